This is an optimization exercise on Yosys and OpenROAD, whose aim is a short achievable clock period and few clock cycles, not a production implementation.
In this exercise RTL edits were held to simulation tests only and were not proved equivalent to the original.
Order is by start time. A run may have started before the one above it ended, and the first run may already hold edits.
Some runs may be left out. An edit can pass the tests and still lose a function that they never use.
Power is estimated from default activity; no workload was simulated.

==> flow/design.v <==
package vm_pkg;
  localparam int VM_NUM_THREADS = 64;
  localparam int VM_PC_W        = 16;
  localparam int TID_W          = $clog2(VM_NUM_THREADS);
  localparam logic [VM_PC_W-1:0] INACTIVE = 16'hFFFF;
  localparam logic [VM_PC_W-1:0] KILL_REQ = 16'hFFFE;
  typedef enum logic {
    OP_SETVEC         = 1'b0,
    OP_UPDATE_CHANNEL = 1'b1
  } cmd_op_e;
  typedef enum logic [1:0] {
    CH_RESUME = 2'd0,
    CH_PAUSE  = 2'd1,
    CH_KILL   = 2'd2,
    CH_NONE   = 2'd3
  } chan_type_e;
endpackage
module vm_thread_table
#(
  parameter int NUM_THREADS = vm_pkg::VM_NUM_THREADS,
  parameter int PC_W        = vm_pkg::VM_PC_W
) (
  input  logic                           clk,
  input  logic                           reset,
  input  logic [$clog2(NUM_THREADS)-1:0] main_idx,
  output logic [PC_W-1:0]                pc_rd,
  output logic                           paused_rd,
  output logic [PC_W-1:0]                req_pc_rd,
  output logic                           req_paused_rd,
  input  logic                           pc_we,
  input  logic [PC_W-1:0]                pc_wdata,
  input  logic                           paused_we,
  input  logic                           paused_wdata,
  input  logic                           req_clr,
  input  logic [$clog2(NUM_THREADS)-1:0] cmd_idx,
  input  logic                           req_pc_we,
  input  logic [PC_W-1:0]                req_pc_wdata,
  input  logic                           req_paused_we,
  input  logic                           req_paused_wdata
);
  localparam logic [PC_W-1:0] PC_INACTIVE = PC_W'(vm_pkg::INACTIVE);
  logic [PC_W-1:0]        pc_mem     [NUM_THREADS];
  logic [PC_W-1:0]        req_pc_mem [NUM_THREADS];
  logic [NUM_THREADS-1:0] paused_vec;
  logic [NUM_THREADS-1:0] req_paused_vec;
  assign pc_rd         = pc_mem[main_idx];
  assign paused_rd     = paused_vec[main_idx];
  assign req_pc_rd     = req_pc_mem[main_idx];
  assign req_paused_rd = req_paused_vec[main_idx];
  always_ff @(posedge clk) begin
    if (!reset) begin
      for (int i = 0; i < NUM_THREADS; i++) pc_mem[i] <= (i == 0) ? '0 : PC_INACTIVE;
    end else if (pc_we) begin
      pc_mem[main_idx] <= pc_wdata;
    end
  end
  always_ff @(posedge clk) begin
    if (!reset) paused_vec <= '0;
    else if (paused_we) paused_vec[main_idx] <= paused_wdata;
  end
  always_ff @(posedge clk) begin
    if (!reset) begin
      for (int i = 0; i < NUM_THREADS; i++) req_pc_mem[i] <= PC_INACTIVE;
    end else begin
      if (req_clr)   req_pc_mem[main_idx] <= PC_INACTIVE;
      if (req_pc_we) req_pc_mem[cmd_idx]  <= req_pc_wdata;
    end
  end
  always_ff @(posedge clk) begin
    if (!reset) req_paused_vec <= '0;
    else if (req_paused_we) req_paused_vec[cmd_idx] <= req_paused_wdata;
  end
endmodule
module vm_thread_scheduler
#(
  parameter int NUM_THREADS = vm_pkg::VM_NUM_THREADS,
  parameter int PC_W        = vm_pkg::VM_PC_W
) (
  input  logic                           clk,
  input  logic                           reset,
  input  logic                           frame_start,
  output logic                           frame_done,
  output logic                           busy,
  output logic                           run_valid,
  output logic [$clog2(NUM_THREADS)-1:0] run_thread,
  output logic [PC_W-1:0]                run_pc,
  input  logic                           yield_valid,
  input  logic                           yield_kill,
  input  logic [PC_W-1:0]                yield_pc,
  input  logic                           cmd_valid,
  output logic                           cmd_ready,
  input  logic                           cmd_op,
  input  logic [$clog2(NUM_THREADS)-1:0] cmd_first,
  input  logic [$clog2(NUM_THREADS)-1:0] cmd_last,
  input  logic [PC_W-1:0]                cmd_arg
);
  localparam int TW = $clog2(NUM_THREADS);
  localparam logic [TW-1:0]   LAST_IDX    = TW'(NUM_THREADS - 1);
  localparam logic [PC_W-1:0] PC_INACTIVE = PC_W'(vm_pkg::INACTIVE);
  localparam logic [PC_W-1:0] PC_KILL     = PC_W'(vm_pkg::KILL_REQ);
  localparam logic [2:0] S_IDLE  = 3'd0;
  localparam logic [2:0] S_APPLY = 3'd1;
  localparam logic [2:0] S_SCAN  = 3'd2;
  localparam logic [2:0] S_RUN   = 3'd3;
  localparam logic [2:0] S_DONE  = 3'd4;
  localparam logic [1:0] C_IDLE  = 2'd0;
  localparam logic [1:0] C_RANGE = 2'd1;
  localparam logic [1:0] C_ACK   = 2'd2;
  logic [2:0]      state;
  logic [TW-1:0]   idx;
  logic [1:0]      cstate;
  logic [TW-1:0]   cmd_t;
  logic [TW-1:0]   cmd_end;
  vm_pkg::chan_type_e      cmd_type;
  logic [PC_W-1:0] pc_rd;
  logic            paused_rd;
  logic [PC_W-1:0] req_pc_rd;
  logic            req_paused_rd;
  logic            pc_we;
  logic [PC_W-1:0] pc_wdata;
  logic            req_clr;
  logic [TW-1:0]   cmd_idx;
  logic            req_pc_we;
  logic [PC_W-1:0] req_pc_wdata;
  logic            req_paused_we;
  logic            req_paused_wdata;
  logic            runnable;
  logic            is_setvec;
  assign runnable   = (pc_rd != PC_INACTIVE) && !paused_rd;
  assign is_setvec  = (cmd_op == vm_pkg::OP_SETVEC);
  assign busy       = (state != S_IDLE);
  assign frame_done = (state == S_DONE);
  assign run_valid  = (state == S_RUN);
  assign run_thread = run_valid ? idx : '0;
  assign run_pc     = run_valid ? pc_rd : '0;
  assign cmd_ready  = (cstate == C_ACK);
  always_ff @(posedge clk) begin
    if (!reset) begin
      state <= S_IDLE;
      idx   <= '0;
    end else begin
      case (state)
        S_IDLE: if (frame_start) begin
          state <= S_APPLY;
          idx   <= '0;
        end
        S_APPLY: begin
          idx <= idx + 1'b1;
          if (idx == LAST_IDX) state <= S_SCAN;
        end
        S_SCAN: begin
          if (runnable) begin
            state <= S_RUN;
          end else begin
            idx <= idx + 1'b1;
            if (idx == LAST_IDX) state <= S_DONE;
          end
        end
        S_RUN: if (yield_valid) begin
          idx   <= idx + 1'b1;
          state <= (idx == LAST_IDX) ? S_DONE : S_SCAN;
        end
        S_DONE:  state <= S_IDLE;
        default: state <= S_IDLE;
      endcase
    end
  end
  always_comb begin
    pc_we    = 1'b0;
    pc_wdata = pc_rd;
    req_clr  = 1'b0;
    if (state == S_APPLY && req_pc_rd != PC_INACTIVE) begin
      pc_we    = 1'b1;
      pc_wdata = (req_pc_rd == PC_KILL) ? PC_INACTIVE : req_pc_rd;
      req_clr  = 1'b1;
    end else if (state == S_RUN && yield_valid) begin
      pc_we    = 1'b1;
      pc_wdata = yield_kill ? PC_INACTIVE : yield_pc;
    end
  end
  always_ff @(posedge clk) begin
    if (!reset) begin
      cstate   <= C_IDLE;
      cmd_t    <= '0;
      cmd_end  <= '0;
      cmd_type <= vm_pkg::CH_NONE;
    end else begin
      case (cstate)
        C_IDLE: if (cmd_valid) begin
          if (is_setvec || cmd_first > cmd_last) begin
            cstate <= C_ACK;
          end else begin
            cstate   <= C_RANGE;
            cmd_t    <= cmd_first;
            cmd_end  <= cmd_last;
            cmd_type <= vm_pkg::chan_type_e'(cmd_arg[1:0]);
          end
        end
        C_RANGE: begin
          if (cmd_t == cmd_end) cstate <= C_ACK;
          else cmd_t <= cmd_t + 1'b1;
        end
        C_ACK:   cstate <= C_IDLE;
        default: cstate <= C_IDLE;
      endcase
    end
  end
  always_comb begin
    cmd_idx          = cmd_t;
    req_pc_we        = 1'b0;
    req_pc_wdata     = cmd_arg;
    req_paused_we    = 1'b0;
    req_paused_wdata = (cmd_type == vm_pkg::CH_PAUSE);
    if (cstate == C_IDLE) begin
      cmd_idx   = cmd_first;
      req_pc_we = cmd_valid && is_setvec;
    end else if (cstate == C_RANGE) begin
      req_pc_we     = (cmd_type == vm_pkg::CH_KILL);
      req_pc_wdata  = PC_KILL;
      req_paused_we = (cmd_type == vm_pkg::CH_RESUME) || (cmd_type == vm_pkg::CH_PAUSE);
    end
  end
  vm_thread_table #(
    .NUM_THREADS(NUM_THREADS),
    .PC_W       (PC_W)
  ) u_table (
    .clk             (clk),
    .reset           (reset),
    .main_idx        (idx),
    .pc_rd           (pc_rd),
    .paused_rd       (paused_rd),
    .req_pc_rd       (req_pc_rd),
    .req_paused_rd   (req_paused_rd),
    .pc_we           (pc_we),
    .pc_wdata        (pc_wdata),
    .paused_we       (state == S_APPLY),
    .paused_wdata    (req_paused_rd),
    .req_clr         (req_clr),
    .cmd_idx         (cmd_idx),
    .req_pc_we       (req_pc_we),
    .req_pc_wdata    (req_pc_wdata),
    .req_paused_we   (req_paused_we),
    .req_paused_wdata(req_paused_wdata)
  );
endmodule
==> flow/run.sh <==
#!/bin/bash
# synth_recipe.tcl (not shown) runs the flow's synth.tcl, then flattens the netlist and writes it again
# the make line also repeats each setting of config.mk as NAME=value (left out here)
make -C /OpenROAD-flow-scripts/flow DESIGN_CONFIG=/design/flow/config.mk WORK_HOME=/design/flow/orfs CLKGATE_MAP_FILE= SYNTH_SCRIPT=/design/flow/synth_recipe.tcl finish
==> flow/config.mk <==
export PLATFORM = sky130hd
export DESIGN_NAME = vm_thread_scheduler
export DESIGN_NICKNAME = vm_thread_scheduler
export VERILOG_FILES = /design/flow/design.v
export SDC_FILE = /design/flow/constraint.sdc
export NUM_CORES = 4
export LEC_CHECK = 0
export CAP_MARGIN = 20
export CORE_MARGIN = 2
export CORE_UTILIZATION = 40
export SETUP_SLACK_MARGIN = 0.3
export SLEW_MARGIN = 20
==> flow/constraint.sdc <==
create_clock -name core_clock -period 10.0 [get_ports {clk}]
set_input_delay 2.0000 -clock core_clock [delete_from_list [all_inputs] [get_ports {clk}]]
set_output_delay 2.0000 -clock core_clock [all_outputs]
set_load 0.01 [all_outputs]
==> flow_metrics.py, run 1 <==
metrics = {
    "route": {
        "via_per_inst": 6.172,
        "wl_per_cell_um": 32.68,
        "drt_iter0_drc": 11150,
        "firstDrtPassIters": 8,
        "dr_total_vias": 67260,
        "route.detailed.drc": 0,
        "ant_nets": 0,
        "routed_wl_um": 356100,
    },
    "clocking": {
        "insertion_delay_ns": 0.93,
        "hold_buffers": 0,
        "htree_levels": 4,
        "clkSlewWorstSetupHoldPaths_ns": 0.06,
        "post-cts-setup-buffers": 0,
        "clock_path_buffers": 3,
        "cts_buffers": 225,
        "post_cts_resized": 0,
        "cts_tree": "done",
        "clock_sinks": 2207,
        "cts_root_buf": "clkbuf_16",
    },
    "die": {
        "rows": 184,
        "start_util_pct": 40.10,
        "dieArea_mm2": 0.2554,
        "num_io_pins": 77,
        "die_h_um": 505.4,
        "core-area_mm2": 0.2507,
        "fp.dieW_um": 505.4,
    },
    "status": {
        "status": "finished clean",
    },
    "cells_and_area": {
        "area_growth_pct": 11.42,
        "fin_util_pct": 44.68,
        "most-common-layout-cells": "nand2_1, edfxtp_1, mux4_2, mux2i_1, buf_4",
        "drive_gt1_share_pct": 16.19,
        "final_common_cell": "nand2_1",
        "final_nets": 7419,
    },
    "global_routing": {
        "use_met2_pct": 39.68,
        "grt_overflow": 0,
        "grt_pass1_vias": 63610,
        "grt.busiest_layer": "met2",
        "grt_pass1_wl_um": 497100,
        "grt_use_met1_pct": 36.54,
        "grt_max_degree": 126,
        "grtUsageTotal_pct": 27.30,
        "antenna_found_initial": 14,
        "met3_usage_pct": 8.401,
    },
    "setup_path": {
        "regToRegSetupSlack_ns": 2.55,
        "crit_path_max_fanout": 44,
        "critPathArrivalTime_ns": 5.92,
        "crit_path_cell_trace": "buf_12 > buf_4 > mux2i_1 > a22oi_1 > a21oi_1 > o32ai_1 > o211ai_1 > nor2_1 > clkdlybuf4s50_1",
        "path_class": "reg -> out",
        "crit_required_ns": 8.00,
        "slowest_delay_ns": 0.89,
        "end_kind": "output port",
        "cp-start-kind": "register",
        "slowest_stage": "dfxtp_4",
    },
    "synthesis": {
        "async_flop_share_pct": 0,
        "yosysSeqAreaShare_pct": 64.33,
        "netlist_area_mm2": 0.1005,
        "yosys_most_used_dff": "edfxtp_1",
        "synth_edf_count": 2048,
        "ys_ff_latch": 2207,
        "syn_area_per_cell_um2": 13.50,
        "synth_warnings": 2,
        "synth.distinct_cells": 98,
        "syn-instance-count": 7450,
        "synth_nets": 7514,
    },
    "sta": {
        "whs_ns": 0.4701,
        "hold_viol_final": 0,
        "grt_setup_unrepaired": "false",
        "worst_pin_slew_ns": 1.275,
        "fmax_mhz": 126.3,
        "tns_ns": 0,
        "finalSetupViolations": 0,
        "finClkSkew_ns": 0.1011,
        "maxSlewViolCount": 0,
        "max_slew_margin_pct": 14.69,
        "finalCritPeriodShare_pct": 79.18,
        "finalCriticalPeriod_ns": 7.918,
        "finalWorstSetupSlack_ns": 2.082,
    },
    "hold_path": {
        "min_path_type": "reg -> reg",
    },
    "power": {
        "powerDensity_mw_per_mm2": 178.7,
        "p_total_mw": 20.02,
        "power_leakage_nw": 28.94,
        "ir_worst_vdd_mv": 0.1556,
    },
    "place": {
        "io_buffer_count": 76,
        "post-place-ws_ns": 2.827,
        "dp.final_hpwl_um": 231500,
        "place.gp.congestion": 1.058,
    },
    "run": {
        "maxCapViolCount": 0,
    },
}
## path summary, 6_finish.rpt
kind                                                           from                                    to  depth (start not counted)
worst min-delay path            u_table.paused_vec[40]$_SDFFE_PN0P_   u_table.paused_vec[40]$_SDFFE_PN0P_                          2
worst max-delay path                                       register                             run_pc[0]                          9
worst max register to register                             register  u_table.pc_mem[54][14]$_SDFFCE_PN1P_                         13
worst min register to register  u_table.paused_vec[40]$_SDFFE_PN0P_   u_table.paused_vec[40]$_SDFFE_PN0P_                          2
## Yosys cell counts (all sizes together), types with 5 or more instances
cell type | instances | area [um2]
o21a | 6 | 45.04
buf | 308 | 2347
a22o | 13 | 113.9
and3 | 12 | 75.07
and2b | 9 | 76.32
o31ai | 15 | 112.6
nand2b | 78 | 488.0
nor3b | 19 | 142.6
a311oi | 8 | 70.07
o21ai | 135 | 675.6
a32oi | 9 | 78.83
o211ai | 5 | 37.54
a221oi | 32 | 286.5
o22ai | 52 | 337.8
nor2b | 55 | 344.1
and2 | 58 | 366.6
edfxtp | 2048 | 61500
mux2 | 37 | 416.7
or3 | 50 | 312.8
a31oi | 18 | 112.6
a21oi | 90 | 473.0
nand4 | 27 | 168.9
or2 | 16 | 100.1
mux2i | 252 | 2597
a21boi | 42 | 315.3
a32o | 9 | 97.59
nor3 | 61 | 305.3
o221ai | 69 | 604.3
xnor2 | 12 | 105.1
nor2 | 239 | 907.1
clkbuf | 364 | 1744
nand3 | 95 | 475.5
or4 | 8 | 63.81
inv | 18 | 67.57
nor4 | 23 | 158.9
a22oi | 173 | 1299
mux4 | 412 | 9635
dfxtp | 159 | 3183
ha | 13 | 162.7
a211oi | 64 | 790.8
o221a | 33 | 371.6
o32ai | 7 | 61.31
nand2 | 2239 | 8404
## cell type report
| type | count | area, um2 |
|---|---|---|
| well taps | 3348 | 4189 |
| repair buffers | 351 | 3082 |
| inverters | 20 | 76.32 |
| diodes | 7 | 17.52 |
| fillers | 22130 | 138700 |
| multi-input cells | 4550 | 32850 |
| clock inverters | 130 | 1237 |
| flip-flops and latches | 2207 | 64700 |
| clock buffers | 284 | 5872 |
## cells by family after synthesis
kind of cell	synth area share, %
compound gates	6.124
xor+xnor	0.1394
fa+ha+maj	0.1618
buf+inv	4.154
flops	64.33
mux	12.58
simple gates	12.51
## report_power, final
part	switching, mW	internal (mW)
Combinational	1.18	0.322
Sequential	0.0619	10.2
Clock	3.70	4.55
Total	4.94	15.1
## worst max-delay path: cells and delay by family, from the launching register on
kind | cells | cell delay [ns]
AOI/OAI and AO/OA | 4 | 1.99
buffers and inverters | 3 | 1.58
DFF | 1 | 0.89
muxes | 1 | 0.22
and+or+nand+nor | 1 | 0.19
## per-stage QoR
stage,area [um2],std cells
after floorplan,100500,7450
after global placement,104200,10450
after detailed placement,104600,10470
after CTS,111700,10880
after global routing,112000,10890
final,112000,10900
## routing by layer
layer / vias to the layer above / wire (um)
met5: - / 53
met4: 8 / 22390
met3: 928 / 46060
met2: 4641 / 155300
met1: 34230 / 132300
li1: 27450 / -
## flip-flops by register name, summed over array words and instances (netlist names), named ones only
name                    flops
u_table.paused_vec         64
cstate                      2
u_table.pc_mem           1024
cmd_t                       6
cmd_type                    2
u_table.req_paused_vec     64
u_table.req_pc_mem       1024
idx                         6
cmd_end                     6
state                       3
Testbench counts, summed over its fixed seeds: cycles 76,429.
==> inputs of run 2 (changes only) <==
==> flow/design.v (replaced) <==
package vm_pkg;
  localparam int VM_NUM_THREADS = 64;
  localparam int VM_PC_W        = 16;
  localparam int TID_W          = $clog2(VM_NUM_THREADS);
  localparam logic [VM_PC_W-1:0] INACTIVE = 16'hFFFF;
  localparam logic [VM_PC_W-1:0] KILL_REQ = 16'hFFFE;
  typedef enum logic {
    OP_SETVEC         = 1'b0,
    OP_UPDATE_CHANNEL = 1'b1
  } cmd_op_e;
  typedef enum logic [1:0] {
    CH_RESUME = 2'd0,
    CH_PAUSE  = 2'd1,
    CH_KILL   = 2'd2,
    CH_NONE   = 2'd3
  } chan_type_e;
endpackage
module vm_thread_table
#(
  parameter int NUM_THREADS = vm_pkg::VM_NUM_THREADS,
  parameter int PC_W        = vm_pkg::VM_PC_W
) (
  input  logic                           clk,
  input  logic                           reset,
  input  logic                           commit,
  input  logic                           y_we,
  input  logic [$clog2(NUM_THREADS)-1:0] y_idx,
  input  logic                           y_kill,
  input  logic [PC_W-1:0]                y_pc,
  input  logic                           c_we,
  input  logic                           c_op,
  input  logic [$clog2(NUM_THREADS)-1:0] c_first,
  input  logic [$clog2(NUM_THREADS)-1:0] c_last,
  input  logic [PC_W-1:0]                c_arg,
  output logic [NUM_THREADS-1:0][PC_W-1:0] pc_q,
  output logic [NUM_THREADS-1:0][PC_W-1:0] req_pc_q,
  output logic [NUM_THREADS-1:0]         req_none_q,   
  output logic [NUM_THREADS-1:0]         next_run      
);
  localparam int TW = $clog2(NUM_THREADS);
  localparam logic [PC_W-1:0] PC_INACTIVE = PC_W'(vm_pkg::INACTIVE);
  localparam logic [PC_W-1:0] PC_KILL     = PC_W'(vm_pkg::KILL_REQ);
  logic [NUM_THREADS-1:0] pc_act;      
  logic [NUM_THREADS-1:0] req_kill;    
  logic [NUM_THREADS-1:0] req_paused;
  logic y_inact;
  logic c_setvec;
  logic c_arg_none, c_arg_kill;
  assign y_inact    = y_kill || (y_pc == PC_INACTIVE);
  assign c_setvec   = (c_op == vm_pkg::OP_SETVEC);
  assign c_arg_none = (c_arg == PC_INACTIVE);
  assign c_arg_kill = (c_arg == PC_KILL);
  for (genvar t = 0; t < NUM_THREADS; t++) begin : g_thr
    logic hit, set_rpc, set_kill, set_pa;
    assign hit      = c_we && (c_setvec ? (c_first == TW'(t))
                                        : (c_first <= TW'(t) && TW'(t) <= c_last));
    assign set_rpc  = hit && c_setvec;
    assign set_kill = hit && !c_setvec && (c_arg[1:0] == vm_pkg::CH_KILL);
    assign set_pa   = hit && !c_setvec && !c_arg[1];
    always_ff @(posedge clk) begin
      if (!reset) begin
        pc_q[t]       <= (t == 0) ? '0 : PC_INACTIVE;
        pc_act[t]     <= (t == 0);
        req_pc_q[t]   <= PC_INACTIVE;
        req_none_q[t] <= 1'b1;
        req_kill[t]   <= 1'b0;
        req_paused[t] <= 1'b0;
      end else begin
        if (y_we && y_idx == TW'(t)) begin
          pc_q[t]   <= y_inact ? PC_INACTIVE : y_pc;
          pc_act[t] <= !y_inact;
        end else if (commit && !req_none_q[t]) begin
          pc_q[t]   <= req_kill[t] ? PC_INACTIVE : req_pc_q[t];
          pc_act[t] <= !req_kill[t];
        end
        if (set_rpc) begin
          req_pc_q[t]   <= c_arg;
          req_none_q[t] <= c_arg_none;
          req_kill[t]   <= c_arg_kill;
        end else if (set_kill) begin
          req_pc_q[t]   <= PC_KILL;
          req_none_q[t] <= 1'b0;
          req_kill[t]   <= 1'b1;
        end else if (commit) begin
          req_pc_q[t]   <= PC_INACTIVE;
          req_none_q[t] <= 1'b1;
          req_kill[t]   <= 1'b0;
        end
        if (set_pa) req_paused[t] <= c_arg[0];
      end
    end
    assign next_run[t] = !req_paused[t] && (req_none_q[t] ? pc_act[t] : !req_kill[t]);
  end
endmodule
module vm_thread_scheduler
#(
  parameter int NUM_THREADS = vm_pkg::VM_NUM_THREADS,
  parameter int PC_W        = vm_pkg::VM_PC_W
) (
  input  logic                           clk,
  input  logic                           reset,
  input  logic                           frame_start,
  output logic                           frame_done,
  output logic                           busy,
  output logic                           run_valid,
  output logic [$clog2(NUM_THREADS)-1:0] run_thread,
  output logic [PC_W-1:0]                run_pc,
  input  logic                           yield_valid,
  input  logic                           yield_kill,
  input  logic [PC_W-1:0]                yield_pc,
  input  logic                           cmd_valid,
  output logic                           cmd_ready,
  input  logic                           cmd_op,
  input  logic [$clog2(NUM_THREADS)-1:0] cmd_first,
  input  logic [$clog2(NUM_THREADS)-1:0] cmd_last,
  input  logic [PC_W-1:0]                cmd_arg
);
  localparam int TW = $clog2(NUM_THREADS);
  localparam int GS = 8;                     
  localparam int NG = NUM_THREADS / GS;
  localparam int GW = $clog2(GS);
  logic                   busy_q, done_q, run_q, start_pend;
  logic [TW-1:0]          thr_q;
  logic [PC_W-1:0]        pc_q;
  logic [NUM_THREADS-1:0] todo;               
  logic                   rdy_q;
  logic                   ys_v, ys_kill;
  logic [TW-1:0]          ys_idx;
  logic [PC_W-1:0]        ys_pc;
  logic                   cs_v, cs_op;
  logic [TW-1:0]          cs_first, cs_last;
  logic [PC_W-1:0]        cs_arg;
  logic [NUM_THREADS-1:0][PC_W-1:0] tpc, trpc;
  logic [NUM_THREADS-1:0]           trnone, next_run;
  logic accept, commit, yield_take, load;
  assign accept     = !busy_q && frame_start;
  assign commit     = (accept && !cs_v) || start_pend;
  assign yield_take = run_q && yield_valid;
  assign load       = commit || yield_take;
  logic                   use_todo;
  logic [NUM_THREADS-1:0] cand;
  logic [NUM_THREADS-1:0][PC_W-1:0] cpc;
  assign use_todo = busy_q && !start_pend;
  assign cand     = use_todo ? todo : next_run;
  for (genvar t = 0; t < NUM_THREADS; t++) begin : g_cpc
    assign cpc[t] = (use_todo || trnone[t]) ? tpc[t] : trpc[t];
  end
  logic [NG-1:0]                     gany, goh;
  logic [NG-1:0][GS-1:0]             loh;
  logic [NG-1:0][GW-1:0]             lidx;
  logic [NG-1:0][PC_W-1:0]           lpc;
  logic [NUM_THREADS-1:0]            sel_oh;
  logic                              sel_any;
  logic [TW-1:0]                     sel_idx;
  logic [PC_W-1:0]                   sel_pc;
  for (genvar g = 0; g < NG; g++) begin : g_grp
    assign gany[g] = |cand[g*GS +: GS];
    always_comb begin
      logic seen;
      seen    = 1'b0;
      lidx[g] = '0;
      lpc[g]  = '0;
      for (int j = 0; j < GS; j++) begin
        loh[g][j] = cand[g*GS + j] && !seen;
        seen      = seen || cand[g*GS + j];
        lidx[g]   = lidx[g] | ({GW{loh[g][j]}} & GW'(j));
        lpc[g]    = lpc[g]  | ({PC_W{loh[g][j]}} & cpc[g*GS + j]);
      end
    end
  end
  always_comb begin
    logic seen;
    seen    = 1'b0;
    sel_idx = '0;
    sel_pc  = '0;
    for (int g = 0; g < NG; g++) begin
      goh[g]  = gany[g] && !seen;
      seen    = seen || gany[g];
      sel_idx = sel_idx | ({TW{goh[g]}} & {GW'(g), lidx[g]});
      sel_pc  = sel_pc  | ({PC_W{goh[g]}} & lpc[g]);
    end
    sel_any = seen;
    for (int t = 0; t < NUM_THREADS; t++) sel_oh[t] = goh[t / GS] && loh[t / GS][t % GS];
  end
  always_ff @(posedge clk) begin
    if (!reset) begin
      busy_q     <= 1'b0;
      done_q     <= 1'b0;
      run_q      <= 1'b0;
      start_pend <= 1'b0;
      thr_q      <= '0;
      pc_q       <= '0;
      todo       <= '0;
    end else begin
      if (load) begin
        busy_q     <= 1'b1;
        start_pend <= 1'b0;
        run_q      <= sel_any;
        done_q     <= !sel_any;
        thr_q      <= sel_idx;
        pc_q       <= sel_pc;
        todo       <= cand & ~sel_oh;
      end else if (done_q) begin
        busy_q <= 1'b0;
        done_q <= 1'b0;
      end else if (accept) begin
        busy_q     <= 1'b1;
        start_pend <= 1'b1;
      end
    end
  end
  always_ff @(posedge clk) begin
    if (!reset) begin
      ys_v  <= 1'b0;
      cs_v  <= 1'b0;
      rdy_q <= 1'b0;
    end else begin
      ys_v  <= yield_take;
      cs_v  <= cmd_valid && rdy_q;
      rdy_q <= 1'b1;
    end
  end
  always_ff @(posedge clk) begin
    ys_idx   <= thr_q;
    ys_kill  <= yield_kill;
    ys_pc    <= yield_pc;
    cs_op    <= cmd_op;
    cs_first <= cmd_first;
    cs_last  <= cmd_last;
    cs_arg   <= cmd_arg;
  end
  vm_thread_table #(
    .NUM_THREADS(NUM_THREADS),
    .PC_W       (PC_W)
  ) u_table (
    .clk       (clk),
    .reset     (reset),
    .commit    (commit),
    .y_we      (ys_v),
    .y_idx     (ys_idx),
    .y_kill    (ys_kill),
    .y_pc      (ys_pc),
    .c_we      (cs_v),
    .c_op      (cs_op),
    .c_first   (cs_first),
    .c_last    (cs_last),
    .c_arg     (cs_arg),
    .pc_q      (tpc),
    .req_pc_q  (trpc),
    .req_none_q(trnone),
    .next_run  (next_run)
  );
  assign busy       = busy_q;
  assign frame_done = done_q;
  assign run_valid  = run_q;
  assign run_thread = thr_q;
  assign run_pc     = pc_q;
  assign cmd_ready  = rdy_q;
endmodule
==> run 2 against run 1 <==
Still clean on timing, DRC and antenna. Wire length grew 47%. Count of clock-buffer cells in the layout grew 133. Register-to-register slack gained 1.2 ns. Sequential share of layout area shrank 19 points. Non-clock buffer count grew 83. Setup slack gained 1.7 ns. Maximum frequency grew 27%. Combinational power grew 37%. Via count grew 72%. Die area grew 13%.
==> flow_metrics.py, run 2 <==
metrics = {
    "sta": {
        "finalSetupViolations": 0,
        "tns_ns": 0,
        "hold_viol_final": 0,
        "maxSlewViolCount": 0,
        "finalCriticalPeriod_ns": 6.215,
        "finalWorstSetupSlack_ns": 3.785,
        "worst_pin_slew_ns": 1.350,
        "max_slew_margin_pct": 9.078,
        "finClkSkew_ns": 0.07271,
        "grt_setup_unrepaired": "false",
        "fmax_mhz": 160.9,
        "finalCritPeriodShare_pct": 62.15,
    },
    "route": {
        "ant_nets": 0,
        "wl_per_cell_um": 30.22,
        "via_per_inst": 6.652,
        "drt_iter0_drc": 19650,
        "routed_wl_um": 524300,
        "route.detailed.drc": 0,
        "dr_total_vias": 115400,
        "firstDrtPassIters": 10,
    },
    "cells_and_area": {
        "final_nets": 13410,
        "most-common-layout-cells": "dfxtp_1, nand2_1, o22ai_1, nor2_1, o21ai_0",
        "drive_gt1_share_pct": 9.073,
        "top_regs": "u_table.pc_q: 1024 flops, u_table.req_pc_q: 1024 flops",
        "area_growth_pct": 11.33,
        "final_common_cell": "dfxtp_1",
        "fin_cells": 17350,
    },
    "place": {
        "io_buffer_count": 76,
        "post-place-ws_ns": 4.087,
        "place.gp.congestion": 1.092,
        "dp.final_hpwl_um": 328000,
        "dp_cells": 16810,
    },
    "status": {
        "status": "finished clean",
    },
    "global_routing": {
        "grtUsageTotal_pct": 34.59,
        "grt_overflow": 0,
        "grt_pass1_wl_um": 743500,
        "grt_max_degree": 243,
        "grt_pass1_vias": 101400,
        "antenna_found_initial": 58,
    },
    "synthesis": {
        "netlist.area_leader.share_pct": 43.20,
        "yosys-top-cells-count": "dfxtp_1, nand2_1, o22ai_1, nor2_1, o21ai_0",
        "ys_ff_latch": 2449,
        "synth_area_leaders": "dfxtp_1, o22ai_1, nand2_1",
        "synth_edf_count": 0,
        "syn_area_per_cell_um2": 8.113,
        "yosys_most_used_dff": "dfxtp_1",
        "netlist_area_mm2": 0.1135,
        "syn-instance-count": 13990,
        "synth.distinct_cells": 99,
        "async_flop_share_pct": 0,
        "synth_most_common_cell": "dfxtp_1",
        "yosysSeqAreaShare_pct": 43.20,
        "synth_nets": 14040,
        "synth_warnings": 2,
        "synth_area_leader_cell": "dfxtp_1",
    },
    "setup_path": {
        "cp-start-kind": "register",
        "crit_path_max_fanout": 94,
        "r2r-start": "busy_q$_SDFFE_PN0P_",
        "crit_start": "busy_q$_SDFFE_PN0P_",
        "crit_required_ns": 10.85,
        "end_kind": "register",
        "path_class": "reg -> reg",
        "critPathArrivalTime_ns": 7.07,
    },
    "die": {
        "num_io_pins": 77,
        "dieArea_mm2": 0.2880,
        "start_util_pct": 40.20,
        "die_h_um": 536.6,
        "rows": 195,
        "core-area_mm2": 0.2823,
        "fp.dieW_um": 536.6,
    },
    "clocking": {
        "htree_levels": 5,
        "cts_tree": "done",
        "insertion_delay_ns": 0.93,
        "cts_buffers": 282,
        "hold_buffers": 0,
        "cts_root_buf": "clkbuf_16",
        "clock_sinks": 2449,
        "post_cts_resized": 0,
        "post-cts-setup-buffers": 0,
        "clkSlewWorstSetupHoldPaths_ns": 0.07,
        "clock_path_buffers": 4,
    },
    "power": {
        "power_leakage_nw": 40.86,
        "powerDensity_mw_per_mm2": 179.3,
        "ir_worst_vdd_mv": 0.1580,
    },
    "hold_path": {
        "holdCritStartpoint": "todo[42]$_SDFFE_PN0P_",
        "min_path_type": "reg -> reg",
    },
    "run": {
        "maxCapViolCount": 0,
    },
}
[run 2: final cells by class]
cell class,count,area (um2)
fillers,27720,156000
clock buffers,417,8250
diodes,40,100.1
inverters,20,76.32
flip-flops and latches,2449,49100
clock inverters,76,972.2
multi-input cells,10170,59530
well taps,3743,4683
repair buffers,434,3635
[run 2: path summary, 6_finish.rpt]
path	endpoint	slack [ns]	depth (start not counted)
worst max-delay path	pc_q[11]$_SDFFE_PN0P_	3.78	11
worst min-delay path	todo[42]$_SDFFE_PN0P_	0.46	2
worst min register to register	todo[42]$_SDFFE_PN0P_	0.46	2
worst max register to register	pc_q[11]$_SDFFE_PN0P_	3.78	11
[run 2: per-layer routing]
metal	routed length, um	track usage, %
met1	202300	45.37
met2	211500	47.86
met3	68150	10.96
met4	41980	24.01
met5	348	0
[run 2: report_power, final]
part / total [mW] / switching, mW / internal [mW] / leakage (nW)
clock network: 10.6 / 4.49 / 6.13 / 4.53
logic: 2.05 / 1.65 / 0.393 / 16.5
registers: 9.98 / 0.166 / 9.81 / 19.8
total: 22.6 / 6.31 / 16.3 / 40.9
[run 2: worst max-delay path: stages (launching register included)]
cell and delay [ns]:
dfxtp_4 0.71, and2b_4 0.69, buf_12 0.54, o41a_1 0.24
buf_4 0.28, nand4_1 0.35, and4b_4 0.60, nand4_4 0.39
nor3_4 0.82, o21ai_0 0.73, and4_1 0.47, a31oi_1 0.17
[run 2: cells by family (layout without fill, tap and decap cells)]
| group | count (synthesis) | in the layout | synth area share [%] |
|---|---|---|---|
| other | 0 | 40 | 0 |
| DFF | 2449 | 2449 | 43.20 |
| and+or+nand+nor | 4631 | 4631 | 17.76 |
| muxes | 884 | 884 | 8.020 |
| AOI/OAI and AO/OA | 4656 | 4656 | 26.22 |
| buffers and inverters | 1367 | 947 | 4.806 |
[run 2: through the flow]
stage / cell area [um2] / hold slack (ns) / util, % / power (mW)
6_report: 126300 / 0.4586 / 44.76 / 22.65
5_1_grt: 126300 / 0.4872 / 44.73 / 23.02
4_1_cts: 126100 / 0.4563 / 44.69 / 22.49
3_5_place_dp: 116900 / 0.4470 / 41.42 / 12.09
3_3_place_gp: 116800 / 0.4432 / 41.39 / 12.09
2_1_floorplan: 113500 / 0.3904 / - / 11.07
Testbench counts for the RTL of run 2, summed over its fixed seeds: cycles 21,619.
==> inputs of run 3 (changes only) <==
--- a/flow/design.v
+++ b/flow/design.v
@@ -131,56 +131,25 @@
   logic [TW-1:0]          cs_first, cs_last;
   logic [PC_W-1:0]        cs_arg;
-  logic [NUM_THREADS-1:0][PC_W-1:0] tpc, trpc;
+  logic [NUM_THREADS-1:0][PC_W-1:0] tpc, trpc, npc;
   logic [NUM_THREADS-1:0]           trnone, next_run;
-  logic accept, commit, yield_take, load;
+  logic accept, commit, yield_take, load, in_frame;
   assign accept     = !busy_q && frame_start;
   assign commit     = (accept && !cs_v) || start_pend;
   assign yield_take = run_q && yield_valid;
   assign load       = commit || yield_take;
-  logic                   use_todo;
-  logic [NUM_THREADS-1:0] cand;
-  logic [NUM_THREADS-1:0][PC_W-1:0] cpc;
-  assign use_todo = busy_q && !start_pend;
-  assign cand     = use_todo ? todo : next_run;
-  for (genvar t = 0; t < NUM_THREADS; t++) begin : g_cpc
-    assign cpc[t] = (use_todo || trnone[t]) ? tpc[t] : trpc[t];
-  end
-  logic [NG-1:0]                     gany, goh;
-  logic [NG-1:0][GS-1:0]             loh;
-  logic [NG-1:0][GW-1:0]             lidx;
-  logic [NG-1:0][PC_W-1:0]           lpc;
-  logic [NUM_THREADS-1:0]            sel_oh;
-  logic                              sel_any;
-  logic [TW-1:0]                     sel_idx;
-  logic [PC_W-1:0]                   sel_pc;
-  for (genvar g = 0; g < NG; g++) begin : g_grp
-    assign gany[g] = |cand[g*GS +: GS];
-    always_comb begin
-      logic seen;
-      seen    = 1'b0;
-      lidx[g] = '0;
-      lpc[g]  = '0;
-      for (int j = 0; j < GS; j++) begin
-        loh[g][j] = cand[g*GS + j] && !seen;
-        seen      = seen || cand[g*GS + j];
-        lidx[g]   = lidx[g] | ({GW{loh[g][j]}} & GW'(j));
-        lpc[g]    = lpc[g]  | ({PC_W{loh[g][j]}} & cpc[g*GS + j]);
-      end
-    end
-  end
-  always_comb begin
-    logic seen;
-    seen    = 1'b0;
-    sel_idx = '0;
-    sel_pc  = '0;
-    for (int g = 0; g < NG; g++) begin
-      goh[g]  = gany[g] && !seen;
-      seen    = seen || gany[g];
-      sel_idx = sel_idx | ({TW{goh[g]}} & {GW'(g), lidx[g]});
-      sel_pc  = sel_pc  | ({PC_W{goh[g]}} & lpc[g]);
-    end
-    sel_any = seen;
-    for (int t = 0; t < NUM_THREADS; t++) sel_oh[t] = goh[t / GS] && loh[t / GS][t % GS];
-  end
+  assign in_frame   = busy_q && !start_pend;
+  for (genvar t = 0; t < NUM_THREADS; t++) begin : g_npc
+    assign npc[t] = trnone[t] ? tpc[t] : trpc[t];
+  end
+  logic                   a_any, b_any;
+  logic [TW-1:0]          a_idx, b_idx;
+  logic [PC_W-1:0]        a_pc, b_pc;
+  logic [NUM_THREADS-1:0] a_oh, b_oh;
+  vm_sched_pick #(.N(NUM_THREADS), .W(PC_W), .GS(GS)) u_pick_a (
+    .vec(todo), .data(tpc), .any(a_any), .idx(a_idx), .oh(a_oh), .sel(a_pc)
+  );
+  vm_sched_pick #(.N(NUM_THREADS), .W(PC_W), .GS(GS)) u_pick_b (
+    .vec(next_run), .data(npc), .any(b_any), .idx(b_idx), .oh(b_oh), .sel(b_pc)
+  );
   always_ff @(posedge clk) begin
     if (!reset) begin
@@ -196,9 +165,9 @@
         busy_q     <= 1'b1;
         start_pend <= 1'b0;
-        run_q      <= sel_any;
-        done_q     <= !sel_any;
-        thr_q      <= sel_idx;
-        pc_q       <= sel_pc;
-        todo       <= cand & ~sel_oh;
+        run_q      <= in_frame ? a_any : b_any;
+        done_q     <= in_frame ? !a_any : !b_any;
+        thr_q      <= in_frame ? a_idx : b_idx;
+        pc_q       <= in_frame ? a_pc : b_pc;
+        todo       <= in_frame ? (todo & ~a_oh) : (next_run & ~b_oh);
       end else if (done_q) begin
         busy_q <= 1'b0;
@@ -258,2 +227,52 @@
   assign cmd_ready  = rdy_q;
 endmodule
+module vm_sched_pick
+#(
+  parameter int N  = 64,
+  parameter int W  = 16,
+  parameter int GS = 8
+) (
+  input  logic [N-1:0]        vec,
+  input  logic [N-1:0][W-1:0] data,
+  output logic                any,
+  output logic [$clog2(N)-1:0] idx,
+  output logic [N-1:0]        oh,
+  output logic [W-1:0]        sel
+);
+  localparam int NG = N / GS;
+  localparam int GW = $clog2(GS);
+  localparam int TW = $clog2(N);
+  logic [NG-1:0]          gany, goh;
+  logic [NG-1:0][GS-1:0]  loh;
+  logic [NG-1:0][GW-1:0]  lidx;
+  logic [NG-1:0][W-1:0]   lsel;
+  for (genvar g = 0; g < NG; g++) begin : g_grp
+    assign gany[g] = |vec[g*GS +: GS];
+    always_comb begin
+      logic seen;
+      seen    = 1'b0;
+      lidx[g] = '0;
+      lsel[g] = '0;
+      for (int j = 0; j < GS; j++) begin
+        loh[g][j] = vec[g*GS + j] && !seen;
+        seen      = seen || vec[g*GS + j];
+        lidx[g]   = lidx[g] | ({GW{loh[g][j]}} & GW'(j));
+        lsel[g]   = lsel[g] | ({W{loh[g][j]}} & data[g*GS + j]);
+      end
+    end
+  end
+  always_comb begin
+    logic seen;
+    seen = 1'b0;
+    idx  = '0;
+    sel  = '0;
+    for (int g = 0; g < NG; g++) begin
+      goh[g] = gany[g] && !seen;
+      seen   = seen || gany[g];
+      idx    = idx | ({TW{goh[g]}} & {GW'(g), lidx[g]});
+      sel    = sel | ({W{goh[g]}} & lsel[g]);
+    end
+    any = seen;
+    for (int t = 0; t < N; t++) oh[t] = goh[t / GS] && loh[t / GS][t % GS];
+  end
+endmodule
--- a/flow/config.mk
+++ b/flow/config.mk
@@ -9,4 +9,4 @@
 export CORE_MARGIN = 2
 export CORE_UTILIZATION = 40
-export SETUP_SLACK_MARGIN = 0.3
+export SETUP_SLACK_MARGIN = 5
 export SLEW_MARGIN = 20
==> run 3 against run 2 <==
Largest power group unchanged. Maximum frequency increased by 21%. Critical path type unchanged. Critical path depth increased by 1. Wire length increased by 27%.
==> flow_metrics.py, run 3 <==
metrics = {
    "status": {
        "status": "finished clean",
    },
    "synthesis": {
        "async_flop_share_pct": 0,
        "synth_area_leaders": "dfxtp_1, o22ai_1, nand2_1",
        "synth_nets": 15380,
        "syn_area_per_cell_um2": 7.941,
        "synth_edf_count": 0,
        "yosys-top-cells-count": "dfxtp_1, nand2_1, o22ai_1, nor2_1, clkbuf_1",
        "synth-xor-area-share_pct": 0,
        "synth_warnings": 3,
        "synth_comb_area_leader": "compound AO/OA/AOI/OAI gates",
        "synth-compound-area-share_pct": 28.99,
        "synth_most_common_cell": "dfxtp_1",
        "netlist.area_leader.share_pct": 40.28,
        "yosys.area_share.simple_pct": 18.58,
        "synth.distinct_cells": 93,
        "yosys-mux-area-fraction_pct": 7.139,
        "synth_fa_ha_area_share_pct": 0,
        "netlist_area_mm2": 0.1217,
        "yosysSeqAreaShare_pct": 40.28,
        "synth_area_leader_cell": "dfxtp_1",
        "syn-instance-count": 15330,
        "ys_ff_latch": 2449,
        "yosys_most_used_dff": "dfxtp_1",
    },
    "place": {
        "io_buffer_count": 76,
        "place.gp.congestion": 1.077,
        "dp.final_hpwl_um": 444100,
        "place_area_mm2": 0.1260,
        "dp_cells": 18290,
        "post-place-ws_ns": 3.791,
    },
    "global_routing": {
        "antenna_found_initial": 52,
        "grt.busiest_layer": "met2",
        "grt_pass1_wl_um": 924600,
        "grt_overflow": 0,
        "use_met2_pct": 56.23,
        "grt_use_met1_pct": 51.81,
        "grt_max_degree": 207,
        "grt_pass1_vias": 117800,
        "grtUsageTotal_pct": 41.14,
        "met3_usage_pct": 13.69,
    },
    "die": {
        "dieArea_mm2": 0.3087,
        "core-area_mm2": 0.3028,
        "rows": 202,
        "start_util_pct": 40.20,
        "fp.dieW_um": 555.6,
        "num_io_pins": 77,
        "die_h_um": 555.6,
    },
    "setup_path": {
        "r2r-start": "u_table.req_none_q[24]$_SDFFE_PN1P_",
        "end_kind": "register",
        "path_class": "reg -> reg",
        "crit_path_max_fanout": 30,
        "crit_required_ns": 10.90,
        "crit_start": "u_table.req_none_q[24]$_SDFFE_PN1P_",
        "cp-start-kind": "register",
        "critPathArrivalTime_ns": 6.03,
    },
    "route": {
        "routed_wl_um": 666300,
        "route.detailed.drc": 0,
        "via_per_inst": 6.997,
        "wl_per_cell_um": 35.34,
        "firstDrtPassIters": 9,
        "ant_nets": 0,
        "drt_iter0_drc": 22350,
        "dr_total_vias": 131900,
    },
    "cells_and_area": {
        "drive_gt1_share_pct": 9.071,
        "multi_input_area_mm2": 0.06738,
        "top_regs": "u_table.pc_q: 1024 flops, u_table.req_pc_q: 1024 flops",
        "final_nets": 14660,
        "fin_area_mm2": 0.1361,
        "seqCellArea_mm2": 0.04909,
        "most-common-layout-cells": "dfxtp_1, nand2_1, o22ai_1, nor2_1, o21ai_0",
        "nFillCells": 30370,
        "fin_cells": 18860,
        "final_common_cell": "dfxtp_1",
        "area_growth_pct": 11.82,
    },
    "clocking": {
        "clock_sinks": 2449,
        "cts_tree": "done",
        "clock_path_buffers": 4,
        "hold_buffers": 0,
        "cts_buffers": 288,
        "cts_root_buf": "clkbuf_16",
        "clkSlewWorstSetupHoldPaths_ns": 0.06,
        "htree_levels": 5,
        "insertion_delay_ns": 0.98,
    },
    "hold_path": {
        "holdCritStartpoint": "u_table.pc_q[0]$_SDFFE_PN0P_",
        "min_path_type": "reg -> reg",
    },
    "sta": {
        "fmax_mhz": 194.9,
        "finalCriticalPeriod_ns": 5.130,
        "tns_ns": 0,
        "finalCritPeriodShare_pct": 51.30,
        "whs_ns": 0.4836,
        "grt_setup_unrepaired": "true",
        "finalSetupViolations": 0,
        "finClkSkew_ns": 0.06895,
        "finalWorstSetupSlack_ns": 4.870,
        "hold_viol_final": 0,
        "maxSlewViolCount": 0,
        "max_slew_margin_pct": 8.088,
        "worst_pin_slew_ns": 1.379,
    },
    "run": {
        "maxCapViolCount": 0,
    },
    "power": {
        "powerDensity_mw_per_mm2": 172.0,
        "power_leakage_nw": 48.72,
        "ir_worst_vdd_mv": 0.1620,
    },
}
-- run 3: changes by cell type in the layout (fill, tap and decap cells not counted), moves of 52 or more --
cell	delta
o22ai_1	-192
o21ai_0	-82
o211ai_1	+422
nor2_1	+63
nand2_1	+93
a21oi_1	+141
buf_4	+130
nor3_1	-52
mux2_2	-80
a221oi_1	+205
nor2_2	-55
or3_1	+231
nor2b_1	-58
a22oi_1	+104
-- run 3: final timing paths --
path | end | slack [ns] | cells after the start
min | u_table.pc_q[0]$_SDFFE_PN0P_ | 0.48 | 2
max | thr_q[0]$_SDFFE_PN0P_ | 4.87 | 12
min reg2reg | u_table.pc_q[0]$_SDFFE_PN0P_ | 0.48 | 2
max reg2reg | thr_q[0]$_SDFFE_PN0P_ | 4.87 | 12
-- run 3: area by class of cell --
cell class / instances / share of cell area, %
diodes: 39 / 0.07171
multi-input cells: 11280 / 49.51
clock inverters: 109 / 1.002
flip-flops and latches: 2449 / 36.07
well taps: 3978 / 3.657
clock buffers: 407 / 6.187
repair buffers: 564 / 3.414
inverters: 33 / 0.09193
-- run 3: metrics by stage --
step	util, %	total power, mW
finish	44.95	23.41
CTS	44.84	23.20
global route	44.93	23.71
global placement	41.59	12.34
detailed placement	41.61	12.33
floorplan	-	11.09
-- run 3: worst max-delay path: stages, from the launching register on --
cell	delay (ns)
dfxtp_1	0.30
buf_4	0.33
or2_2	0.22
a21oi_4	0.05
buf_4	0.24
nor4_2	0.84
and4b_1	0.72
nand4_1	0.37
a2111oi_4	0.73
buf_4	0.39
inv_1	0.13
o21bai_1	0.55
o31a_1	0.19
-- run 3: what timing repair did --
action,4_1_cts,5_1_grt
endpoints found under the setup margin,15,17
resized for setup,3,6
pin swaps,0,2
setup buffers,0,3
-- run 3: kinds of logic (layout without fill, tap and decap cells) --
| logic type | after synthesis | in the layout |
|---|---|---|
| simple gates | 5071 | 5071 |
| mux | 853 | 853 |
| compound gates | 5352 | 5352 |
| flops | 2449 | 2449 |
| buf+inv | 1603 | 1113 |
| other cells | 0 | 39 |
-- run 3: power breakdown --
part	switching (mW)	internal [mW]	leakage, nW
logic	1.88	0.464	24.1
clock network	4.73	6.37	4.79
registers	0.153	9.81	19.8
-- run 3: layer usage --
layer  up-vias  part of all wire [%]  wire length (um)
met5         -                 0.036               237
met4        30                   9.8             65120
met3      2398                    14             90270
met2      9873                    40            263300
met1     63860                    37            247400
li1      55780                     -                 -
Testbench counts for the RTL of run 3, summed over its fixed seeds: cycles 21,619.
==> inputs of run 4 (changes only) <==
--- a/flow/design.v
+++ b/flow/design.v
@@ -120,23 +120,16 @@
   localparam int NG = NUM_THREADS / GS;
   localparam int GW = $clog2(GS);
-  logic                   busy_q, done_q, run_q, start_pend;
+  logic                   busy_q, done_q, run_q;
   logic [TW-1:0]          thr_q;
   logic [PC_W-1:0]        pc_q;
   logic [NUM_THREADS-1:0] todo;               
   logic                   rdy_q;
-  logic                   ys_v, ys_kill;
-  logic [TW-1:0]          ys_idx;
-  logic [PC_W-1:0]        ys_pc;
-  logic                   cs_v, cs_op;
-  logic [TW-1:0]          cs_first, cs_last;
-  logic [PC_W-1:0]        cs_arg;
   logic [NUM_THREADS-1:0][PC_W-1:0] tpc, trpc, npc;
   logic [NUM_THREADS-1:0]           trnone, next_run;
-  logic accept, commit, yield_take, load, in_frame;
-  assign accept     = !busy_q && frame_start;
-  assign commit     = (accept && !cs_v) || start_pend;
+  logic commit, yield_take, load, cmd_take;
+  assign commit     = !busy_q && frame_start;
   assign yield_take = run_q && yield_valid;
   assign load       = commit || yield_take;
-  assign in_frame   = busy_q && !start_pend;
+  assign cmd_take   = cmd_valid && rdy_q;
   for (genvar t = 0; t < NUM_THREADS; t++) begin : g_npc
     assign npc[t] = trnone[t] ? tpc[t] : trpc[t];
@@ -157,5 +150,4 @@
       done_q     <= 1'b0;
       run_q      <= 1'b0;
-      start_pend <= 1'b0;
       thr_q      <= '0;
       pc_q       <= '0;
@@ -164,38 +156,18 @@
       if (load) begin
         busy_q     <= 1'b1;
-        start_pend <= 1'b0;
-        run_q      <= in_frame ? a_any : b_any;
-        done_q     <= in_frame ? !a_any : !b_any;
-        thr_q      <= in_frame ? a_idx : b_idx;
-        pc_q       <= in_frame ? a_pc : b_pc;
-        todo       <= in_frame ? (todo & ~a_oh) : (next_run & ~b_oh);
+        run_q      <= busy_q ? a_any : b_any;
+        done_q     <= busy_q ? !a_any : !b_any;
+        thr_q      <= busy_q ? a_idx : b_idx;
+        pc_q       <= busy_q ? a_pc : b_pc;
+        todo       <= busy_q ? (todo & ~a_oh) : (next_run & ~b_oh);
       end else if (done_q) begin
         busy_q <= 1'b0;
         done_q <= 1'b0;
-      end else if (accept) begin
-        busy_q     <= 1'b1;
-        start_pend <= 1'b1;
       end
     end
   end
   always_ff @(posedge clk) begin
-    if (!reset) begin
-      ys_v  <= 1'b0;
-      cs_v  <= 1'b0;
-      rdy_q <= 1'b0;
-    end else begin
-      ys_v  <= yield_take;
-      cs_v  <= cmd_valid && rdy_q;
-      rdy_q <= 1'b1;
-    end
-  end
-  always_ff @(posedge clk) begin
-    ys_idx   <= thr_q;
-    ys_kill  <= yield_kill;
-    ys_pc    <= yield_pc;
-    cs_op    <= cmd_op;
-    cs_first <= cmd_first;
-    cs_last  <= cmd_last;
-    cs_arg   <= cmd_arg;
+    if (!reset) rdy_q <= 1'b0;
+    else        rdy_q <= 1'b1;
   end
   vm_thread_table #(
@@ -206,13 +178,13 @@
     .reset     (reset),
     .commit    (commit),
-    .y_we      (ys_v),
-    .y_idx     (ys_idx),
-    .y_kill    (ys_kill),
-    .y_pc      (ys_pc),
-    .c_we      (cs_v),
-    .c_op      (cs_op),
-    .c_first   (cs_first),
-    .c_last    (cs_last),
-    .c_arg     (cs_arg),
+    .y_we      (yield_take),
+    .y_idx     (thr_q),
+    .y_kill    (yield_kill),
+    .y_pc      (yield_pc),
+    .c_we      (cmd_take),
+    .c_op      (cmd_op),
+    .c_first   (cmd_first),
+    .c_last    (cmd_last),
+    .c_arg     (cmd_arg),
     .pc_q      (tpc),
     .req_pc_q  (trpc),
==> run 4 against run 3 <==
Still clean on timing, DRC and antenna. Hold slack worse by 0.015 ns. Power fell by 2.8%. Clock power decreased by 4%. Synthesized cell count rose by 0.97%. Register-to-register slack worse by 0.12 ns. Critical endpoint is now pc_q[1]$_SDFFE_PN0N_.
==> flow_metrics.py, run 4 <==
metrics = {
    "die": {
        "core-area_mm2": 0.3000,
        "num_io_pins": 77,
        "rows": 201,
        "die_h_um": 553.2,
        "dieArea_mm2": 0.3060,
        "fp.dieW_um": 553.2,
        "start_util_pct": 40.21,
    },
    "status": {
        "status": "finished clean",
    },
    "synthesis": {
        "synth_comb_area_leader": "compound AO/OA/AOI/OAI gates",
        "yosys-mux-area-fraction_pct": 7.510,
        "yosys_most_used_dff": "dfxtp_1",
        "yosys.area_share.simple_pct": 19.87,
        "synth_area_leader_cell": "dfxtp_1",
        "netlist.area_leader.share_pct": 39.72,
        "synth_most_common_cell": "dfxtp_1",
        "synth.distinct_cells": 89,
        "synth-xor-area-share_pct": 0,
        "yosys-top-cells-count": "dfxtp_1, nand2_1, nor2_1, o22ai_1, clkbuf_1",
        "syn-instance-count": 15480,
        "synth_edf_count": 0,
        "netlist_area_mm2": 0.1206,
        "yosysSeqAreaShare_pct": 39.72,
        "synth_nets": 15530,
        "synth_area_leaders": "dfxtp_1, o22ai_1, nand2_1",
        "synth_fa_ha_area_share_pct": 0,
        "synth-compound-area-share_pct": 27.63,
        "async_flop_share_pct": 0,
        "syn_area_per_cell_um2": 7.796,
        "synth_warnings": 3,
        "ys_ff_latch": 2394,
    },
    "setup_path": {
        "cp-start-kind": "register",
        "crit_required_ns": 10.90,
        "crit_path_cell_trace": "buf_4 > or4_1 > nor4b_2 > nand4_4 > nand2b_1 > buf_4 > a31oi_1 > or4_1 > or3_1 > a32o_1",
        "end_kind": "register",
        "crit_family": "simple AND/OR/NAND/NOR gates",
        "critPathArrivalTime_ns": 6.15,
        "worst-path-buf-inv": 2,
        "slowest_stage": "a31oi_1",
        "path_class": "reg -> reg",
        "slowest_delay_ns": 0.94,
        "r2r-start": "todo[8]$_SDFFE_PN0N_",
        "crit_path_max_fanout": 38,
        "crit_start": "todo[8]$_SDFFE_PN0N_",
    },
    "power": {
        "p_switching_mw": 6.496,
        "power_leakage_nw": 46.89,
        "p_seq_share_pct": 42.5,
        "combPwrFrac_pct": 10.5,
        "p_total_mw": 22.75,
        "p_int_mw": 16.25,
        "powerDensity_mw_per_mm2": 169.7,
        "ir_worst_vdd_mv": 0.1673,
        "clock_power_share_pct": 46.9,
        "swShare_pct": 28.56,
    },
    "clocking": {
        "clock_sinks": 2394,
        "clock_path_buffers": 4,
        "insertion_delay_ns": 0.96,
        "htree_levels": 5,
        "hold_buffers": 0,
        "cts_root_buf": "clkbuf_16",
        "cts_tree": "done",
        "clkSlewWorstSetupHoldPaths_ns": 0.06,
        "cts_buffers": 281,
    },
    "route": {
        "via_per_inst": 6.844,
        "dr_wl_met3_um": 75000,
        "drt_iter0_drc": 20630,
        "firstDrtPassIters": 9,
        "wl_per_cell_um": 33.22,
        "dr_wl_met2_um": 258800,
        "highest_layer": "met5",
        "dr_total_vias": 129000,
        "routed_wl_um": 626000,
        "ant_nets": 0,
        "wl_met1_um": 236800,
        "route.detailed.drc": 0,
    },
    "sta": {
        "finalCriticalPeriod_ns": 5.254,
        "finClkSkew_ns": 0.05134,
        "max_slew_margin_pct": 14.98,
        "fmax_mhz": 190.3,
        "hold_viol_final": 0,
        "finalCritPeriodShare_pct": 52.54,
        "worst_pin_slew_ns": 1.269,
        "finalWorstSetupSlack_ns": 4.746,
        "finalSetupViolations": 0,
        "maxSlewViolCount": 0,
        "tns_ns": 0,
        "grt_setup_unrepaired": "true",
    },
    "global_routing": {
        "grt_overflow": 0,
        "grt_max_degree": 206,
        "grt_pass1_wl_um": 875200,
        "grtUsageTotal_pct": 38.75,
        "antenna_found_initial": 46,
        "grt_pass1_vias": 114800,
    },
    "place": {
        "post-place-ws_ns": 3.456,
        "io_buffer_count": 76,
        "dp.final_hpwl_um": 417200,
        "place.gp.congestion": 1.050,
        "place_area_mm2": 0.1240,
    },
    "cells_and_area": {
        "final_nets": 14690,
        "multi_input_area_mm2": 0.06739,
        "final_common_cell": "dfxtp_1",
        "most-common-layout-cells": "dfxtp_1, nand2_1, nor2_1, o22ai_1, o21ai_0",
        "fin_area_mm2": 0.1341,
        "top_regs": "u_table.pc_q: 1024 flops, u_table.req_pc_q: 1024 flops",
        "seqCellArea_mm2": 0.04793,
        "nFillCells": 30040,
        "drive_gt1_share_pct": 9.819,
        "area_growth_pct": 11.12,
        "fin_util_pct": 44.68,
    },
    "hold_path": {
        "min_path_type": "reg -> reg",
        "holdCritStartpoint": "u_table.req_kill[18]$_SDFFE_PN0P_",
    },
    "run": {
        "maxCapViolCount": 0,
    },
}
==> run 4: cell count changes after synthesis, moves of 154 or more <==
cell / previous run / this run
o211ai_1: 710 / 87
o311ai_0: 212 / 587
nor3_1: 317 / 678
o21ai_0: 1081 / 927
or3_1: 370 / 73
nand2_1: 2104 / 2313
nor2_1: 1443 / 1745
==> run 4: power by group through the flow <==
stage	registers, mW	logic [mW]	clock network [mW]
6_report	9.68	2.40	10.7
3_3_place_gp	9.88	2.22	0
4_1_cts	9.67	2.22	10.7
2_1_floorplan	9.84	1.10	0
5_1_grt	9.67	2.36	11.1
3_5_place_dp	9.88	2.21	0
==> run 4: cells by family after synthesis <==
kind of cell	after synthesis
AND/OR/NAND/NOR	5587
AO/OA/AOI/OAI	4938
flip-flops	2394
buffers and inverters	1684
multiplexers	873
==> run 4: metal layers <==
metal	track usage, %	vias to the layer above
li1	-	55610
met4	29.42	34
met1	49.17	62260
met5	0	-
met3	10.50	2117
met2	55.71	8932
==> run 4: cell type report <==
class	count	share of cell area [%]
multi-input combinational	11400	50.27
sequential	2394	35.75
clock buffer	415	6.193
tap	3958	3.694
timing repair buffer	531	3.196
clock inverter	82	0.7438
inverter	29	0.08120
antenna	36	0.06720
==> run 4: worst min-delay path, stage by stage (launching register included) <==
cell	delay, ns
dfxtp_1	0.32
nand2_1	0.05
a21oi_1	0.05
==> run 4: metrics by stage <==
stage / instances / hold slack, ns
floorplan: 15480 / 0.4407
global placement: 18290 / 0.4516
detailed placement: 18290 / 0.4558
CTS: 18790 / 0.4643
global route: 18820 / 0.4907
finish: 18840 / 0.4685
==> run 4: worst paths after layout <==
path / to / cells after the start / slack, ns
setup / recovery: pc_q[1]$_SDFFE_PN0N_ / 10 / 4.75
hold / removal: u_table.req_kill[18]$_SDFFE_PN0P_ / 2 / 0.47
setup reg to reg: pc_q[1]$_SDFFE_PN0N_ / 10 / 4.75
hold reg to reg: u_table.req_kill[18]$_SDFFE_PN0P_ / 2 / 0.47
==> run 4: timing repair <==
action,in CTS,in global routing
resized for setup,23,55
pin swaps,2,1
gates cloned,0,0
setup endpoints to repair,267,509
setup buffers,3,7
Testbench counts for the RTL of run 4, summed over its fixed seeds: cycles 21,413.
==> inputs of run 5 (changes only) <==
==> flow/flow/run.sh (new file) <==
#!/bin/bash
set -euo pipefail
bash standard.sh synth > synth.log 2>&1
bash standard.sh SETUP_SLACK_MARGIN=7 finish > layout.log 2>&1
==> flow/standard.sh (new file) <==
#!/bin/bash
# synth_recipe.tcl (not shown) runs the flow's synth.tcl, then flattens the netlist and writes it again
# the make line also repeats each setting of config.mk as NAME=value (left out here)
make -C /OpenROAD-flow-scripts/flow DESIGN_CONFIG=/design/flow/config.mk WORK_HOME=/design/flow/orfs CLKGATE_MAP_FILE= SYNTH_SCRIPT=/design/flow/synth_recipe.tcl "${@:-finish}"
--- a/flow/config.mk
+++ b/flow/config.mk
@@ -9,4 +9,3 @@
 export CORE_MARGIN = 2
 export CORE_UTILIZATION = 40
-export SETUP_SLACK_MARGIN = 5
 export SLEW_MARGIN = 20
removed: flow/run.sh
==> run 5 against run 4 <==
The layout now fails its checks (max-slew violations). Power grew 7.6%. Maximum frequency is 37% higher. Critical path depth up 1. Core utilization up 12 points. Non-clock buffer count rose by 1101. Area after synthesis unchanged. First-iteration DRC count grew 39%. Sequential power is essentially flat. Via count increased by 15%. Final cell count increased by 7.0%. Global-route usage increased by 5.9 points.
==> flow_metrics.py, run 5 <==
metrics = {
    "route": {
        "drt_iter0_drc": 28730,
        "wl_per_cell_um": 38.53,
        "firstDrtPassIters": 13,
        "route.detailed.drc": 0,
        "dr_total_vias": 148700,
        "ant_nets": 0,
        "via_per_inst": 7.374,
        "routed_wl_um": 776800,
    },
    "synthesis": {
        "yosysSeqAreaShare_pct": 39.72,
        "syn_area_per_cell_um2": 7.796,
        "synth.distinct_cells": 89,
        "synth_warnings": 3,
        "ys_ff_latch": 2394,
        "yosys-top-cells-count": "dfxtp_1, nand2_1, nor2_1, o22ai_1, clkbuf_1",
        "synth_area_leader_cell": "dfxtp_1",
        "synth_edf_count": 0,
        "synth_area_leaders": "dfxtp_1, o22ai_1, nand2_1",
        "netlist.area_leader.share_pct": 39.72,
        "netlist_area_mm2": 0.1206,
        "async_flop_share_pct": 0,
        "synth_most_common_cell": "dfxtp_1",
        "syn-instance-count": 15480,
        "yosys_most_used_dff": "dfxtp_1",
        "synth_nets": 15530,
    },
    "die": {
        "start_util_pct": 40.21,
        "num_io_pins": 77,
        "rows": 201,
        "dieArea_mm2": 0.3060,
        "die_h_um": 553.2,
        "fp.dieW_um": 553.2,
        "core-area_mm2": 0.3000,
    },
    "sta": {
        "finClkSkew_ns": 0.08134,
        "finalCriticalPeriod_ns": 3.828,
        "finalWorstSetupSlack_ns": 6.172,
        "worst_pin_slew_ns": 1.545,
        "tns_ns": 0,
        "finalSetupViolations": 0,
        "max_slew_margin_pct": -2.998,
        "grt_setup_unrepaired": "true",
        "finalCritPeriodShare_pct": 38.28,
        "maxSlewViolCount": 39,
        "hold_viol_final": 0,
        "fmax_mhz": 261.2,
    },
    "place": {
        "io_buffer_count": 76,
        "place_area_mm2": 0.1267,
        "post-place-ws_ns": 3.703,
        "dp.final_hpwl_um": 405500,
        "dp_cells": 18200,
        "place.gp.congestion": 1.075,
    },
    "global_routing": {
        "grt_overflow": 0,
        "grtUsageTotal_pct": 44.69,
        "grt_max_degree": 109,
        "grt_pass1_vias": 127100,
        "antenna_found_initial": 77,
        "grt_pass1_wl_um": 997500,
    },
    "setup_path": {
        "crit_path_max_fanout": 19,
        "crit_family": "compound AO/OA/AOI/OAI gates",
        "cp-start-kind": "register",
        "path_class": "reg -> reg",
        "end_kind": "register",
        "crit_path_cell_trace": "or2_2 > a21oi_2 > nor4_2 > clkbuf_8 > buf_4 > buf_4 > a21oi_2 > o211ai_1 > a2111oi_4 > nand4_1 > a32o_1",
        "crit_required_ns": 10.86,
        "slowest_delay_ns": 0.86,
        "slowest_stage": "a2111oi_4",
        "critPathArrivalTime_ns": 4.69,
        "worst-path-buf-inv": 3,
    },
    "cells_and_area": {
        "fin_util_pct": 56.62,
        "drive_gt1_share_pct": 31.86,
        "most-common-layout-cells": "dfxtp_1, nand2_1, nor2_1, o22ai_2, buf_4",
        "final_common_cell": "dfxtp_1",
        "fin_area_mm2": 0.1699,
        "fin_cells": 20160,
        "area_growth_pct": 40.81,
        "top_regs": "u_table.pc_q: 1024 flops, u_table.req_pc_q: 1024 flops",
        "nFillCells": 25820,
        "final_nets": 15980,
    },
    "power": {
        "power_leakage_nw": 60.82,
        "powerDensity_mw_per_mm2": 144.1,
        "ir_worst_vdd_mv": 0.1382,
    },
    "clocking": {
        "cts_buffers": 278,
        "clock_path_buffers": 4,
        "clock_sinks": 2394,
        "cts_tree": "done",
        "clkSlewWorstSetupHoldPaths_ns": 0.06,
        "cts_root_buf": "clkbuf_16",
        "htree_levels": 5,
        "insertion_delay_ns": 0.97,
        "hold_buffers": 0,
    },
    "hold_path": {
        "min_path_type": "reg -> reg",
    },
    "status": {
        "status": "failed layout checks",
        "so_faults": "max-slew violations",
    },
    "run": {
        "maxCapViolCount": 0,
    },
}
[run 5: area by class of cell]
type | instances | area [um2] | share of cell area (%)
Antenna cell | 64 | 160.2 | 0.09427
Timing Repair inverter | 1 | 5.005 | 0.002946
Sequential cell | 2394 | 48210 | 28.38
Multi-Input combinational cell | 11600 | 86020 | 50.64
Tap cell | 3958 | 4952 | 2.915
Clock inverter | 66 | 910.9 | 0.5362
Inverter | 29 | 155.1 | 0.09132
Clock buffer | 422 | 8303 | 4.887
Timing Repair Buffer | 1632 | 21170 | 12.46
[run 5: worst paths after layout]
path | from | end | slack, ns | cells after the start
worst max-delay path | u_table.req_kill[3]$_SDFFE_PN0P_ | pc_q[10]$_SDFFE_PN0N_ | 6.17 | 11
worst min-delay path | u_table.req_kill[18]$_SDFFE_PN0P_ | u_table.req_kill[18]$_SDFFE_PN0P_ | 0.48 | 2
worst max register to register | u_table.req_kill[3]$_SDFFE_PN0P_ | pc_q[10]$_SDFFE_PN0N_ | 6.17 | 11
worst min register to register | u_table.req_kill[18]$_SDFFE_PN0P_ | u_table.req_kill[18]$_SDFFE_PN0P_ | 0.48 | 2
[run 5: tightest hold or removal path, cell delays in order, from the launching register on]
cell and delay, ns:
dfxtp_1 0.33, nand2_1 0.06, a21oi_1 0.05
[run 5: repair_timing]
item,CTS,global route
endpoints found under the setup margin,2418,2198
cloned,239,116
resized for setup,2636,1691
pin swaps,881,1027
setup buffers,657,391
[run 5: cell families (layout without fill, tap and decap cells)]
logic type	count (synthesis)	after routing	synth area share, %
compound gates	4938	4939	27.63
other cells	0	64	0
flops	2394	2394	39.72
buf+inv	1684	2150	5.272
mux	873	873	7.510
simple gates	5587	5785	19.87
[run 5: metal layers]
| layer | vias to the layer above | GRT usage, % | part of all wire, % |
|---|---|---|---|
| met3 | 4661 | 19.43 | 17 |
| met5 | - | 1.047 | 0.19 |
| met1 | 70900 | 52.69 | 33 |
| met2 | 14350 | 60.14 | 38 |
| li1 | 58730 | - | - |
| met4 | 56 | 41.29 | 12 |
[run 5: power breakdown]
group / total (mW) / leakage (nW) / switching [mW] / internal [mW]
clock network: 10.7 / 4.54 / 4.61 / 6.10
registers: 9.67 / 19.4 / 0.0905 / 9.58
logic: 4.10 / 36.9 / 2.85 / 1.25
total: 24.5 / 60.8 / 7.55 / 16.9
[run 5: through the flow]
| stage | power (mW) | hold slack (ns) |
|---|---|---|
| 4_1_cts | 23.49 | 0.4685 |
| 6_report | 24.48 | 0.4778 |
| 3_3_place_gp | 12.16 | 0.4503 |
| 2_1_floorplan | 11.21 | 0.4348 |
| 3_5_place_dp | 12.16 | 0.4550 |
| 5_1_grt | 24.57 | 0.4904 |
==> inputs of run 6 (changes only) <==
--- a/flow/design.v
+++ b/flow/design.v
@@ -25,5 +25,5 @@
   input  logic                           commit,
   input  logic                           y_we,
-  input  logic [$clog2(NUM_THREADS)-1:0] y_idx,
+  input  logic [NUM_THREADS-1:0]         y_sel,
   input  logic                           y_kill,
   input  logic [PC_W-1:0]                y_pc,
@@ -36,5 +36,5 @@
   output logic [NUM_THREADS-1:0][PC_W-1:0] req_pc_q,
   output logic [NUM_THREADS-1:0]         req_none_q,   
-  output logic [NUM_THREADS-1:0]         next_run      
+  output logic [NUM_THREADS-1:0]         next_run_d    
 );
   localparam int TW = $clog2(NUM_THREADS);
@@ -58,37 +58,50 @@
     assign set_kill = hit && !c_setvec && (c_arg[1:0] == vm_pkg::CH_KILL);
     assign set_pa   = hit && !c_setvec && !c_arg[1];
+    logic act_d, none_d, kill_d, pa_d;
+    always_comb begin
+      act_d  = pc_act[t];
+      none_d = req_none_q[t];
+      kill_d = req_kill[t];
+      pa_d   = req_paused[t];
+      if (y_we && y_sel[t]) act_d = !y_inact;
+      else if (commit && !req_none_q[t]) act_d = !req_kill[t];
+      if (set_rpc) begin
+        none_d = c_arg_none;
+        kill_d = c_arg_kill;
+      end else if (set_kill) begin
+        none_d = 1'b0;
+        kill_d = 1'b1;
+      end else if (commit) begin
+        none_d = 1'b1;
+        kill_d = 1'b0;
+      end
+      if (set_pa) pa_d = c_arg[0];
+    end
+    assign next_run_d[t] = !pa_d && (none_d ? act_d : !kill_d);
     always_ff @(posedge clk) begin
       if (!reset) begin
-        pc_q[t]       <= (t == 0) ? '0 : PC_INACTIVE;
         pc_act[t]     <= (t == 0);
-        req_pc_q[t]   <= PC_INACTIVE;
         req_none_q[t] <= 1'b1;
         req_kill[t]   <= 1'b0;
         req_paused[t] <= 1'b0;
       end else begin
-        if (y_we && y_idx == TW'(t)) begin
-          pc_q[t]   <= y_inact ? PC_INACTIVE : y_pc;
-          pc_act[t] <= !y_inact;
-        end else if (commit && !req_none_q[t]) begin
-          pc_q[t]   <= req_kill[t] ? PC_INACTIVE : req_pc_q[t];
-          pc_act[t] <= !req_kill[t];
-        end
-        if (set_rpc) begin
-          req_pc_q[t]   <= c_arg;
-          req_none_q[t] <= c_arg_none;
-          req_kill[t]   <= c_arg_kill;
-        end else if (set_kill) begin
-          req_pc_q[t]   <= PC_KILL;
-          req_none_q[t] <= 1'b0;
-          req_kill[t]   <= 1'b1;
-        end else if (commit) begin
-          req_pc_q[t]   <= PC_INACTIVE;
-          req_none_q[t] <= 1'b1;
-          req_kill[t]   <= 1'b0;
-        end
-        if (set_pa) req_paused[t] <= c_arg[0];
-      end
-    end
-    assign next_run[t] = !req_paused[t] && (req_none_q[t] ? pc_act[t] : !req_kill[t]);
+        pc_act[t]     <= act_d;
+        req_none_q[t] <= none_d;
+        req_kill[t]   <= kill_d;
+        req_paused[t] <= pa_d;
+      end
+    end
+    always_ff @(posedge clk) begin
+      if (!reset) begin
+        pc_q[t]     <= (t == 0) ? '0 : PC_INACTIVE;
+        req_pc_q[t] <= PC_INACTIVE;
+      end else begin
+        if (y_we && y_sel[t])          pc_q[t] <= y_inact ? PC_INACTIVE : y_pc;
+        else if (commit && !req_none_q[t])    pc_q[t] <= req_kill[t] ? PC_INACTIVE : req_pc_q[t];
+        if (set_rpc)       req_pc_q[t] <= c_arg;
+        else if (set_kill) req_pc_q[t] <= PC_KILL;
+        else if (commit)   req_pc_q[t] <= PC_INACTIVE;
+      end
+    end
   end
 endmodule
@@ -125,23 +138,23 @@
   logic [NUM_THREADS-1:0] todo;               
   logic                   rdy_q;
-  logic [NUM_THREADS-1:0][PC_W-1:0] tpc, trpc, npc;
-  logic [NUM_THREADS-1:0]           trnone, next_run;
+  logic                   idle_n, nodone_n, norun_n, inrst_n;
+  logic [NUM_THREADS-1:0] cur_oh;
+  logic [NUM_THREADS-1:0][PC_W-1:0] tpc, trpc;
+  logic [NUM_THREADS-1:0]           trnone, next_run_d;
   logic commit, yield_take, load, cmd_take;
-  assign commit     = !busy_q && frame_start;
-  assign yield_take = run_q && yield_valid;
+  assign commit     = idle_n && frame_start;
+  assign yield_take = !norun_n && yield_valid;
   assign load       = commit || yield_take;
-  assign cmd_take   = cmd_valid && rdy_q;
-  for (genvar t = 0; t < NUM_THREADS; t++) begin : g_npc
-    assign npc[t] = trnone[t] ? tpc[t] : trpc[t];
-  end
-  logic                   a_any, b_any;
-  logic [TW-1:0]          a_idx, b_idx;
-  logic [PC_W-1:0]        a_pc, b_pc;
-  logic [NUM_THREADS-1:0] a_oh, b_oh;
-  vm_sched_pick #(.N(NUM_THREADS), .W(PC_W), .GS(GS)) u_pick_a (
-    .vec(todo), .data(tpc), .any(a_any), .idx(a_idx), .oh(a_oh), .sel(a_pc)
-  );
-  vm_sched_pick #(.N(NUM_THREADS), .W(PC_W), .GS(GS)) u_pick_b (
-    .vec(next_run), .data(npc), .any(b_any), .idx(b_idx), .oh(b_oh), .sel(b_pc)
+  assign cmd_take   = cmd_valid && !inrst_n;
+  logic [NUM_THREADS-1:0][PC_W-1:0] cpc;
+  for (genvar t = 0; t < NUM_THREADS; t++) begin : g_cpc
+    assign cpc[t] = (idle_n && !trnone[t]) ? trpc[t] : tpc[t];
+  end
+  logic                   p_any;
+  logic [TW-1:0]          p_idx;
+  logic [PC_W-1:0]        p_pc;
+  logic [NUM_THREADS-1:0] p_oh;
+  vm_sched_pick #(.N(NUM_THREADS), .W(PC_W), .GS(GS)) u_pick (
+    .vec(todo), .data(cpc), .any(p_any), .idx(p_idx), .oh(p_oh), .sel(p_pc)
   );
   always_ff @(posedge clk) begin
@@ -152,22 +165,40 @@
       thr_q      <= '0;
       pc_q       <= '0;
-      todo       <= '0;
+      idle_n     <= 1'b1;
+      nodone_n   <= 1'b1;
+      norun_n    <= 1'b1;
+      cur_oh     <= '0;
     end else begin
       if (load) begin
         busy_q     <= 1'b1;
-        run_q      <= busy_q ? a_any : b_any;
-        done_q     <= busy_q ? !a_any : !b_any;
-        thr_q      <= busy_q ? a_idx : b_idx;
-        pc_q       <= busy_q ? a_pc : b_pc;
-        todo       <= busy_q ? (todo & ~a_oh) : (next_run & ~b_oh);
-      end else if (done_q) begin
-        busy_q <= 1'b0;
-        done_q <= 1'b0;
+        run_q      <= p_any;
+        done_q     <= !p_any;
+        thr_q      <= p_idx;
+        pc_q       <= p_pc;
+        idle_n     <= 1'b0;
+        norun_n    <= !p_any;
+        nodone_n   <= p_any;
+        cur_oh     <= p_oh;
+      end else if (!nodone_n) begin
+        busy_q     <= 1'b0;
+        done_q     <= 1'b0;
+        idle_n     <= 1'b1;
+        nodone_n   <= 1'b1;
       end
     end
   end
   always_ff @(posedge clk) begin
-    if (!reset) rdy_q <= 1'b0;
-    else        rdy_q <= 1'b1;
+    if (!reset)                        todo <= NUM_THREADS'(1);
+    else if (load)                     todo <= todo & ~p_oh;
+    else if (idle_n || !nodone_n)      todo <= next_run_d;
+  end
+  always_ff @(posedge clk) begin
+    if (!reset) begin
+      rdy_q   <= 1'b0;
+      inrst_n <= 1'b1;
+    end else begin
+      rdy_q   <= 1'b1;
+      inrst_n <= 1'b0;
+    end
   end
   vm_thread_table #(
@@ -179,5 +210,5 @@
     .commit    (commit),
     .y_we      (yield_take),
-    .y_idx     (thr_q),
+    .y_sel     (cur_oh),
     .y_kill    (yield_kill),
     .y_pc      (yield_pc),
@@ -190,5 +221,5 @@
     .req_pc_q  (trpc),
     .req_none_q(trnone),
-    .next_run  (next_run)
+    .next_run_d(next_run_d)
   );
   assign busy       = busy_q;
--- a/flow/config.mk
+++ b/flow/config.mk
@@ -6,6 +6,6 @@
 export NUM_CORES = 4
 export LEC_CHECK = 0
-export CAP_MARGIN = 20
+export CAP_MARGIN = 40
 export CORE_MARGIN = 2
-export CORE_UTILIZATION = 40
-export SLEW_MARGIN = 20
+export CORE_UTILIZATION = 60
+export SLEW_MARGIN = 40
==> run 6 against run 5 <==
The run now fails in global routing (5_1_grt). Synthesized cell count down 9.7%. Area after synthesis down 7.4%.
==> flow_metrics.py, run 6 <==
metrics = {
    "status": {
        "status": "did not finish",
        "flow.stopped_at": "global routing (5_1_grt)",
        "tool.error": "[ERROR GRT-0232] Routing congestion too high. Check the congestion heatmap in the GUI.",
    },
    "synthesis": {
        "async_flop_share_pct": 0,
        "synth_fa_ha_area_share_pct": 0,
        "synth_warnings": 3,
        "synth_edf_count": 0,
        "yosys_most_used_dff": "dfxtp_1",
        "yosys-top-cells-count": "dfxtp_1, o22ai_1, nand2_1, nor2_1, clkbuf_1",
        "synth-compound-area-share_pct": 24.13,
        "syn_area_per_cell_um2": 8.000,
        "netlist.area_leader.share_pct": 44.10,
        "synth_comb_area_leader": "compound AO/OA/AOI/OAI gates",
        "yosys-mux-area-fraction_pct": 9.239,
        "ys_ff_latch": 2462,
        "synth_most_common_cell": "dfxtp_1",
        "yosys.area_share.simple_pct": 17.82,
        "synth_nets": 14020,
        "synth_area_leaders": "dfxtp_1, o22ai_1, mux2i_1",
        "synth-xor-area-share_pct": 0,
        "yosysSeqAreaShare_pct": 44.10,
        "synth_area_leader_cell": "dfxtp_1",
        "syn-instance-count": 13970,
        "netlist_area_mm2": 0.1118,
        "synth.distinct_cells": 83,
    },
    "die": {
        "num_io_pins": 77,
        "start_util_pct": 60.33,
        "fp.dieW_um": 435.6,
        "rows": 158,
        "die_h_um": 435.6,
    },
    "clocking": {
        "hold_buffers": 0,
        "cts_root_buf": "clkbuf_16",
        "cts_buffers": 278,
        "clock_sinks": 2462,
        "clock_path_buffers": 4,
        "htree_levels": 5,
    },
    "place": {
        "dp.final_hpwl_um": 324800,
        "io_buffer_count": 76,
        "dp_cells": 15470,
        "place.gp.congestion": 1.047,
    },
    "global_routing": {
        "grt_overflow": 443,
        "grtUsageTotal_pct": 82.43,
        "grt_max_degree": 128,
    },
}
-- run 6: cell count changes after synthesis, sizes merged, moves of 213 or more --
cell	previous run	this run
o311ai	587	31
o22ai	1600	2106
nor3	679	256
nand2	2313	1948
mux2i	615	892
a221oi	285	41
o21ai	960	1203
clkbuf	1475	1262
-- run 6: logic make-up after synthesis --
family          after synthesis
buf+inv                    1386
mux                        1016
flops                      2462
simple gates               4629
compound gates             4477
-- run 6: worst max-delay path by stage --
stage	start	endpoint	slack, ns	cells after the start
after global placement	yield_valid	pc_q[12]$_SDFFE_PN0N_	3.45	8
after detailed placement	yield_pc[14]	u_table.pc_q[151]$_SDFFE_PN1P_	3.84	9
after CTS	thr_q[0]$_SDFFE_PN0N_	run_thread[0]	6.45	1
after floorplan	cmd_first[5]	todo[11]$_SDFFE_PN0P_	5.89	9
-- run 6: timing repair --
| action | 4_1_cts |
|---|---|
| endpoints found under the setup margin | 2483 |
| gates cloned | 195 |
| setup buffers | 851 |
| resized for setup | 2758 |
| pin swaps | 1176 |
-- run 6: through the flow --
| step | setup slack [ns] | cell area [um2] |
|---|---|---|
| after global placement | 3.452 | 121900 |
| after detailed placement | 3.838 | 123100 |
| after CTS | 6.453 | 155700 |
| after floorplan | 5.891 | 125800 |
-- run 6: power by group through the flow --
stage | Combinational (mW) | Sequential (mW) | Clock, mW
CTS | 3.13 | 9.94 | 10.1
detailed placement | 2.04 | 10.2 | 0
global placement | 1.99 | 10.2 | 0
floorplan | 1.23 | 10.1 | 0
-- run 6: layer usage --
metal	GRT overflow	GRT usage [%]
met3	29	71.36
met2	201	93.90
met5	7	46.77
met4	182	79.50
met1	24	84.03
Testbench counts for the RTL of run 6, summed over its fixed seeds: cycles 21,413.
==> inputs of run 7 (changes only) <==
==> flow/run.sh (new file) <==
#!/bin/bash
# synth_recipe.tcl (not shown) runs the flow's synth.tcl, then flattens the netlist and writes it again
# the make line also repeats each setting of config.mk as NAME=value (left out here)
make -C /OpenROAD-flow-scripts/flow DESIGN_CONFIG=/design/flow/config.mk WORK_HOME=/design/flow/orfs CLKGATE_MAP_FILE= SYNTH_SCRIPT=/design/flow/synth_recipe.tcl finish
--- a/flow/config.mk
+++ b/flow/config.mk
@@ -8,4 +8,5 @@
 export CAP_MARGIN = 40
 export CORE_MARGIN = 2
-export CORE_UTILIZATION = 60
+export CORE_UTILIZATION = 40
+export SETUP_SLACK_MARGIN = 5
 export SLEW_MARGIN = 40
removed: flow/flow/run.sh
removed: flow/standard.sh
==> run 7 against run 6 <==
The run now finishes clean. Area after synthesis did not move. Synthesized cell count did not move.
==> flow_metrics.py, run 7 <==
metrics = {
    "status": {
        "status": "finished clean",
    },
    "hold_path": {
        "holdCritStartpoint": "cur_oh[44]$_SDFFE_PN0N_",
        "min_path_type": "reg -> reg",
    },
    "cells_and_area": {
        "top_regs": "u_table.pc_q: 1024 flops, u_table.req_pc_q: 1024 flops",
        "most-common-layout-cells": "dfxtp_1, o22ai_1, nand2_1, nor2_1, o21ai_0",
        "nFillCells": 27770,
        "area_growth_pct": 12.41,
        "final_common_cell": "dfxtp_1",
        "final_nets": 13380,
        "fin_area_mm2": 0.1256,
        "drive_gt1_share_pct": 9.676,
    },
    "place": {
        "dp.final_hpwl_um": 305300,
        "place.gp.congestion": 1.037,
        "io_buffer_count": 76,
        "place_area_mm2": 0.1154,
    },
    "sta": {
        "max_slew_margin_pct": 15.76,
        "finalCritPeriodShare_pct": 51.63,
        "hold_viol_final": 0,
        "maxSlewViolCount": 0,
        "fmax_mhz": 193.7,
        "tns_ns": 0,
        "grt_setup_unrepaired": "true",
        "finalCriticalPeriod_ns": 5.163,
        "worst_pin_slew_ns": 1.264,
        "finalSetupViolations": 0,
        "whs_ns": 0.4560,
        "finClkSkew_ns": 0.06641,
    },
    "clocking": {
        "hold_buffers": 0,
        "insertion_delay_ns": 0.98,
        "clock_sinks": 2462,
        "cts_tree": "done",
        "htree_levels": 5,
        "cts_buffers": 286,
        "clock_path_buffers": 4,
        "clkSlewWorstSetupHoldPaths_ns": 0.06,
        "cts_root_buf": "clkbuf_16",
    },
    "setup_path": {
        "cp-start-kind": "input pin",
        "crit_path_max_fanout": 31,
        "r2r-start": "idle_n$_SDFFE_PN1P_",
        "path_class": "in -> reg",
        "crit_required_ns": 10.77,
        "end_kind": "register",
        "critPathArrivalTime_ns": 5.93,
        "crit_start": "yield_valid",
    },
    "route": {
        "route.detailed.drc": 0,
        "routed_wl_um": 489100,
        "ant_nets": 0,
        "firstDrtPassIters": 6,
        "wl_per_cell_um": 28.31,
        "via_per_inst": 6.434,
        "drt_iter0_drc": 16630,
        "dr_total_vias": 111200,
    },
    "synthesis": {
        "synth_area_leaders": "dfxtp_1, o22ai_1, mux2i_1",
        "synth_most_common_cell": "dfxtp_1",
        "yosysSeqAreaShare_pct": 44.10,
        "syn_area_per_cell_um2": 8.000,
        "synth_edf_count": 0,
        "yosys_most_used_dff": "dfxtp_1",
        "synth_area_leader_cell": "dfxtp_1",
        "ys_ff_latch": 2462,
        "synth_nets": 14020,
        "async_flop_share_pct": 0,
        "yosys-top-cells-count": "dfxtp_1, o22ai_1, nand2_1, nor2_1, clkbuf_1",
        "synth_warnings": 3,
        "synth.distinct_cells": 83,
        "netlist.area_leader.share_pct": 44.10,
        "syn-instance-count": 13970,
        "netlist_area_mm2": 0.1118,
    },
    "power": {
        "power_leakage_nw": 45.11,
        "ir_worst_vdd_mv": 0.1769,
        "p_total_mw": 22.59,
        "powerDensity_mw_per_mm2": 179.8,
    },
    "die": {
        "num_io_pins": 77,
        "fp.dieW_um": 532.6,
        "start_util_pct": 40.11,
        "core-area_mm2": 0.2787,
        "die_h_um": 532.6,
        "dieArea_mm2": 0.2836,
        "rows": 194,
    },
    "global_routing": {
        "grt_max_degree": 212,
        "grt_overflow": 0,
        "antenna_found_initial": 36,
        "grt_pass1_wl_um": 698300,
        "grtUsageTotal_pct": 32.46,
        "grt_pass1_vias": 98410,
    },
    "run": {
        "maxCapViolCount": 0,
    },
}
run 7: cell counts after synthesis:
No cell type changed its count.
run 7: power breakdown:
part	leakage (nW)	internal (mW)	switching, mW
Combinational	20.6	0.431	1.61
Clock	4.57	6.29	4.32
Sequential	19.9	9.86	0.0775
run 7: cell families (layout without fill, tap and decap cells):
kind of cell	after synthesis	after routing	share of synthesized area, %
DFF	2462	2462	44.10
buffers and inverters	1386	941	4.701
and+or+nand+nor	4629	4633	17.82
other	0	26	0
AOI/OAI and AO/OA	4477	4477	24.13
muxes	1016	1016	9.239
run 7: area by class of cell:
cell class                 count  area, um2  share of cell area (%)
timing repair buffer         436       3915                   3.116
sequential                  2462      49290                   39.24
inverter                      17      71.32                 0.05677
antenna                       26      65.06                 0.05179
multi-input combinational  10130      58360                   46.46
tap                         3724       4659                   3.709
clock inverter                66      864.6                  0.6882
clock buffer                 422       8397                   6.684
run 7: repair_timing:
item                       in CTS  in global routing
resized for setup              52                 26
setup endpoints to repair     701                523
setup buffers                   4                 23
pin swaps                       0                  4
gates cloned                    0                  4
run 7: critical path, cell delays in order:
cell             delay, ns
clkdlybuf4s50_1       0.46
nor2b_4               0.67
buf_4                 0.59
nand2_1               0.64
nand2_2               0.54
nand3b_1              0.56
o22ai_1               0.27
o21ai_0               0.10
run 7: routing by layer:
layer,global-route usage (%),wire length (um),vias up
li1,-,-,49310
met1,44.72,197400,53630
met2,46.00,202400,6880
met3,7.232,57590,1348
met4,19.34,31680,12
met5,0,73,-
run 7: stage by stage:
step                      cells  util (%)  worst slack, ns
after global routing      17260     45.06            4.693
final                     17280     45.08            4.837
after global placement    16690     41.14            3.590
after detailed placement  16720     41.42            3.676
after floorplan           13970         -            5.553
after CTS                 17210     44.81            4.907
run 7: path summary, 6_finish.rpt:
| kind | to | slack [ns] | cells after the start |
|---|---|---|---|
| worst min-delay path | cur_oh[44]$_SDFFE_PN0N_ | 0.46 | 2 |
| worst min register to register | cur_oh[44]$_SDFFE_PN0N_ | 0.46 | 2 |
| worst max-delay path | u_table.pc_q[793]$_SDFFE_PN1P_ | 4.84 | 8 |
| worst max register to register | pc_q[12]$_SDFFE_PN0N_ | 5.48 | 8 |
==> inputs of run 8 (changes only) <==
==> flow/flow/run.sh (new file) <==
#!/bin/bash
set -euo pipefail
bash standard.sh synth > synth.log 2>&1
bash standard.sh SETUP_SLACK_MARGIN=6.5 finish > layout.log 2>&1
==> flow/standard.sh (new file) <==
#!/bin/bash
# synth_recipe.tcl (not shown) runs the flow's synth.tcl, then flattens the netlist and writes it again
# the make line also repeats each setting of config.mk as NAME=value (left out here)
make -C /OpenROAD-flow-scripts/flow DESIGN_CONFIG=/design/flow/config.mk WORK_HOME=/design/flow/orfs CLKGATE_MAP_FILE= SYNTH_SCRIPT=/design/flow/synth_recipe.tcl "${@:-finish}"
--- a/flow/config.mk
+++ b/flow/config.mk
@@ -8,5 +8,4 @@
 export CAP_MARGIN = 40
 export CORE_MARGIN = 2
-export CORE_UTILIZATION = 40
-export SETUP_SLACK_MARGIN = 5
+export CORE_UTILIZATION = 35
 export SLEW_MARGIN = 40
removed: flow/run.sh
==> run 8 against run 7 <==
Power increased by 2.5%. Via count increased by 5.3%. Area after synthesis unchanged. Synthesized cell count unchanged. Sequential power about the same. Combinational power increased by 29%. Clock skew increased by 0.0081 ns. Clock power about the same. Critical path type unchanged. Count of clock-buffer cells in the layout decreased by 21. Still clean on timing, DRC and antenna. Largest power group unchanged. Final cell count increased by 4.8%. First-iteration DRC count increased by 17%. Hold slack got worse by 0.0010 ns.
==> flow_metrics.py, run 8 <==
metrics = {
    "cells_and_area": {
        "nFillCells": 30960,
        "area_growth_pct": 21.84,
        "top_regs": "u_table.pc_q: 1024 flops, u_table.req_pc_q: 1024 flops",
        "most-common-layout-cells": "dfxtp_1, o22ai_1, nand2_1, nor2_1, o21ai_0",
        "multi_input_area_mm2": 0.06280,
        "fin_cells": 18100,
        "fin_area_mm2": 0.1362,
        "seqCellArea_mm2": 0.04938,
        "final_nets": 13730,
        "drive_gt1_share_pct": 16.49,
        "final_common_cell": "dfxtp_1",
    },
    "setup_path": {
        "slowest_delay_ns": 0.53,
        "end_kind": "register",
        "path_class": "in -> reg",
        "worst-path-buf-inv": 4,
        "critPathArrivalTime_ns": 4.64,
        "crit_family": "simple AND/OR/NAND/NOR gates",
        "cp-start-kind": "input pin",
        "slowest_stage": "nor3_4",
        "crit_path_cell_trace": "buf_6 > nor2b_4 > buf_12 > buf_16 > nand2b_4 > buf_4 > o221ai_1 > nor3_2 > o2111ai_4 > nor3_4 > a31oi_1",
        "worstRegToRegCells": 9,
        "regToRegSetupSlack_ns": 6.31,
        "rr_endpoint": "pc_q[3]$_SDFFE_PN0N_",
        "r2r-start": "idle_n$_SDFFE_PN1P_",
        "crit_required_ns": 10.76,
        "crit_path_max_fanout": 6,
    },
    "route": {
        "via_per_inst": 6.467,
        "drt_iter0_drc": 19480,
        "routed_wl_um": 559800,
        "ant_nets": 0,
        "wl_per_cell_um": 30.92,
        "firstDrtPassIters": 17,
        "route.detailed.drc": 0,
        "dr_total_vias": 117100,
    },
    "sta": {
        "grt_setup_unrepaired": "true",
        "whs_ns": 0.4550,
        "fmax_mhz": 258.0,
        "max_slew_margin_pct": 33.22,
        "finalSetupViolations": 0,
        "maxSlewViolCount": 0,
        "tns_ns": 0,
        "hold_viol_final": 0,
        "worst_pin_slew_ns": 0.9993,
        "finalCriticalPeriod_ns": 3.876,
        "finClkSkew_ns": 0.07456,
        "finalCritPeriodShare_pct": 38.76,
    },
    "power": {
        "powerDensity_mw_per_mm2": 170.0,
        "ir_worst_vdd_mv": 0.1285,
        "power_leakage_nw": 49.60,
    },
    "clocking": {
        "cts_tree": "done",
        "htree_levels": 5,
        "clock_sinks": 2462,
        "cts_root_buf": "clkbuf_16",
        "cts_buffers": 280,
        "insertion_delay_ns": 0.92,
        "hold_buffers": 0,
        "clkSlewWorstSetupHoldPaths_ns": 0.07,
        "clock_path_buffers": 4,
    },
    "global_routing": {
        "grt_pass1_wl_um": 763200,
        "grtUsageTotal_pct": 31.83,
        "grt_max_degree": 221,
        "grt_overflow": 0,
        "grt_pass1_vias": 102500,
        "antenna_found_initial": 43,
    },
    "place": {
        "dp.final_hpwl_um": 316800,
        "io_buffer_count": 76,
        "dp_cells": 17160,
        "place.gp.congestion": 1.016,
        "place_area_mm2": 0.1185,
    },
    "synthesis": {
        "ys_ff_latch": 2462,
        "synth_edf_count": 0,
        "syn_area_per_cell_um2": 8.000,
        "synth_most_common_cell": "dfxtp_1",
        "yosys_most_used_dff": "dfxtp_1",
        "yosys-top-cells-count": "dfxtp_1, o22ai_1, nand2_1, nor2_1, clkbuf_1",
        "yosysSeqAreaShare_pct": 44.10,
        "synth_warnings": 3,
        "async_flop_share_pct": 0,
        "syn-instance-count": 13970,
        "synth_area_leader_cell": "dfxtp_1",
        "netlist_area_mm2": 0.1118,
        "synth_nets": 14020,
        "synth.distinct_cells": 83,
        "synth_area_leaders": "dfxtp_1, o22ai_1, mux2i_1",
        "netlist.area_leader.share_pct": 44.10,
    },
    "die": {
        "fp.dieW_um": 569.1,
        "start_util_pct": 35.17,
        "rows": 207,
        "num_io_pins": 77,
        "die_h_um": 569.1,
        "dieArea_mm2": 0.3238,
        "core-area_mm2": 0.3178,
    },
    "status": {
        "status": "finished clean",
    },
    "hold_path": {
        "holdCritStartpoint": "cur_oh[6]$_SDFFE_PN0N_",
        "min_to": "cur_oh[6]$_SDFFE_PN0N_",
        "min_path_cells": 2,
        "min_path_type": "reg -> reg",
    },
    "run": {
        "maxCapViolCount": 0,
    },
}
run 8: cell count changes in the layout (fill, tap and decap cells not counted), moves of 29 or more:
cell,change
nor2_1,-36
o22ai_1,-160
o22ai_2,+155
or2_2,-29
nand2_1,-97
o21ai_0,-48
a21oi_1,-29
clkdlybuf4s50_1,-53
nand2_4,+89
or2_4,+32
buf_16,+50
buf_4,+177
buf_12,+77
run 8: report_power, final:
group          internal, mW  leakage (nW)  switching (mW)  total, mW
clock network          6.09          4.52            4.46       10.6
registers              9.86          20.0          0.0878       9.95
logic                 0.696          25.1            1.95       2.64
run 8: area by class of cell:
cell class | instances | share of cell area, %
Inverter | 17 | 0.06800
Tap cell | 4180 | 3.841
Clock inverter | 83 | 0.6662
Timing Repair Buffer | 782 | 6.924
Sequential cell | 2462 | 36.27
Antenna cell | 40 | 0.07351
Multi-Input combinational cell | 10140 | 46.12
Clock buffer | 401 | 6.039
run 8: layer usage:
| metal | GRT usage (%) | routed length, um | vias up |
|---|---|---|---|
| met1 | 41.65 | 211800 | 56370 |
| met5 | 0.8925 | 352 | - |
| li1 | - | - | 50130 |
| met2 | 43.70 | 221700 | 8561 |
| met3 | 10.56 | 79510 | 1990 |
| met4 | 21.87 | 46480 | 24 |
run 8: worst max-delay path by stage:
stage | from | end | slack, ns | depth (start not counted)
final | yield_valid | pc_q[3]$_SDFFE_PN0N_ | 6.12 | 11
after detailed placement | yield_valid | pc_q[2]$_SDFFE_PN0N_ | 3.38 | 9
after global placement | yield_valid | pc_q[2]$_SDFFE_PN0N_ | 3.09 | 9
after floorplan | cmd_first[5] | todo[11]$_SDFFE_PN0P_ | 5.89 | 9
after global routing | cmd_arg[8] | todo[34]$_SDFFE_PN0P_ | 6.19 | 12
after CTS | yield_valid | todo[59]$_SDFFE_PN0P_ | 6.41 | 10
run 8: through the flow:
stage	util, %	worst slack (ns)	power [mW]
floorplan	-	5.887	11.21
global placement	37.04	3.085	12.09
detailed placement	37.30	3.378	12.12
CTS	41.96	6.407	22.77
global route	42.82	6.194	23.45
finish	42.85	6.124	23.15
run 8: worst reg2reg max path, stage by stage, from the launching register on:
cell	delay, ns
dfxtp_4	0.37
buf_12	0.15
buf_6	0.31
nand2b_2	0.46
mux2i_2	0.54
o221ai_1	0.26
nor3_2	0.44
o2111ai_4	0.28
nor3_4	0.54
a31oi_1	0.20
run 8: kinds of logic after synthesis:
group	count (synthesis)	share of synthesized area, %
AO/OA/AOI/OAI	4477	24.13
buffers and inverters	1386	4.701
flip-flops	2462	44.10
multiplexers	1016	9.239
AND/OR/NAND/NOR	4629	17.82
run 8: what timing repair did:
action / CTS / global route
resized for setup: 723 / 213
pin swaps: 101 / 59
gates cloned: 50 / 27
setup buffers: 230 / 104
setup endpoints to repair: 2473 / 1200

what the ideal ports hide:
In the flow no input, the clock included, has a driving cell. The finished layouts below were timed again as built, in two steps.
Step 1 sets driving cells, clkbuf_16 on the clock port and buf_2 on the other inputs (assumed; they add their load-dependent delay and slew).
Step 2 also shifts input and output timing later by t, the mid clock arrival at the registers, as if the neighbouring blocks saw the same clock.
a / b / c = ideal / step 1 / step 2; a / b = the first two.
| run | t, ns | setup WS [ns] | slew at the worst register clock pin (ns) | pins driven straight from the clock port |
|---|---|---|---|---|
| run 1 | 0.966 | 2.082 / 1.996 / 2.550 | 0.07 / 0.07 | 1 |
| run 2 | 0.997 | 3.785 / 3.785 / 3.628 | 0.07 / 0.07 | 1 |
| run 3 | 1.058 | 4.870 / 4.870 / 3.995 | 0.07 / 0.07 | 1 |
| run 4 | 1.042 | 4.746 / 4.746 / 3.764 | 0.07 / 0.07 | 1 |
| run 5 | 1.047 | 6.172 / 6.172 / 5.294 | 0.08 / 0.08 | 1 |
| run 7 | 1.065 | 4.837 / 4.920 / 3.855 | 0.07 / 0.07 | 1 |
| run 8 | 0.996 | 6.124 / 6.010 / 5.014 | 0.07 / 0.07 | 1 |
For run 8, which loses most, drivers alone change the setup slack by -0.114 ns; drivers and shift together by -1.110 ns.
